This design comes from an exercise in tuning for small area on the open sky130 flow, not from production work.
At most, simulation tests tie the RTL to the original design; equivalence was not proved.
The runs stand in the order in which they began. Some may have run side by side, so a run need not build on the results above it, and the first need not be the original design.
Not every run is shown, and edits may drop behaviour that the tests do not exercise.
Only the layout flow was run in runs 2 and 3; the RTL was not checked for function there.
Power figures rest on the tool's default switching activity, not on a simulated workload.

===== design/flow/run.sh =====
#!/bin/bash
# synth_recipe.tcl (not shown) runs the flow's synth.tcl, then flattens the netlist and writes it again
# the make line also repeats each setting of config.mk as NAME=value (left out here)
make -C /OpenROAD-flow-scripts/flow DESIGN_CONFIG=/design/flow/config.mk WORK_HOME=/design/flow/orfs CLKGATE_MAP_FILE= SYNTH_SCRIPT=/design/flow/synth_recipe.tcl finish

===== design/flow/config.mk =====
export PLATFORM = sky130hd
export DESIGN_NAME = mem_gate_top
export DESIGN_NICKNAME = mem_gate_top
export VERILOG_FILES = /design/flow/design.v
export SDC_FILE = /design/flow/constraint.sdc
export NUM_CORES = 4
export LEC_CHECK = 0
export CAP_MARGIN = 20
export CORE_MARGIN = 2
export CORE_UTILIZATION = 40
export PLACE_DENSITY = 0.6
export SLEW_MARGIN = 20

===== design/flow/constraint.sdc =====
create_clock -name core_clock -period 5.0 [get_ports {clk}]
set_input_delay 1.0000 -clock core_clock [delete_from_list [all_inputs] [get_ports {clk}]]
set_output_delay 1.0000 -clock core_clock [all_outputs]
set_load 0.01 [all_outputs]

===== design/flow/design.v =====
`default_nettype none
package mem_gate_pkg;
  localparam int PAGE_W     = 6;              
  localparam int PAGE_COUNT = 64;             
  localparam int PAGE_SHIFT = 16;             
  localparam int KEY_COUNT  = 4;              
  localparam int KEY_W      = 20;
  localparam int PL_W       = 8;              
  localparam int TID_W      = 8;              
  localparam int ADDR_W     = 32;
  localparam int DATA_W     = 32;             
  typedef enum logic [1:0] {
    SEG_CODE  = 2'd0,
    SEG_DATA  = 2'd1,
    SEG_STACK = 2'd2
  } seg_e;
  typedef enum logic {
    ERR_OKAY    = 1'b0,
    ERR_PROTERR = 1'b1                        
  } resp_err_e;
  typedef struct packed {
    logic             data_area;              
    logic [KEY_W-1:0] key;                    
    logic [PL_W-1:0]  pl;                     
  } page_attr_t;
  typedef struct packed {
    logic                           cyc;      
    logic                           we;
    seg_e                           seg;
    logic [PL_W-1:0]                pl;
    logic [KEY_COUNT-1:0][KEY_W-1:0] keys;
    logic [TID_W-1:0]               tid;
    logic [ADDR_W-1:0]              padr;
    logic [DATA_W-1:0]              data;
  } bus_req_t;
  typedef struct packed {
    logic              ack;                   
    resp_err_e         err;
    logic [TID_W-1:0]  tid;
    logic [ADDR_W-1:0] adr;
    logic [DATA_W-1:0] dat;
  } bus_resp_t;
endpackage
`default_nettype wire
`timescale 1ns/1ns
`default_nettype none
module page_attr_table (
  input  wire              clk,
  input  wire              rst,
  input  logic             attr_we_i,        
  input  logic [mem_gate_pkg::PAGE_W-1:0] attr_page_i,     
  input  mem_gate_pkg::page_attr_t       attr_i,           
  input  logic [mem_gate_pkg::PAGE_W-1:0] rd_page_i,       
  output mem_gate_pkg::page_attr_t       rd_attr_o         
);
  logic [1+mem_gate_pkg::KEY_W+mem_gate_pkg::PL_W-1:0] mem [0:mem_gate_pkg::PAGE_COUNT-1];   
  always_ff @(posedge clk) begin
    if (rst) begin
      for (int i = 0; i < mem_gate_pkg::PAGE_COUNT; i++) begin
        mem[i] <= '0;
      end
    end else if (attr_we_i) begin
      mem[attr_page_i] <= attr_i;            
    end
  end
  always_ff @(posedge clk) begin
    rd_attr_o <= mem[rd_page_i];             
  end
endmodule
`default_nettype wire
`timescale 1ns/1ns
`default_nettype none
module access_check (
  input  wire               clk,
  input  wire               rst,
  input  mem_gate_pkg::bus_req_t          req_i,             
  output logic [mem_gate_pkg::PAGE_W-1:0] rd_page_o,         
  input  mem_gate_pkg::page_attr_t        rd_attr_i,         
  output mem_gate_pkg::bus_req_t          req_o,             
  output mem_gate_pkg::bus_resp_t         loc_resp_o,        
  output logic              set_tid_valid_o,   
  output logic [mem_gate_pkg::TID_W-1:0]  set_tid_o,
  output logic              clr_tid_valid_o,   
  output logic [mem_gate_pkg::TID_W-1:0]  clr_tid_o
);
  mem_gate_pkg::bus_req_t req_q;                             
  logic     key_ok;
  logic     pl_ok;
  logic     pass;
  assign rd_page_o = req_i.padr[mem_gate_pkg::PAGE_SHIFT +: mem_gate_pkg::PAGE_W];
  always_ff @(posedge clk) begin
    req_q <= req_i;                            
    if (rst) begin
      req_q.cyc <= 1'b0;                       
    end
  end
  always_comb begin
    key_ok = (rd_attr_i.key == '0);
    for (int k = 0; k < mem_gate_pkg::KEY_COUNT; k++) begin
      if (req_q.keys[k] == rd_attr_i.key) begin
        key_ok = 1'b1;
      end
    end
    if (!rd_attr_i.data_area) begin
      pl_ok = (rd_attr_i.pl == '0) || (rd_attr_i.pl == req_q.pl);
    end else begin
      pl_ok = ((rd_attr_i.pl == '0) || (rd_attr_i.pl <= req_q.pl))
              && (req_q.seg != mem_gate_pkg::SEG_CODE);
    end
    pass = key_ok && pl_ok;
  end
  assign set_tid_valid_o = req_q.cyc && pass;
  assign set_tid_o       = req_q.tid;
  assign clr_tid_valid_o = req_q.cyc && !pass;
  assign clr_tid_o       = req_q.tid;
  always_comb begin
    loc_resp_o = '0;
    if (req_q.cyc && !pass) begin
      loc_resp_o.ack = 1'b0;
      loc_resp_o.err = mem_gate_pkg::ERR_PROTERR;
      loc_resp_o.tid = req_q.tid;
      loc_resp_o.adr = req_q.padr;
      loc_resp_o.dat = '0;
    end
  end
  always_ff @(posedge clk) begin
    if (rst) begin
      req_o <= '0;
    end else begin
      req_o <= '0;                             
      if (req_q.cyc && pass) begin
        req_o <= req_q;                        
      end
    end
  end
endmodule
`default_nettype wire
`timescale 1ns/1ns
`default_nettype none
module tid_gate (
  input  wire              clk,
  input  wire              rst,
  input  mem_gate_pkg::bus_resp_t        resp_i,             
  input  mem_gate_pkg::bus_resp_t        loc_resp_i,         
  input  logic             set_tid_valid_i,
  input  logic [mem_gate_pkg::TID_W-1:0] set_tid_i,
  input  logic             clr_tid_valid_i,
  input  logic [mem_gate_pkg::TID_W-1:0] clr_tid_i,
  output mem_gate_pkg::bus_resp_t        resp_o
);
  logic [2**mem_gate_pkg::TID_W-1:0] open_q;                 
  mem_gate_pkg::bus_resp_t           resp_q;                 
  logic                fwd;                    
  always_ff @(posedge clk) begin
    resp_q <= resp_i;
    if (rst) begin
      resp_q.ack <= 1'b0;
      resp_q.err <= mem_gate_pkg::ERR_OKAY;
    end
  end
  assign fwd = (resp_q.ack || (resp_q.err == mem_gate_pkg::ERR_PROTERR)) && open_q[resp_q.tid];
  always_ff @(posedge clk) begin
    if (rst) begin
      open_q <= '0;                            
    end else begin
      if (fwd) begin
        open_q[resp_q.tid] <= 1'b0;            
      end
      if (clr_tid_valid_i) begin
        open_q[clr_tid_i] <= 1'b0;             
      end
      if (set_tid_valid_i) begin
        open_q[set_tid_i] <= 1'b1;             
      end
    end
  end
  always_ff @(posedge clk) begin
    if (rst) begin
      resp_o <= '0;
    end else begin
      resp_o <= '0;                            
      if (fwd) begin
        resp_o <= resp_q;                      
      end else if ((loc_resp_i.ack || (loc_resp_i.err == mem_gate_pkg::ERR_PROTERR))) begin
        resp_o <= loc_resp_i;
      end
    end
  end
endmodule
`default_nettype wire
`timescale 1ns/1ns
`default_nettype none
module mem_gate_top (
  input  wire               clk,
  input  wire               rst,
  input  logic [163:0]      req_i,          
  output logic [163:0]      req_o,          
  input  logic [73:0]       resp_i,         
  output logic [73:0]       resp_o,         
  input  logic              attr_we_i,      
  input  logic [mem_gate_pkg::PAGE_W-1:0] attr_page_i,
  input  logic [28:0]       attr_i          
);
  logic [mem_gate_pkg::PAGE_W-1:0] rd_page;
  mem_gate_pkg::page_attr_t        rd_attr;
  mem_gate_pkg::bus_resp_t         loc_resp;              
  logic              set_tid_valid;
  logic [mem_gate_pkg::TID_W-1:0]  set_tid;
  logic              clr_tid_valid;
  logic [mem_gate_pkg::TID_W-1:0]  clr_tid;
  page_attr_table u_table (
    .clk         (clk),
    .rst         (rst),
    .attr_we_i   (attr_we_i),
    .attr_page_i (attr_page_i),
    .attr_i      (attr_i),
    .rd_page_i   (rd_page),
    .rd_attr_o   (rd_attr)
  );
  access_check u_check (
    .clk             (clk),
    .rst             (rst),
    .req_i           (req_i),
    .rd_page_o       (rd_page),
    .rd_attr_i       (rd_attr),
    .req_o           (req_o),
    .loc_resp_o      (loc_resp),
    .set_tid_valid_o (set_tid_valid),
    .set_tid_o       (set_tid),
    .clr_tid_valid_o (clr_tid_valid),
    .clr_tid_o       (clr_tid)
  );
  tid_gate u_gate (
    .clk             (clk),
    .rst             (rst),
    .resp_i          (resp_i),
    .loc_resp_i      (loc_resp),
    .set_tid_valid_i (set_tid_valid),
    .set_tid_i       (set_tid),
    .clr_tid_valid_i (clr_tid_valid),
    .clr_tid_i       (clr_tid),
    .resp_o          (resp_o)
  );
endmodule
`default_nettype wire

==> results of run 1 <==
[sequential cells by signal, indices dropped and copies added, names as in the netlist]
name               flops
u_check.req_o        164
u_check.req_q        164
u_gate.open_q        256
u_gate.resp_o         74
u_gate.resp_q         74
u_table.mem         1856
u_table.rd_attr_o     29
[Yosys cell counts (all sizes together) (2+ instances only)]
cell type and n:
buf 148, xor2 62, and2 2055, nand3 27, o2111ai 2, or2 2
or3b 3, o21ai 73, a41oi 4, a31o 41, nor2 103, nand2 149
nand4 10, nor2b 14, nand3b 3, mux4 655, o21bai 2, mux2i 39
or3 6, o311ai 255, o22ai 263, a22oi 18, nand2b 3, nor4 120
inv 19, a2bb2oi 2, a21oi 13, clkbuf 677, edfxtp 1856, xnor2 34
ha 16, mux2 9, a32o 2, nor3 191, dfxtp 761, a31oi 7
nor3b 42, o31a 2
[layout make-up]
type | instances | area [sq um]
timing repair buffer | 795 | 7680
clock inverter | 129 | 1110
inverter | 19 | 78.8
sequential | 2617 | 71000
fill | 23800 | 148000
antenna | 23 | 57.6
multi-input combinational | 4239 | 38500
clock buffer | 377 | 7930
tap | 3724 | 4660
[worst paths after layout]
kind | end | slack (ps) | depth (start not counted)
min reg2reg | u_gate.resp_o[30] | 420 | 1
min | u_gate.resp_o[30] | 420 | 1
max | u_gate.open_q[117] | 270 | 11
max reg2reg | u_gate.open_q[117] | 270 | 11
[power by group]
part,leakage (nW),switching [mW],total (mW),internal [mW]
registers,23.9,0.658,24.8,24.1
clock network,4.45,8.84,20.7,11.9
logic,16.0,2.49,4.03,1.54
total,44.4,12.0,49.6,37.6
[critical path, cell delays in order (launching register included)]
cell     delay [ps]
dfxtp_1        1130
xor2_1          160
nor4_1          640
nand3_1         170
nor3_1          250
o41ai_2         180
buf_4           230
nor3_2          220
buf_4           590
nand3_2         110
buf_4           450
o22ai_1         320
[stage by stage]
| stage | instances | power, mW | hold slack [ps] | util [%] | cell area, sq um |
|---|---|---|---|---|---|
| 2_1_floorplan | 7700 | 27.0 | 406 | - | 112000 |
| 3_3_place_gp | 11400 | 29.2 | 408 | 43.7 | 122000 |
| 3_5_place_dp | 11400 | 29.2 | 411 | 43.7 | 122000 |
| 4_1_cts | 11900 | 49.8 | 415 | 47.0 | 131000 |
| 5_1_grt | 11900 | 50.8 | 427 | 47.0 | 131000 |
| 6_report | 11900 | 49.6 | 417 | 47.0 | 131000 |
[layer usage]
layer | wire [microns] | vias up
met5 | 182 | -
met4 | 9890 | 24
met3 | 35200 | 525
met2 | 172000 | 3788
met1 | 152000 | 36300
li1 | - | 29300
[logic make-up after synthesis]
group	synth area share, %
and+or+nand+nor	14.5
DFF	63.4
buffers and inverters	3.02
muxes	13.6
AOI/OAI and AO/OA	4.50
xor gates and xnor gates	0.751
adders and majority gates	0.179
==> results.json, run 1 <==
{
  "cts_num_sinks": 2617,
  "setup_tns_ps": 0,
  "ys_seq_area_share_pct": 63.4,
  "synth-async-reset-ratio_pct": 0,
  "drtPass1Iterations": 6,
  "post_drt_wl_per_cell_microns": 31.0,
  "synth_top_flop_cell": "edfxtp_1",
  "critPathRequiredTime_ps": 5700,
  "vias": 70000,
  "drt_iter0_markers": 8835,
  "worst_pin_slew_ps": 1280,
  "finalHoldViolations": 0,
  "die-area_sq_um": 284000,
  "fmax_mhz": 211,
  "yosys_warnings": 3,
  "status": "finished clean",
  "port_buffers": 513,
  "hold_class": "reg -> reg",
  "dp_slack_ps": 468,
  "startpoint_type": "flip-flop",
  "post_cts_buffers": 0,
  "met1_usage_pct": 36.0,
  "place_congestion": 0.907,
  "slew_headroom_pct": 14.6,
  "grt_pass1_vias": 67800,
  "core_sq_um": 279000,
  "p_per_area_nw_per_um2": 378,
  "hold_start": "u_gate.resp_q[30]",
  "cts-root-buf": "clkbuf_16",
  "ctsResizeCount": 0,
  "crit_type": "reg -> reg",
  "cts_buffers": 291,
  "drive_gt1_share_pct": 19.1,
  "grtUsageMet2_pct": 39.9,
  "setup_viol": 0,
  "finalWorstSetupSlack_ps": 267,
  "skew_ps": 100,
  "ant_nets": 0,
  "yosysTopAreaCellShare_pct": 49.8,
  "drt-vias-per-instance": 5.87,
  "grt.busiest_layer": "met2",
  "min_period_over_period_pct": 94.7,
  "htree_num_levels": 5,
  "grt.overflow.total": 0,
  "syn_inst": 7700,
  "grtUsageTotal_pct": 25.4,
  "yosys.area.top_type": "edfxtp_1",
  "crit_start": "u_table.rd_attr_o[25]",
  "row_count": 194,
  "period_minus_slack_ps": 4730,
  "grt_max_degree": 256,
  "clk_pin_slew_ps": 60,
  "rsz0062_at_grt": "no",
  "synth_area_sq_um": 112000,
  "use_met3_pct": 5.25,
  "ys_types": 58,
  "die_w_microns": 533,
  "p_leak_nw": 44.4,
  "worstSetupEndpointType": "flip-flop",
  "ys_ff_latch": 2617,
  "ir_drop_mv": 0.248,
  "grt_pass1_wl_mm": 522,
  "worstReg2RegStart": "u_table.rd_attr_o[25]",
  "drcViolationCount": 0,
  "synth.area.top_cells": "edfxtp_1 50%, dfxtp_1 14%, mux4_2 13%",
  "antenna_found_initial": 52,
  "routed_wl_mm": 369,
  "cts.hold.buffers_added": 0,
  "synth_edf_count": 1856,
  "start_util_pct": 40.1,
  "worstPathMaxFanout": 70,
  "clkLatencyLatePin_ps": 880,
  "maxCapViolations": 0,
  "layout.cells.most_common": "and2_1",
  "die_y_microns": 533,
  "tritoncts": "done",
  "syn_to_final_growth_pct": 17.1,
  "dp_hpwl_mm": 234,
  "arrival_ps": 5430,
  "final_cell_mix": "2,054 x and2_1, 1,856 x edfxtp_1, 755 x dfxtp_1, 655 x mux4_2, 477 x clkdlybuf4s50_1",
  "cts_buffer_depth": 4,
  "ios": 514,
  "synth.avg_cell_area_sq_um": 14.5,
  "nets": 8255,
  "slew_viol_final": 0
}
==> inputs of run 2 (changes only) <==
==> design/flow/design.v (replaced) <==
`default_nettype none
package mem_gate_pkg;
  localparam int PAGE_W     = 6;              
  localparam int PAGE_COUNT = 64;             
  localparam int PAGE_SHIFT = 16;             
  localparam int KEY_COUNT  = 4;              
  localparam int KEY_W      = 20;
  localparam int PL_W       = 8;              
  localparam int TID_W      = 8;              
  localparam int ADDR_W     = 32;
  localparam int DATA_W     = 32;             
  typedef enum logic [1:0] {
    SEG_CODE  = 2'd0,
    SEG_DATA  = 2'd1,
    SEG_STACK = 2'd2
  } seg_e;
  typedef enum logic {
    ERR_OKAY    = 1'b0,
    ERR_PROTERR = 1'b1                        
  } resp_err_e;
  typedef struct packed {
    logic             data_area;              
    logic [KEY_W-1:0] key;                    
    logic [PL_W-1:0]  pl;                     
  } page_attr_t;
  typedef struct packed {
    logic                           cyc;      
    logic                           we;
    seg_e                           seg;
    logic [PL_W-1:0]                pl;
    logic [KEY_COUNT-1:0][KEY_W-1:0] keys;
    logic [TID_W-1:0]               tid;
    logic [ADDR_W-1:0]              padr;
    logic [DATA_W-1:0]              data;
  } bus_req_t;
  typedef struct packed {
    logic              ack;                   
    resp_err_e         err;
    logic [TID_W-1:0]  tid;
    logic [ADDR_W-1:0] adr;
    logic [DATA_W-1:0] dat;
  } bus_resp_t;
endpackage
`default_nettype wire
`timescale 1ns/1ns
`default_nettype none
module page_attr_table (
  input  wire              clk,
  input  wire              rst,
  input  logic             attr_we_i,        
  input  logic [mem_gate_pkg::PAGE_W-1:0] attr_page_i,     
  input  mem_gate_pkg::page_attr_t       attr_i,           
  input  logic [mem_gate_pkg::PAGE_W-1:0] rd_page_i,       
  output mem_gate_pkg::page_attr_t       rd_attr_o         
);
  localparam int EW = 1 + mem_gate_pkg::KEY_W + mem_gate_pkg::PL_W;
  localparam int N  = mem_gate_pkg::PAGE_COUNT;
  logic [EW-1:0] mem [0:N-1];
  logic [EW-1:0] wdata;
  logic [N-1:0]  rd_sel;
  logic [EW-1:0] rd_data;
  assign wdata = rst ? '0 : attr_i;
  for (genvar e = 0; e < N; e++) begin : g_ent
    always_ff @(posedge clk) begin
      if (rst || (attr_we_i && attr_page_i == e)) begin
        mem[e] <= wdata;
      end
    end
  end
  always_comb begin
    rd_data = '0;
    for (int e = 0; e < N; e++) begin
      rd_sel[e] = (rd_page_i == e);
      rd_data   = rd_data | (mem[e] & {EW{rd_sel[e]}});
    end
  end
  assign rd_attr_o = rd_data;
endmodule
`default_nettype wire
`timescale 1ns/1ns
`default_nettype none
module access_check (
  input  wire               clk,
  input  wire               rst,
  input  mem_gate_pkg::bus_req_t          req_i,             
  output logic [mem_gate_pkg::PAGE_W-1:0] rd_page_o,         
  input  mem_gate_pkg::page_attr_t        rd_attr_i,         
  output mem_gate_pkg::bus_req_t          req_o,             
  output mem_gate_pkg::bus_req_t          req_q_o,           
  output logic              pass_o,            
  output logic              fail_o             
);
  mem_gate_pkg::bus_req_t req_q;
  logic     key_ok;
  logic     pl_ok;
  logic     pass;
  logic     pass_q;
  assign rd_page_o = req_i.padr[mem_gate_pkg::PAGE_SHIFT +: mem_gate_pkg::PAGE_W];
  always_comb begin
    key_ok = (rd_attr_i.key == '0);
    for (int k = 0; k < mem_gate_pkg::KEY_COUNT; k++) begin
      if (req_i.keys[k] == rd_attr_i.key) key_ok = 1'b1;
    end
    if (!rd_attr_i.data_area) begin
      pl_ok = (rd_attr_i.pl == '0) || (rd_attr_i.pl == req_i.pl);
    end else begin
      pl_ok = ((rd_attr_i.pl == '0) || (rd_attr_i.pl <= req_i.pl))
              && (req_i.seg != mem_gate_pkg::SEG_CODE);
    end
    pass = key_ok && pl_ok;
  end
  always_ff @(posedge clk) begin
    req_q     <= req_i;
    req_q.cyc <= req_i.cyc && !rst;
    pass_q    <= pass;
  end
  assign req_q_o = req_q;
  assign pass_o  = req_q.cyc && pass_q;
  assign fail_o  = req_q.cyc && !pass_q;
  always_ff @(posedge clk) begin
    req_o     <= req_q;
    req_o.cyc <= req_q.cyc && pass_q && !rst;
  end
endmodule
`default_nettype wire
`timescale 1ns/1ns
`default_nettype none
module tid_gate (
  input  wire              clk,
  input  wire              rst,
  input  mem_gate_pkg::bus_resp_t        resp_i,             
  input  logic             pass_i,             
  input  logic             fail_i,             
  input  logic [mem_gate_pkg::TID_W-1:0] req_tid_i,
  input  logic [mem_gate_pkg::ADDR_W-1:0] req_adr_i,
  output mem_gate_pkg::bus_resp_t        resp_o
);
  localparam int NT = 2**mem_gate_pkg::TID_W;
  logic [NT-1:0]            open_q;
  logic [NT-1:0]            open_d;
  mem_gate_pkg::bus_resp_t  resp_q;
  logic                     vld_q;
  logic                     fwd;
  logic [15:0] req_row, req_col, set_row;      
  logic [15:0] rsp_row, rsp_col;               
  logic [15:0] rd_row;                         
  logic [15:0] row_bit;                        
  always_ff @(posedge clk) begin
    resp_q     <= resp_i;
    resp_q.ack <= resp_i.ack && !rst;
    vld_q      <= (resp_i.ack || resp_i.err) && !rst;
  end
  always_comb begin
    for (int j = 0; j < 16; j++) begin
      req_row[j] = (pass_i || fail_i) && (req_tid_i[7:4] == j);
      set_row[j] = pass_i && !rst && (req_tid_i[7:4] == j);
      req_col[j] = (req_tid_i[3:0] == j);
      rd_row[j]  = (resp_q.tid[7:4] == j);
      rsp_row[j] = rst || (vld_q && rd_row[j]);
      rsp_col[j] = rst || (resp_q.tid[3:0] == j);
    end
  end
  always_comb begin
    for (int a = 0; a < 16; a++) begin
      row_bit[a] = |(open_q[a*16 +: 16] & rsp_col);
    end
  end
  assign fwd = vld_q && |(row_bit & rd_row);
  always_comb begin
    for (int a = 0; a < 16; a++) begin
      for (int b = 0; b < 16; b++) begin
        open_d[a*16+b] = (set_row[a] && req_col[b]) ||
                         (open_q[a*16+b] && !((req_row[a] && req_col[b]) || (rsp_row[a] && rsp_col[b])));
      end
    end
  end
  always_ff @(posedge clk) begin
    open_q <= open_d;
  end
  always_ff @(posedge clk) begin
    resp_o.ack <= fwd && resp_q.ack && !rst;
    resp_o.err <= mem_gate_pkg::resp_err_e'((fwd ? resp_q.err : fail_i) && !rst);
    resp_o.tid <= fwd ? resp_q.tid : req_tid_i;
    resp_o.adr <= fwd ? resp_q.adr : req_adr_i;
    resp_o.dat <= fwd ? resp_q.dat : '0;
  end
endmodule
`default_nettype wire
`timescale 1ns/1ns
`default_nettype none
module mem_gate_top (
  input  wire               clk,
  input  wire               rst,
  input  logic [163:0]      req_i,          
  output logic [163:0]      req_o,          
  input  logic [73:0]       resp_i,         
  output logic [73:0]       resp_o,         
  input  logic              attr_we_i,      
  input  logic [mem_gate_pkg::PAGE_W-1:0] attr_page_i,
  input  logic [28:0]       attr_i          
);
  logic [mem_gate_pkg::PAGE_W-1:0] rd_page;
  mem_gate_pkg::page_attr_t        rd_attr;
  mem_gate_pkg::bus_req_t          req_q;
  logic                            pass;
  logic                            fail;
  page_attr_table u_table (
    .clk         (clk),
    .rst         (rst),
    .attr_we_i   (attr_we_i),
    .attr_page_i (attr_page_i),
    .attr_i      (attr_i),
    .rd_page_i   (rd_page),
    .rd_attr_o   (rd_attr)
  );
  access_check u_check (
    .clk       (clk),
    .rst       (rst),
    .req_i     (req_i),
    .rd_page_o (rd_page),
    .rd_attr_i (rd_attr),
    .req_o     (req_o),
    .req_q_o   (req_q),
    .pass_o    (pass),
    .fail_o    (fail)
  );
  tid_gate u_gate (
    .clk       (clk),
    .rst       (rst),
    .resp_i    (resp_i),
    .pass_i    (pass),
    .fail_i    (fail),
    .req_tid_i (req_q.tid),
    .req_adr_i (req_q.padr),
    .resp_o    (resp_o)
  );
endmodule
`default_nettype wire
==> run 2 against run 1 <==
Final area shrank 11%; still clean on timing, DRC and antenna; clock power is essentially flat; worst setup slack lost 86 ps; sequential share of layout area grew 6.2 points; die area shrank 15%; sequential cell count shrank 27; non-clock buffer count grew 244; register-to-register slack gained 20 ps; synthesized cell count shrank 15%; sequential power is essentially flat; critical endpoint is now u_check.pass_q; critical path depth grew 5.
==> results.json, run 2 <==
{
  "grt.overflow.total": 0,
  "min_period_over_period_pct": 96.4,
  "worstPathMaxFanout": 25,
  "finalHoldViolations": 0,
  "hold_ws_ps": 315,
  "syn_inst": 6509,
  "cts_buffer_depth": 4,
  "dpl-instance-area_sq_um": 108000,
  "fillCellCount": 19900,
  "drcViolationCount": 0,
  "syn_to_final_growth_pct": 23.1,
  "dp_slack_ps": -572,
  "synth_area_sq_um": 94800,
  "synth.area.top_cells": "edfxtp_1 59%, dfxtp_1 16%, nand3_1 4.4%",
  "drt-vias-per-instance": 6.58,
  "drtPass1Iterations": 7,
  "finalWorstSetupSlack_ps": 181,
  "slew_viol_final": 0,
  "worstRegToRegCells": 10,
  "slew_headroom_pct": 17.6,
  "cts.hold.buffers_added": 0,
  "synth_top_flop_cell": "edfxtp_1",
  "fmax_mhz": 207,
  "antenna_found_initial": 14,
  "synth-async-reset-ratio_pct": 0,
  "ys_top_cells_by_count": "1,856 x edfxtp_1, 828 x nand3_1, 734 x dfxtp_1, 366 x a22oi_1, 346 x clkbuf_1",
  "die-area_sq_um": 241000,
  "post_cts_buffers": 0,
  "worstReg2RegStart": "u_gate.resp_q[64]",
  "period_minus_slack_ps": 4820,
  "place_congestion": 0.973,
  "dp_hpwl_mm": 233,
  "core_sq_um": 235000,
  "rsz0062_at_grt": "no",
  "min_to": "u_check.req_o[16]",
  "crit_type": "in -> reg",
  "yosysTopAreaCellShare_pct": 58.8,
  "cts_num_sinks": 2590,
  "routed_wl_mm": 387,
  "yosys_warnings": 4,
  "start_util_pct": 40.3,
  "vias": 70200,
  "cts_buffers": 287,
  "grt_pass1_vias": 65100,
  "status": "finished clean",
  "row_count": 178,
  "hold_start": "u_check.req_q[16]",
  "final_cell_mix": "1,856 x edfxtp_1, 824 x nand3_1, 734 x dfxtp_1, 506 x clkdlybuf4s50_1, 428 x buf_4",
  "die_y_microns": 491,
  "startpoint_type": "primary input",
  "layout.cells.most_common": "edfxtp_1",
  "die_w_microns": 491,
  "top_regs": "u_table.mem (1856), u_gate.open_q (256)",
  "p_per_area_nw_per_um2": 423,
  "tritoncts": "done",
  "grt_max_degree": 167,
  "ios": 514,
  "yosysMostFrequentCell": "edfxtp_1",
  "yosys.area.top_type": "edfxtp_1",
  "htree_num_levels": 5,
  "nets": 7592,
  "largest_register_ffs": 1856,
  "drt_iter0_markers": 14300,
  "power.total_mw": 49.3,
  "top_register": "u_table.mem",
  "worstSetupEndpointType": "flip-flop",
  "seq_area_sq_um": 70400,
  "maxCapViolations": 0,
  "multi_input_area_sq_um": 22800,
  "hold_class": "reg -> reg",
  "cts-root-buf": "clkbuf_16",
  "ir_drop_mv": 0.391,
  "ctsResizeCount": 0,
  "critPathRequiredTime_ps": 5870,
  "ys_seq_area_share_pct": 74.3,
  "port_buffers": 513,
  "ys_types": 88,
  "whs_path_depth": 0,
  "fin_area_sq_um": 117000,
  "rr_endpoint": "u_gate.resp_o[33]",
  "setup_viol": 0,
  "setup_tns_ps": 0,
  "grt_pass1_wl_mm": 527,
  "worst_pin_slew_ps": 1230,
  "skew_ps": 79.4,
  "drive_gt1_share_pct": 15.8,
  "grtUsageTotal_pct": 30.9,
  "post_drt_wl_per_cell_microns": 36.3,
  "arrival_ps": 5690,
  "clk_pin_slew_ps": 60,
  "ff2ff_setup_slack_ps": 290,
  "ys_ff_latch": 2590,
  "p_leak_nw": 41.0,
  "synth_edf_count": 1856,
  "synth.avg_cell_area_sq_um": 14.6,
  "clkLatencyLatePin_ps": 960,
  "ant_nets": 0
}
[run 2: cell types whose count changed in the layout (fill, tap and decap cells not counted), moves of 256 or more]
cell,before,now
o221ai_1,0,258
mux4_2,655,0
nand3_1,21,824
o22ai_1,263,4
nand4_1,10,305
o31ai_1,1,257
and2_1,2054,4
a22oi_1,17,366
[run 2: layout make-up]
cell class / count / area share (%)
timing repair buffer: 1039 / 8.87
clock inverter: 120 / 0.888
inverter: 44 / 0.142
sequential: 2590 / 60.4
clock buffer: 369 / 6.75
antenna: 8 / 0.0172
multi-input combinational: 3346 / 19.6
tap: 3150 / 3.38
[run 2: stage by stage]
| step | std cells | util (%) |
|---|---|---|
| 6_report | 10700 | 49.5 |
| 5_1_grt | 10700 | 49.5 |
| 4_1_cts | 10700 | 49.5 |
| 3_5_place_dp | 10200 | 45.7 |
| 3_3_place_gp | 10200 | 45.6 |
| 2_1_floorplan | 6509 | - |
[run 2: cells by family after synthesis]
| logic type | synth area share (%) |
|---|---|
| and+or+nand+nor | 11.1 |
| muxes | 1.13 |
| AOI/OAI and AO/OA | 10.1 |
| adders and majority gates | 0.106 |
| DFF | 74.3 |
| xor gates and xnor gates | 0.739 |
| buffers and inverters | 2.51 |
[run 2: worst max-delay path, cell delays in order]
cell and delay (ps):
buf_4 300, buf_4 400, nor4b_2 120, buf_4 220, buf_4 180, buf_4 200, nand3_1 100, nand4_1 220
nor4_1 720, nand4_1 510, nor4_1 560, buf_4 240, nand2_1 120, nor4_1 440, a31oi_1 80, a41oi_1 220
[run 2: report_power, final]
part,internal [mW],switching [mW],total (mW)
registers,24.6,0.445,25.1
logic,1.17,2.69,3.86
clock network,11.9,8.50,20.4
[run 2: how the worst max path moves through the flow]
stage	slack, ps	from	depth (start not counted)	to
2_1_floorplan	780	rst	7	u_table.mem[0][10]
3_3_place_gp	-880	req_i[51]	18	u_check.pass_q
3_5_place_dp	-570	req_i[50]	16	u_check.pass_q
4_1_cts	420	req_i[50]	16	u_check.pass_q
5_1_grt	150	req_i[50]	16	u_check.pass_q
6_report	180	req_i[50]	16	u_check.pass_q
[run 2: routing by layer]
layer,GRT usage [%],routed length [microns],part of all wire (%),up-vias
met3,9.50,58900,15,1239
met5,0,78,0.020,-
li1,-,-,-,27600
met1,40.7,136000,35,34700
met2,45.8,167000,43,6546
met4,16.7,24600,6.4,12
==> inputs of run 3 (changes only) <==
--- a/design/flow/config.mk
+++ b/design/flow/config.mk
@@ -8,5 +8,6 @@
 export CAP_MARGIN = 20
 export CORE_MARGIN = 2
-export CORE_UTILIZATION = 40
-export PLACE_DENSITY = 0.6
+export CORE_UTILIZATION = 65
+export CTS_BUF_LIST = sky130_fd_sc_hd__clkbuf_4 sky130_fd_sc_hd__clkbuf_8
+export PLACE_DENSITY = 0.75
 export SLEW_MARGIN = 20
==> run 3 against run 2 <==
Still clean; worst setup slack gained 36 ps; global-route usage grew 17 points; wire length down 5.4%; sequential cell count unchanged; worst hold slack worse by 86 ps; clock power down 14%; sequential share of layout area grew 1.4 points.
==> results.json, run 3 <==
{
  "fillCellCount": 8248,
  "crit_type": "in -> reg",
  "status": "finished clean",
  "hold_class": "in -> reg",
  "post_cts_buffers": 0,
  "fin_area_sq_um": 114000,
  "grt_pass1_wl_mm": 500,
  "ys_ff_latch": 2590,
  "ys_types": 88,
  "routed_wl_mm": 366,
  "tritoncts": "done",
  "skew_ps": 40.7,
  "top_register": "u_table.mem",
  "ctsResizeCount": 0,
  "rr_endpoint": "u_gate.resp_o[47]",
  "row_count": 140,
  "synth.area.top_cells": "edfxtp_1 59%, dfxtp_1 16%, nand3_1 4.4%",
  "setup_viol": 0,
  "ir_drop_mv": 0.261,
  "ys_top_cells_by_count": "1,856 x edfxtp_1, 828 x nand3_1, 734 x dfxtp_1, 366 x a22oi_1, 346 x clkbuf_1",
  "grt_max_degree": 180,
  "min_to": "u_check.req_q[51]",
  "syn_to_final_growth_pct": 20.3,
  "layout.cells.most_common": "edfxtp_1",
  "cts_num_sinks": 2590,
  "yosys.area.top_type": "edfxtp_1",
  "dpl-instance-area_sq_um": 106000,
  "die-area_sq_um": 149000,
  "top_regs": "u_table.mem (1856), u_gate.open_q (256)",
  "slew_viol_final": 0,
  "synth_area_sq_um": 94800,
  "grt.overflow.total": 0,
  "whs_path_depth": 1,
  "setup_tns_ps": 0,
  "drtPass1Iterations": 19,
  "clk_pin_slew_ps": 70,
  "synth-async-reset-ratio_pct": 0,
  "vias": 72100,
  "nets": 7667,
  "worst_pin_slew_ps": 1350,
  "dp_hpwl_mm": 217,
  "die_w_microns": 386,
  "syn_inst": 6509,
  "finalWorstSetupSlack_ps": 217,
  "min_period_over_period_pct": 95.7,
  "cts_buffer_depth": 4,
  "cts_buffers": 404,
  "drive_gt1_share_pct": 18.0,
  "start_util_pct": 65.3,
  "clkLatencyLatePin_ps": 1050,
  "hold_start": "req_i[51]",
  "synth_edf_count": 1856,
  "yosysTopAreaCellShare_pct": 58.8,
  "worstPathMaxFanout": 38,
  "htree_num_levels": 5,
  "yosysMostFrequentCell": "edfxtp_1",
  "synth_top_flop_cell": "edfxtp_1",
  "critPathRequiredTime_ps": 5970,
  "period_minus_slack_ps": 4780,
  "arrival_ps": 5760,
  "p_leak_nw": 40.7,
  "core_sq_um": 145000,
  "cts.hold.buffers_added": 0,
  "worstRegToRegCells": 10,
  "ant_nets": 0,
  "cts-root-buf": "clkbuf_8",
  "worstSetupEndpointType": "flip-flop",
  "synth.avg_cell_area_sq_um": 14.6,
  "p_per_area_nw_per_um2": 408,
  "yosys_warnings": 4,
  "die_y_microns": 386,
  "finalHoldViolations": 0,
  "drt_iter0_markers": 15900,
  "maxCapViolations": 0,
  "grtUsageTotal_pct": 48.1,
  "ys_seq_area_share_pct": 74.3,
  "power.total_mw": 46.5,
  "post_drt_wl_per_cell_microns": 38.1,
  "drcViolationCount": 0,
  "largest_register_ffs": 1856,
  "rsz0062_at_grt": "no",
  "place_congestion": 1.01,
  "utilization_pct": 78.5,
  "ff2ff_setup_slack_ps": 540,
  "fmax_mhz": 209,
  "antenna_found_initial": 17,
  "slew_headroom_pct": 9.97,
  "worstReg2RegStart": "u_gate.resp_q[66]",
  "final_cell_mix": "1,856 x edfxtp_1, 825 x nand3_1, 734 x dfxtp_1, 506 x clkdlybuf4s50_1, 446 x clkbuf_8",
  "grt_pass1_vias": 67900,
  "startpoint_type": "primary input",
  "port_buffers": 513,
  "ios": 514,
  "dp_slack_ps": -614,
  "drt-vias-per-instance": 7.52
}
run 3: cell counts after synthesis:
No cell type changed its count.
run 3: area by class of cell:
cell class	instances	area, sq um	share of cell area, %
clock inverter	122	797	0.699
timing repair buffer	997	10300	9.06
sequential	2590	70400	61.8
clock buffer	570	7060	6.20
antenna	8	20.0	0.0176
multi-input combinational	3346	22800	20.0
inverter	44	165	0.145
tap	1917	2400	2.10
run 3: report_power, final:
part           internal [mW]  leakage (nW)  total, mW  switching [mW]
Sequential              24.6          24.0       25.1           0.478
Combinational           1.19          12.5       3.83            2.64
Clock                   9.51          4.19       17.6            8.10
Total                   35.3          40.7       46.5            11.2
run 3: how the worst max path moves through the flow:
stage                          from                  to  slack [ps]  depth (start not counted)
after detailed placement  req_i[48]      u_check.pass_q        -610                         15
after global routing      req_i[48]      u_check.pass_q         190                         16
final                     req_i[49]      u_check.pass_q         220                         16
after floorplan                 rst  u_table.mem[0][10]         780                          7
after global placement    req_i[48]      u_check.pass_q        -980                         15
after CTS                 req_i[48]      u_check.pass_q         490                         15
run 3: metrics by stage:
stage | std cells | hold WS, ps
final | 9594 | 229
after global routing | 9589 | 200
after global placement | 8874 | 310
after detailed placement | 8888 | 312
after CTS | 9580 | 194
after floorplan | 6509 | 310
run 3: cells by family after synthesis:
group                      count (synthesis)  share of synthesized area [%]
AOI/OAI and AO/OA                       1227                           10.1
xor gates and xnor gates                  80                          0.739
adders and majority gates                  8                          0.106
buffers and inverters                    573                           2.51
DFF                                     2590                           74.3
muxes                                     99                           1.13
and+or+nand+nor                         1932                           11.1
run 3: metal layers:
| layer | part of all wire, % | up-vias | GRT usage [%] |
|---|---|---|---|
| met2 | 42 | 8320 | 68.1 |
| met1 | 31 | 34000 | 60.0 |
| met4 | 8.6 | 20 | 32.5 |
| li1 | - | 27800 | - |
| met3 | 19 | 1964 | 20.9 |
| met5 | 0.036 | - | 0.227 |
run 3: worst max-delay path: stages:
cell,delay [ps]
buf_2,190
buf_12,200
nor2_4,920
buf_4,480
buf_4,430
a22oi_1,320
o2bb2ai_1,840
nor4_1,220
nand4_1,160
buf_4,150
buf_4,120
xnor2_1,110
nand4_1,100
nor2_1,110
a31oi_1,90
a41oi_1,230
==> inputs of run 4 (changes only) <==
--- a/design/flow/design.v
+++ b/design/flow/design.v
@@ -68,12 +68,8 @@
     end
   end
-  always_comb begin
-    rd_data = '0;
-    for (int e = 0; e < N; e++) begin
-      rd_sel[e] = (rd_page_i == e);
-      rd_data   = rd_data | (mem[e] & {EW{rd_sel[e]}});
-    end
-  end
-  assign rd_attr_o = rd_data;
+  assign rd_data = mem[rd_page_i];
+  always_ff @(posedge clk) begin
+    rd_attr_o <= rd_data;
+  end
 endmodule
 `default_nettype wire
@@ -95,30 +91,28 @@
   logic     pl_ok;
   logic     pass;
-  logic     pass_q;
   assign rd_page_o = req_i.padr[mem_gate_pkg::PAGE_SHIFT +: mem_gate_pkg::PAGE_W];
+  always_ff @(posedge clk) begin
+    req_q     <= req_i;
+    req_q.cyc <= req_i.cyc && !rst;
+  end
   always_comb begin
     key_ok = (rd_attr_i.key == '0);
     for (int k = 0; k < mem_gate_pkg::KEY_COUNT; k++) begin
-      if (req_i.keys[k] == rd_attr_i.key) key_ok = 1'b1;
+      if (req_q.keys[k] == rd_attr_i.key) key_ok = 1'b1;
     end
     if (!rd_attr_i.data_area) begin
-      pl_ok = (rd_attr_i.pl == '0) || (rd_attr_i.pl == req_i.pl);
+      pl_ok = (rd_attr_i.pl == '0) || (rd_attr_i.pl == req_q.pl);
     end else begin
-      pl_ok = ((rd_attr_i.pl == '0) || (rd_attr_i.pl <= req_i.pl))
-              && (req_i.seg != mem_gate_pkg::SEG_CODE);
+      pl_ok = ((rd_attr_i.pl == '0) || (rd_attr_i.pl <= req_q.pl))
+              && (req_q.seg != mem_gate_pkg::SEG_CODE);
     end
     pass = key_ok && pl_ok;
   end
-  always_ff @(posedge clk) begin
-    req_q     <= req_i;
-    req_q.cyc <= req_i.cyc && !rst;
-    pass_q    <= pass;
-  end
   assign req_q_o = req_q;
-  assign pass_o  = req_q.cyc && pass_q;
-  assign fail_o  = req_q.cyc && !pass_q;
+  assign pass_o  = req_q.cyc && pass;
+  assign fail_o  = req_q.cyc && !pass;
   always_ff @(posedge clk) begin
     req_o     <= req_q;
-    req_o.cyc <= req_q.cyc && pass_q && !rst;
+    req_o.cyc <= req_q.cyc && pass && !rst;
   end
 endmodule
==> design/flow/flow/run.sh (new file) <==
#!/bin/bash
set -euo pipefail
export BUFFER_PORTS_ARGS="-buffer_cell sky130_fd_sc_hd__buf_1"
export CTS_ARGS="-sink_clustering_enable -repair_clock_nets -dont_use_dummy_load -sink_clustering_size 28 -sink_clustering_max_diameter 60 -buf_list {sky130_fd_sc_hd__clkbuf_16}"
bash standard.sh > standard.log 2>&1
==> design/flow/standard.sh (new file) <==
#!/bin/bash
# synth_recipe.tcl (not shown) runs the flow's synth.tcl, then flattens the netlist and writes it again
# the make line also repeats each setting of config.mk as NAME=value (left out here)
make -C /OpenROAD-flow-scripts/flow DESIGN_CONFIG=/design/flow/config.mk WORK_HOME=/design/flow/orfs CLKGATE_MAP_FILE= SYNTH_SCRIPT=/design/flow/synth_recipe.tcl "${@:-finish}"
==> design/flow/config.mk (replaced) <==
export PLATFORM = sky130hd
export DESIGN_NAME = mem_gate_top
export DESIGN_NICKNAME = mem_gate_top
export VERILOG_FILES = /design/flow/design.v
export SDC_FILE = /design/flow/constraint.sdc
export NUM_CORES = 4
export LEC_CHECK = 0
export CAP_MARGIN = 10
export CORE_MARGIN = 2
export CORE_UTILIZATION = 40
export GPL_TIMING_DRIVEN = 0
export PLACE_DENSITY = 0.6
export SLEW_MARGIN = 10
removed: design/flow/run.sh
==> run 4 against run 3 <==
Critical endpoint is now u_table.rd_attr_o[24]; clock skew grew 79 ps; largest cell class unchanged; now fails the layout checks on max-capacitance violations, max-slew violations, negative setup slack; maximum frequency fell by 13%; first-iteration DRC count down 3.6%.
==> results.json, run 4 <==
{
  "seq_area_sq_um": 71000,
  "slew_viol_final": 33,
  "die-area_sq_um": 233000,
  "dp_hpwl_mm": 291,
  "nets": 6847,
  "yosys.area.top_type": "edfxtp_1",
  "syn_to_final_growth_pct": 15.7,
  "top_register": "u_table.mem",
  "grt_max_degree": 51,
  "dp_slack_ps": -1150,
  "top_regs": "u_table.mem (1856), u_gate.open_q (256)",
  "synth.avg_cell_area_sq_um": 16.0,
  "place_congestion": 0.992,
  "arrival_ps": 6200,
  "critPathRequiredTime_ps": 5700,
  "p_per_area_nw_per_um2": 390,
  "ir_drop_mv": 0.334,
  "grt_pass1_vias": 60000,
  "syn_inst": 5737,
  "fmax_mhz": 182,
  "ys_top_cells_by_count": "1,856 x edfxtp_1, 797 x a22oi_1, 762 x dfxtp_1, 376 x clkbuf_1",
  "worstPathMaxFanout": 10,
  "period_minus_slack_ps": 5500,
  "drtPass1Iterations": 10,
  "core_sq_um": 227000,
  "synth-async-reset-ratio_pct": 0,
  "synth_edf_count": 1856,
  "min_period_over_period_pct": 110,
  "ant_nets": 0,
  "fin_area_sq_um": 106000,
  "post_drt_wl_per_cell_microns": 45.9,
  "antenna_found_initial": 60,
  "ys_seq_area_share_pct": 77.5,
  "grtUsageTotal_pct": 36.8,
  "largest_register_ffs": 1856,
  "tritoncts": "done",
  "setup_viol": 40,
  "finalWorstSetupSlack_ps": -504,
  "ys_types": 58,
  "synth_top_flop_cell": "edfxtp_1",
  "grt.overflow.total": 0,
  "htree_num_levels": 4,
  "vias": 68300,
  "synth.area.top_cells": "edfxtp_1 61%, dfxtp_1 17%, a22oi_1 6.5%",
  "drt-vias-per-instance": 7.08,
  "p_leak_nw": 34.7,
  "row_count": 175,
  "hold_class": "in -> reg",
  "slew_headroom_pct": -13.2,
  "cts_buffers": 163,
  "final_cell_mix": "1,856 x edfxtp_1, 796 x a22oi_1, 762 x dfxtp_1, 527 x buf_1",
  "cts-root-buf": "clkbuf_16",
  "fillCellCount": 19500,
  "grt_pass1_wl_mm": 566,
  "ios": 514,
  "drive_gt1_share_pct": 10.1,
  "maxCapViolations": 3,
  "crit_type": "in -> reg",
  "cts_num_sinks": 2618,
  "multi_input_area_sq_um": 19700,
  "yosysMostFrequentCell": "edfxtp_1",
  "worstSetupEndpointType": "flip-flop",
  "dpl-instance-area_sq_um": 102000,
  "synth_area_sq_um": 91600,
  "startpoint_type": "primary input",
  "clk_pin_slew_ps": 100,
  "setup_tns_ps": -4080,
  "status": "complete, but fails checks",
  "rsz0062_at_grt": "yes",
  "violations": "max-capacitance violations, max-slew violations, negative setup slack",
  "die_y_microns": 483,
  "drcViolationCount": 0,
  "drt_iter0_markers": 15300,
  "yosysTopAreaCellShare_pct": 60.8,
  "skew_ps": 120,
  "cts_buffer_depth": 3,
  "clkLatencyLatePin_ps": 880,
  "start_util_pct": 40.3,
  "finalHoldViolations": 0,
  "port_buffers": 511,
  "routed_wl_mm": 443,
  "die_w_microns": 483,
  "ys_ff_latch": 2618,
  "yosys_warnings": 4,
  "worst_pin_slew_ps": 1700,
  "layout.cells.most_common": "edfxtp_1"
}
==> run 4: changes by cell type after synthesis, sizes merged, moves of 76 or more <==
cell,delta
a22oi,+431
nand2,-88
buf,-109
o21ai,+76
nand4,-90
and3,-161
nand3,-721
==> run 4: area by class of cell <==
| type | count | area share, % |
|---|---|---|
| inverters | 11 | 0.0390 |
| repair buffers | 662 | 4.98 |
| diodes | 78 | 0.184 |
| plain buffers | 451 | 1.86 |
| clock buffers | 163 | 3.85 |
| flip-flops and latches | 2618 | 67.0 |
| multi-input cells | 2656 | 18.6 |
| well taps | 3009 | 3.55 |
==> run 4: repair_timing <==
action	CTS	global route
hold buffers	0	0
setup endpoints to repair	333	9
resized for setup	3	13
gates cloned	0	0
setup buffers	0	0
==> run 4: through the flow <==
stage	power, mW	util (%)	std cells	hold WS [ps]
final	41.3	46.6	9648	187
after global routing	41.9	46.5	9591	166
after CTS	41.0	46.4	9564	128
after detailed placement	28.8	44.7	9402	313
after global placement	28.4	42.8	9257	310
after floorplan	26.8	-	5737	310
==> run 4: final timing paths <==
| check | from | end | slack, ps | cells after the start |
|---|---|---|---|---|
| setup / recovery | req_i[51] | u_table.rd_attr_o[24] | -500 | 10 |
| hold / removal | req_i[87] | u_check.req_q[87] | 190 | 1 |
| setup reg to reg | u_gate.resp_q[64] | u_gate.resp_o[54] | 20 | 12 |
| hold reg to reg | u_check.req_q[16] | u_check.req_o[16] | 300 | 0 |
==> run 4: logic make-up (layout without fill, tap and decap cells) <==
kind of cell	Yosys count	count (layout)	share of synthesized area, %
buffers and inverters	463	1287	1.97
AND/OR/NAND/NOR	758	758	4.60
multiplexers	41	41	0.615
other	0	78	0
adder cells (fa/ha/maj)	8	8	0.109
XOR/XNOR	80	80	0.765
flip-flops	2618	2618	77.5
AO/OA/AOI/OAI	1769	1769	14.5
==> run 4: per-layer routing <==
| metal | track usage [%] | vias up | wire, microns |
|---|---|---|---|
| met2 | 52.0 | 7634 | 182000 |
| met5 | 0 | - | 259 |
| li1 | - | 25000 | - |
| met3 | 17.1 | 1892 | 78000 |
| met1 | 44.3 | 33700 | 143000 |
| met4 | 25.9 | 38 | 39800 |
==> run 4: critical path, cell delays in order <==
cell and delay, ps:
buf_1 510, nor2b_1 350, nand3_1 300, nor2_1 260
buf_1 1070, buf_1 1080, a22oi_1 150, nand4_1 390
nor4_1 180, a21oi_1 870
==> run 4: power by group <==
group	total [mW]	leakage (nW)	internal (mW)	switching, mW
clock network	12.8	2.01	5.77	7.04
registers	25.3	24.2	24.8	0.475
logic	3.20	8.47	0.746	2.46
total	41.3	34.7	31.3	9.97
==> inputs of run 5 (changes only) <==
--- a/design/flow/config.mk
+++ b/design/flow/config.mk
@@ -9,5 +9,4 @@
 export CORE_MARGIN = 2
 export CORE_UTILIZATION = 40
-export GPL_TIMING_DRIVEN = 0
 export PLACE_DENSITY = 0.6
 export SLEW_MARGIN = 10
==> run 5 against run 4 <==
Fails layout checks on max-slew violations; register-to-register slack improved by 840 ps; sequential cell count unchanged; die area unchanged; via count decreased by 6.4%; count of clock-buffer cells in the layout shrank 7; non-clock buffer count fell by 269; final cell count down 3.5%; sequential share of layout area increased by 1.2 points; first-iteration DRC count decreased by 11%; critical path depth decreased by 1; worst setup slack improved by 1400 ps; critical endpoint is now u_gate.resp_o[63].
==> results.json, run 5 <==
{
  "status": "complete, but fails checks",
  "violations": "max-slew violations",
  "slew_viol_final": 132,
  "synth.avg_cell_area_sq_um": 16.0,
  "utilization_pct": 45.8,
  "largest_register_ffs": 1856,
  "ctsResizeCount": 0,
  "yosys_warnings": 4,
  "start_util_pct": 40.3,
  "ys_top_cells_by_count": "1,856 x edfxtp_1, 797 x a22oi_1, 762 x dfxtp_1, 376 x clkbuf_1",
  "synth_edf_count": 1856,
  "final_cell_mix": "1,856 x edfxtp_1, 797 x a22oi_1, 762 x dfxtp_1, 512 x buf_1",
  "synth_top_flop_cell": "edfxtp_1",
  "use_met3_pct": 9.11,
  "row_count": 175,
  "yosysMostFrequentCell": "edfxtp_1",
  "finalHoldViolations": 0,
  "hold_ws_ps": 230,
  "synth_compound_area_share_pct": 14.5,
  "post_cts_buffers": 0,
  "min_to": "u_check.req_q[160]",
  "antenna_found_initial": 19,
  "critPathRequiredTime_ps": 5720,
  "worstSetupEndpointType": "flip-flop",
  "fillCellCount": 19700,
  "worstPathMaxFanout": 58,
  "die_w_microns": 483,
  "synth.area.top_cells": "edfxtp_1 61%, dfxtp_1 17%, a22oi_1 6.5%",
  "synthAdderAreaFrac_pct": 0.109,
  "top_register": "u_table.mem",
  "rsz0062_at_grt": "no",
  "grt_pass1_wl_mm": 497,
  "worstReg2RegStart": "u_gate.resp_q[67]",
  "setup_viol": 0,
  "worstRegToRegCells": 9,
  "synth-async-reset-ratio_pct": 0,
  "period_minus_slack_ps": 4140,
  "met1_usage_pct": 40.3,
  "skew_ps": 98.2,
  "post_drt_wl_per_cell_microns": 40.5,
  "hold_class": "in -> reg",
  "p_per_area_nw_per_um2": 390,
  "drt-vias-per-instance": 6.87,
  "synth_mux_area_share_pct": 0.615,
  "ant_nets": 0,
  "ys_ff_latch": 2618,
  "slew_headroom_pct": -8.78,
  "clk_pin_slew_ps": 100,
  "setup_tns_ps": 0,
  "ys_seq_area_share_pct": 77.5,
  "fmax_mhz": 241,
  "port_buffers": 513,
  "hold_start": "req_i[160]",
  "grtUsageTotal_pct": 31.2,
  "tritoncts": "done",
  "cts_buffers": 156,
  "grt.busiest_layer": "met2",
  "maxCapViolations": 0,
  "ios": 514,
  "drt_iter0_markers": 13600,
  "yosys.area.top_type": "edfxtp_1",
  "whs_path_depth": 1,
  "rr_endpoint": "u_gate.resp_o[63]",
  "grt.overflow.total": 0,
  "yosysTopAreaCellShare_pct": 60.8,
  "crit_type": "reg -> reg",
  "dp_hpwl_mm": 225,
  "drcViolationCount": 0,
  "top_regs": "u_table.mem (1856), u_gate.open_q (256)",
  "arrival_ps": 4870,
  "layout.cells.most_common": "edfxtp_1",
  "startpoint_type": "flip-flop",
  "cts-root-buf": "clkbuf_16",
  "cts_num_sinks": 2618,
  "syn_to_final_growth_pct": 13.6,
  "synth_area_sq_um": 91600,
  "die_y_microns": 483,
  "syn_inst": 5737,
  "synth-simple-area-share_pct": 4.60,
  "p_leak_nw": 33.8,
  "core_sq_um": 227000,
  "drive_gt1_share_pct": 11.5,
  "nets": 6571,
  "ir_drop_mv": 0.413,
  "drtPass1Iterations": 8,
  "vias": 63900,
  "grtUsageMet2_pct": 46.8,
  "cts_buffer_depth": 3,
  "clkLatencyLatePin_ps": 890,
  "grt_pass1_vias": 57800,
  "grt_max_degree": 258,
  "ff2ff_setup_slack_ps": 860,
  "min_period_over_period_pct": 82.9,
  "place_congestion": 0.936,
  "die-area_sq_um": 233000,
  "synth_comb_area_leader": "compound AO/OA/AOI/OAI gates",
  "synthXorXnorAreaFrac_pct": 0.765,
  "worst_pin_slew_ps": 1630,
  "ys_types": 58,
  "htree_num_levels": 4,
  "routed_wl_mm": 377,
  "cts.hold.buffers_added": 0
}
==> run 5: cell counts after synthesis <==
No cell type changed its count.
==> run 5: area by class of cell <==
| class | instances | area (sq um) | share of cell area (%) |
|---|---|---|---|
| Clock buffer | 156 | 3900 | 3.75 |
| Sequential cell | 2618 | 71000 | 68.2 |
| Tap cell | 3009 | 3760 | 3.62 |
| Timing Repair Buffer | 844 | 5450 | 5.24 |
| Antenna cell | 12 | 30.0 | 0.0288 |
| Inverter | 11 | 41.3 | 0.0397 |
| Multi-Input combinational cell | 2656 | 19900 | 19.1 |
==> run 5: worst max-delay path, cell delays in order (launching register included) <==
cell and delay, ps:
dfxtp_1 800, and4b_1 980, or2_1 550, a22oi_1 150
nand4_1 190, o211ai_1 110, and4_1 260, a31oi_4 230
buf_12 290, mux2_2 380
==> run 5: report_power, final <==
part | total (mW) | switching (mW) | internal, mW | leakage (nW)
Sequential | 25.6 | 0.720 | 24.8 | 24.2
Clock | 12.4 | 6.83 | 5.53 | 1.92
Combinational | 2.64 | 2.02 | 0.619 | 7.69
==> run 5: worst max path at each step <==
stage,startpoint,end,slack [ps],depth (start not counted)
floorplan,rst,u_table.mem[0][10],820,7
global placement,req_i[52],u_table.rd_attr_o[3],350,8
detailed placement,req_i[52],u_table.rd_attr_o[3],410,8
CTS,u_gate.resp_q[64],u_gate.resp_o[63],940,9
global route,u_gate.resp_q[64],u_gate.resp_o[63],770,9
finish,u_gate.resp_q[67],u_gate.resp_o[63],860,9
==> run 5: per-stage QoR <==
stage	std cells	area, sq um	setup slack, ps	power (mW)
after detailed placement	9130	100000	410	28.5
after global routing	9294	104000	766	41.3
after floorplan	5737	91600	818	26.8
after global placement	9126	99900	354	28.4
after CTS	9286	104000	936	40.4
final	9306	104000	856	40.6
==> run 5: metal layers <==
layer,part of all wire [%],routed length (microns)
met3,15,56800
met4,7.0,26400
met1,34,129000
met5,0.036,135
met2,44,165000
==> run 5: cells by family after synthesis <==
family,count (synthesis)
AO/OA/AOI/OAI,1769
XOR/XNOR,80
adder cells (fa/ha/maj),8
buffers and inverters,463
flip-flops,2618
multiplexers,41
AND/OR/NAND/NOR,758
==> inputs of run 6 (changes only) <==
==> design/flow/flow/run.sh (replaced) <==
#!/bin/bash
set -euo pipefail
export REMOVE_ABC_BUFFERS=1
export BUFFER_PORTS_ARGS="-buffer_cell sky130_fd_sc_hd__buf_1"
export CTS_ARGS="-sink_clustering_enable -repair_clock_nets -dont_use_dummy_load -sink_clustering_size 28 -sink_clustering_max_diameter 60 -buf_list {sky130_fd_sc_hd__clkbuf_16}"
bash standard.sh > standard.log 2>&1
--- a/design/flow/config.mk
+++ b/design/flow/config.mk
@@ -9,4 +9,5 @@
 export CORE_MARGIN = 2
 export CORE_UTILIZATION = 40
+export GPL_TIMING_DRIVEN = 0
 export PLACE_DENSITY = 0.6
 export SLEW_MARGIN = 10
==> run 6 against run 5 <==
The run now finishes clean; core utilization increased by 1.7 points; worst hold slack worse by 32 ps; sequential power is essentially flat; sequential share of layout area fell by 2.5 points; clock power hardly changed; synthesized cell count stayed put.
==> results.json, run 6 <==
{
  "cts_buffers": 152,
  "layout.cells.most_common": "edfxtp_1",
  "ir_drop_mv": 0.407,
  "ys_top_cells_by_count": "1,856 x edfxtp_1, 797 x a22oi_1, 762 x dfxtp_1, 376 x clkbuf_1",
  "power.total_mw": 40.7,
  "syn_inst": 5737,
  "whs_path_depth": 1,
  "slew_viol_final": 0,
  "htree_num_levels": 4,
  "die-area_sq_um": 233000,
  "synth_edf_count": 1856,
  "finalWorstSetupSlack_ps": 158,
  "clkLatencyLatePin_ps": 890,
  "clk_pin_slew_ps": 100,
  "grt_pass1_vias": 57900,
  "fillCellCount": 18900,
  "worstPathMaxFanout": 76,
  "yosys_warnings": 4,
  "worstRegToRegCells": 10,
  "core_sq_um": 227000,
  "hold_class": "in -> reg",
  "p_leak_nw": 35.0,
  "synth.avg_cell_area_sq_um": 16.0,
  "ant_nets": 0,
  "p_per_area_nw_per_um2": 377,
  "top_regs": "u_table.mem (1856), u_gate.open_q (256)",
  "post_drt_wl_per_cell_microns": 41.4,
  "synth.area.top_cells": "edfxtp_1 61%, dfxtp_1 17%, a22oi_1 6.5%",
  "grt_pass1_wl_mm": 505,
  "worstSetupEndpointType": "flip-flop",
  "nets": 6545,
  "antenna_found_initial": 21,
  "worstReg2RegStart": "u_table.rd_attr_o[10]",
  "row_count": 175,
  "dpl-instance-area_sq_um": 104000,
  "cts-root-buf": "clkbuf_16",
  "setup_viol": 0,
  "synth_area_sq_um": 91600,
  "drcViolationCount": 0,
  "yosysMostFrequentCell": "edfxtp_1",
  "crit_type": "reg -> reg",
  "port_buffers": 513,
  "status": "finished clean",
  "dp_hpwl_mm": 247,
  "min_period_over_period_pct": 96.8,
  "die_w_microns": 483,
  "vias": 64100,
  "tritoncts": "done",
  "arrival_ps": 5540,
  "fmax_mhz": 207,
  "largest_register_ffs": 1856,
  "final_cell_mix": "1,856 x edfxtp_1, 797 x a22oi_1, 761 x dfxtp_1, 512 x buf_1",
  "maxCapViolations": 0,
  "grt_max_degree": 77,
  "ios": 514,
  "rr_endpoint": "u_gate.open_q[141]",
  "drive_gt1_share_pct": 11.9,
  "slew_headroom_pct": 12.9,
  "hold_ws_ps": 198,
  "die_y_microns": 483,
  "synth-async-reset-ratio_pct": 0,
  "finalHoldViolations": 0,
  "drt-vias-per-instance": 6.91,
  "top_register": "u_table.mem",
  "final_cells": 9283,
  "grt.overflow.total": 0,
  "yosys.area.top_type": "edfxtp_1",
  "ys_ff_latch": 2618,
  "period_minus_slack_ps": 4840,
  "cts.hold.buffers_added": 0,
  "place_congestion": 0.842,
  "cts_buffer_depth": 3,
  "fin_area_sq_um": 108000,
  "drtPass1Iterations": 7,
  "critPathRequiredTime_ps": 5690,
  "cts_num_sinks": 2618,
  "drt_iter0_markers": 13600,
  "synth_top_flop_cell": "edfxtp_1",
  "ff2ff_setup_slack_ps": 160,
  "rsz0062_at_grt": "no",
  "dp_cells": 9110,
  "start_util_pct": 40.3,
  "skew_ps": 125,
  "min_to": "u_check.req_q[104]",
  "ys_types": 58,
  "ys_seq_area_share_pct": 77.5,
  "hold_start": "req_i[104]",
  "grtUsageTotal_pct": 31.8,
  "yosysTopAreaCellShare_pct": 60.8,
  "syn_to_final_growth_pct": 17.9,
  "worst_pin_slew_ps": 1310,
  "dp_slack_ps": -802,
  "startpoint_type": "flip-flop",
  "routed_wl_mm": 384
}
run 6: worst max path at each step:
stage	from	to	slack, ps	depth (start not counted)
4_1_cts	u_gate.resp_q[64]	u_gate.resp_o[72]	8	11
2_1_floorplan	u_check.req_q[153]	u_gate.open_q[0]	-1870	10
6_report	u_table.rd_attr_o[10]	u_gate.open_q[141]	160	10
5_1_grt	u_table.rd_attr_o[10]	u_gate.open_q[75]	180	10
3_5_place_dp	rst	u_gate.resp_o[69]	-800	14
3_3_place_gp	rst	u_table.mem[61][28]	-14780	2
run 6: per-stage QoR:
step | utilization, % | setup TNS, ps
global route | 47.5 | 0
CTS | 47.4 | 0
floorplan | - | -603470
finish | 47.5 | 0
global placement | 42.0 | -
detailed placement | 45.7 | -139280
run 6: final cells by class:
type | count | area (sq um) | share of cell area (%)
antenna | 15 | 37.5 | 0.0347
multi-input combinational | 2657 | 20500 | 18.9
timing repair buffer | 821 | 8950 | 8.29
clock buffer | 152 | 3800 | 3.52
tap | 3009 | 3760 | 3.48
sequential | 2618 | 71000 | 65.7
inverter | 11 | 41.3 | 0.0382
run 6: repair_timing:
| action | 4_1_cts | 5_1_grt |
|---|---|---|
| pin swaps | 1 | 1 |
| cloned | 1 | 0 |
| resized for setup | 5 | 1 |
| setup buffers | 0 | 3 |
| endpoints found under the setup margin | 270 | 23 |
run 6: worst max-delay path, cell delays in order (launching register included):
cell	delay, ps
dfxtp_1	830
xor2_1	180
nor4_2	720
nand3_1	350
nor3_1	380
a31oi_1	170
a32oi_4	580
nand3_4	440
buf_16	360
buf_16	270
o31ai_1	330
run 6: layer usage:
metal | vias to the layer above | track usage, % | share of wire (%) | wire (microns)
met1 | 32200 | 41.1 | 34 | 131000
met2 | 6318 | 48.2 | 44 | 168000
met4 | 4 | 17.1 | 6.6 | 25200
met5 | - | 0 | 0.0047 | 18
met3 | 1292 | 9.38 | 15 | 59200
li1 | 24300 | - | - | -
run 6: logic make-up (layout without fill, tap and decap cells):
| logic type | count (synthesis) | in the layout | share of synthesized area (%) |
|---|---|---|---|
| other cells | 0 | 15 | 0 |
| mux | 41 | 41 | 0.615 |
| fa+ha+maj | 8 | 8 | 0.109 |
| buf+inv | 463 | 984 | 1.97 |
| compound gates | 1769 | 1769 | 14.5 |
| xor+xnor | 80 | 80 | 0.765 |
| simple gates | 758 | 759 | 4.60 |
| flops | 2618 | 2618 | 77.5 |
run 6: where the power goes:
group          switching, mW  internal, mW  leakage, nW  total [mW]
sequential             0.694          24.8         24.2        25.5
combinational           2.17         0.812         8.90        2.98
clock                   6.80          5.40         1.87        12.2
total                   9.66          31.0         35.0        40.7
==> inputs of run 7 (changes only) <==
==> design/flow/flow/run.sh (replaced) <==
#!/bin/bash
set -euo pipefail
export BUFFER_PORTS_ARGS="-buffer_cell sky130_fd_sc_hd__buf_1"
export CTS_ARGS="-sink_clustering_enable -repair_clock_nets -dont_use_dummy_load -sink_clustering_size 28 -sink_clustering_max_diameter 60 -buf_list {sky130_fd_sc_hd__clkbuf_16}"
bash standard.sh > standard.log 2>&1
--- a/design/flow/config.mk
+++ b/design/flow/config.mk
@@ -6,8 +6,7 @@
 export NUM_CORES = 4
 export LEC_CHECK = 0
-export CAP_MARGIN = 10
+export CAP_MARGIN = 20
 export CORE_MARGIN = 2
 export CORE_UTILIZATION = 40
-export GPL_TIMING_DRIVEN = 0
 export PLACE_DENSITY = 0.6
-export SLEW_MARGIN = 10
+export SLEW_MARGIN = 20
==> run 7 against run 6 <==
Still clean on timing, DRC and antenna; worst hold slack better by 24 ps; global-route usage shrank 0.52 points; first-iteration DRC count increased by 1.0%; via count is 0.92% lower; critical path type unchanged.
==> results.json, run 7 <==
{
  "largest_register_ffs": 1856,
  "worstReg2RegStart": "u_gate.resp_q[67]",
  "dp_cells": 9143,
  "ir_drop_mv": 0.408,
  "post_drt_wl_per_cell_microns": 40.5,
  "core_sq_um": 227000,
  "arrival_ps": 4910,
  "synth_top_flop_cell": "edfxtp_1",
  "power.switching_mw": 9.55,
  "ys_types": 58,
  "yosys_warnings": 4,
  "ys_top_cells_by_count": "1,856 x edfxtp_1, 797 x a22oi_1, 762 x dfxtp_1, 376 x clkbuf_1",
  "syn_inst": 5737,
  "layout.cells.most_common": "edfxtp_1",
  "synth.avg_cell_area_sq_um": 16.0,
  "ios": 514,
  "drive_gt1_share_pct": 11.6,
  "cts-root-buf": "clkbuf_16",
  "synth_area_sq_um": 91600,
  "skew_ps": 103,
  "power.total_mw": 40.5,
  "grt_max_degree": 258,
  "die_w_microns": 483,
  "drtPass1Iterations": 8,
  "final_cells": 9306,
  "synth.area.top_cells": "edfxtp_1 61%, dfxtp_1 17%, a22oi_1 6.5%",
  "ff2ff_setup_slack_ps": 800,
  "slew_headroom_pct": 14.7,
  "worstRegToRegCells": 9,
  "worstPathMaxFanout": 58,
  "critPathRequiredTime_ps": 5700,
  "yosysMostFrequentCell": "edfxtp_1",
  "setup_tns_ps": 0,
  "drt_iter0_markers": 13800,
  "ant_nets": 0,
  "top_register": "u_table.mem",
  "clkLatencyLatePin_ps": 900,
  "cts_buffers": 155,
  "whs_path_depth": 1,
  "synth-async-reset-ratio_pct": 0,
  "yosys.area.top_type": "edfxtp_1",
  "grt_pass1_wl_mm": 498,
  "port_buffers": 513,
  "finalWorstSetupSlack_ps": 798,
  "cts_num_sinks": 2618,
  "routed_wl_mm": 377,
  "fmax_mhz": 238,
  "cts.hold.buffers_added": 0,
  "top_regs": "u_table.mem (1856), u_gate.open_q (256)",
  "rr_endpoint": "u_gate.resp_o[62]",
  "die_y_microns": 483,
  "dp_slack_ps": 345,
  "clk_pin_slew_ps": 100,
  "drt-vias-per-instance": 6.83,
  "syn_to_final_growth_pct": 13.9,
  "start_util_pct": 40.3,
  "rsz0062_at_grt": "no",
  "nets": 6578,
  "maxCapViolations": 0,
  "ctsResizeCount": 0,
  "p_leak_nw": 33.9,
  "yosysTopAreaCellShare_pct": 60.8,
  "drcViolationCount": 0,
  "power_frac_comb_pct": 6.5,
  "slew_viol_final": 0,
  "period_minus_slack_ps": 4200,
  "final_cell_mix": "1,856 x edfxtp_1, 797 x a22oi_1, 762 x dfxtp_1, 512 x buf_1",
  "post_cts_buffers": 0,
  "finalHoldViolations": 0,
  "dp_hpwl_mm": 227,
  "p_per_area_nw_per_um2": 388,
  "internal_power_mw": 31.0,
  "fillCellCount": 19500,
  "htree_num_levels": 4,
  "grtUsageTotal_pct": 31.3,
  "grt_pass1_vias": 57700,
  "die-area_sq_um": 233000,
  "vias": 63500,
  "setup_viol": 0,
  "antenna_found_initial": 17,
  "clock_power_share_pct": 30.4,
  "min_to": "u_check.req_q[162]",
  "startpoint_type": "flip-flop",
  "worstSetupEndpointType": "flip-flop",
  "place_congestion": 0.936,
  "ys_seq_area_share_pct": 77.5,
  "ys_ff_latch": 2618,
  "tritoncts": "done",
  "synth_edf_count": 1856,
  "seqPwrFrac_pct": 63.1,
  "worst_pin_slew_ps": 1280,
  "min_period_over_period_pct": 84.0,
  "grt.overflow.total": 0,
  "p_sw_share_pct": 23.6,
  "status": "finished clean",
  "crit_type": "reg -> reg",
  "hold_start": "req_i[162]",
  "cts_buffer_depth": 3,
  "hold_class": "in -> reg",
  "row_count": 175
}
==> run 7: layer usage <==
metal | global-route usage, % | vias up | wire length (microns)
met5 | 0 | - | 92
met4 | 18.7 | 16 | 27700
met3 | 8.76 | 1291 | 57400
met2 | 46.7 | 6318 | 164000
met1 | 40.6 | 31600 | 128000
li1 | - | 24300 | -
==> run 7: kinds of logic (layout without fill, tap and decap cells) <==
logic type / count (synthesis) / after routing / share of synthesized area (%)
buf+inv: 463 / 1018 / 1.97
mux: 41 / 41 / 0.615
xor+xnor: 80 / 80 / 0.765
other cells: 0 / 5 / 0
compound gates: 1769 / 1769 / 14.5
flops: 2618 / 2618 / 77.5
fa+ha+maj: 8 / 8 / 0.109
simple gates: 758 / 758 / 4.60
==> run 7: final cells by class <==
type / count / area [sq um] / area share, %
Clock buffer: 155 / 3880 / 3.72
Multi-Input combinational cell: 2656 / 19900 / 19.1
Inverter: 11 / 41.3 / 0.0396
Timing Repair Buffer: 852 / 5720 / 5.49
Antenna cell: 5 / 12.5 / 0.0120
Tap cell: 3009 / 3760 / 3.61
Sequential cell: 2618 / 71000 / 68.0
==> run 7: worst max-delay path by stage <==
stage                           start                   end  cells after the start
finish              u_gate.resp_q[67]     u_gate.resp_o[62]                      9
global route        u_gate.resp_q[67]     u_gate.resp_o[63]                      9
CTS                 u_gate.resp_q[64]     u_gate.resp_o[63]                      9
detailed placement          req_i[52]  u_table.rd_attr_o[3]                      8
global placement            req_i[52]  u_table.rd_attr_o[3]                      8
floorplan                         rst    u_table.mem[0][10]                      7
==> run 7: worst max-delay path, cell delays in order, from the launching register on <==
cell	delay, ps
dfxtp_1	800
and4b_1	1020
or2_1	550
a22oi_1	150
nand4_1	200
o211ai_1	110
and4_1	260
a31oi_4	240
buf_12	300
mux2_4	330
==> run 7: through the flow <==
stage / hold slack (ps) / cell area, sq um / util, %
after floorplan: 310 / 91600 / -
after global placement: 310 / 99900 / 43.9
after CTS: 166 / 104000 / 45.8
after detailed placement: 313 / 100000 / 44.1
after global routing: 193 / 104000 / 45.9
final: 222 / 104000 / 45.9
==> run 7: power groups by stage <==
stage | Combinational, mW | Clock, mW | Sequential, mW
final | 2.65 | 12.3 | 25.6
after global routing | 2.65 | 13.0 | 25.7
after CTS | 2.52 | 12.3 | 25.5
after detailed placement | 2.51 | 0 | 26.0
after global placement | 2.46 | 0 | 26.0
after floorplan | 1.07 | 0 | 25.7
==> inputs of run 8 (changes only) <==
--- a/design/flow/config.mk
+++ b/design/flow/config.mk
@@ -8,5 +8,5 @@
 export CAP_MARGIN = 20
 export CORE_MARGIN = 2
-export CORE_UTILIZATION = 40
-export PLACE_DENSITY = 0.6
+export CORE_UTILIZATION = 50
+export PLACE_DENSITY = 0.7
 export SLEW_MARGIN = 20
==> run 8 against run 7 <==
Critical path type unchanged; largest cell class unchanged; power down 1.6%; worst hold slack got worse by 1.8 ps; global-route usage increased by 6.3 points; still clean; final cell count is 6.9% lower; synthesized cell count did not move; die area decreased by 20%; largest power group unchanged; critical path depth is the same; combinational power is 2% lower; wire length decreased by 4.2%.
==> results.json, run 8 <==
{
  "grtUsageMet2_pct": 54.3,
  "seqPwrFrac_pct": 64.2,
  "layout.cells.most_common": "edfxtp_1",
  "dp_hpwl_mm": 217,
  "nets": 6555,
  "hold_class": "in -> reg",
  "die_y_microns": 432,
  "start_util_pct": 50.2,
  "internal_power_mw": 30.5,
  "htree_num_levels": 4,
  "top_regs": "u_table.mem (1856), u_gate.open_q (256)",
  "setup_viol": 0,
  "drt-vias-per-instance": 7.44,
  "syn_to_final_growth_pct": 12.4,
  "post_drt_wl_per_cell_microns": 41.7,
  "synth.area.top_cells": "edfxtp_1 61%, dfxtp_1 17%, a22oi_1 6.5%",
  "row_count": 157,
  "syn_inst": 5737,
  "place_congestion": 0.980,
  "synth.avg_cell_area_sq_um": 16.0,
  "yosysMostFrequentCell": "edfxtp_1",
  "finalHoldViolations": 0,
  "ys_seq_area_share_pct": 77.5,
  "power.total_mw": 39.9,
  "tritoncts": "done",
  "final_cells": 8662,
  "ys_ff_latch": 2618,
  "drt_iter0_markers": 15100,
  "worst_pin_slew_ps": 1300,
  "top_register": "u_table.mem",
  "skew_ps": 77.1,
  "port_buffers": 513,
  "status": "finished clean",
  "critPathRequiredTime_ps": 5700,
  "setup_tns_ps": 0,
  "clkLatencyLatePin_ps": 870,
  "grt_pass1_vias": 58800,
  "cts-root-buf": "clkbuf_16",
  "arrival_ps": 4960,
  "period_minus_slack_ps": 4260,
  "yosysTopAreaCellShare_pct": 60.8,
  "cts_num_sinks": 2618,
  "grtUsageTotal_pct": 37.6,
  "cts_buffer_depth": 3,
  "yosys.area.top_type": "edfxtp_1",
  "p_sw_share_pct": 23.5,
  "crit_type": "reg -> reg",
  "fillCellCount": 13800,
  "startpoint_type": "flip-flop",
  "maxCapViolations": 0,
  "drive_gt1_share_pct": 11.4,
  "drtPass1Iterations": 9,
  "post_cts_buffers": 0,
  "routed_wl_mm": 362,
  "dp_cells": 8506,
  "ir_drop_mv": 0.320,
  "synth_top_flop_cell": "edfxtp_1",
  "power_frac_comb_pct": 6.5,
  "final_cell_mix": "1,856 x edfxtp_1, 797 x a22oi_1, 762 x dfxtp_1, 512 x buf_1",
  "slew_headroom_pct": 12.8,
  "synth-async-reset-ratio_pct": 0,
  "grt_pass1_wl_mm": 482,
  "ys_types": 58,
  "core_sq_um": 182000,
  "synth_area_sq_um": 91600,
  "clock_power_share_pct": 29.3,
  "cts.hold.buffers_added": 0,
  "p_leak_nw": 33.7,
  "worstSetupEndpointType": "flip-flop",
  "yosys_warnings": 4,
  "ant_nets": 0,
  "hold_ws_ps": 221,
  "ctsResizeCount": 0,
  "ios": 514,
  "vias": 64500,
  "met1_usage_pct": 46.3,
  "die_w_microns": 432,
  "clk_pin_slew_ps": 100,
  "synth_edf_count": 1856,
  "use_met3_pct": 14.8,
  "largest_register_ffs": 1856,
  "grt.overflow.total": 0,
  "rsz0062_at_grt": "no",
  "ys_top_cells_by_count": "1,856 x edfxtp_1, 797 x a22oi_1, 762 x dfxtp_1, 376 x clkbuf_1",
  "p_per_area_nw_per_um2": 387,
  "dp_slack_ps": 418,
  "finalWorstSetupSlack_ps": 739,
  "power.switching_mw": 9.35,
  "fmax_mhz": 235,
  "cts_buffers": 142,
  "min_period_over_period_pct": 85.2,
  "slew_viol_final": 0,
  "antenna_found_initial": 12,
  "drcViolationCount": 0,
  "grt.busiest_layer": "met2",
  "die-area_sq_um": 187000,
  "worstPathMaxFanout": 64,
  "grt_max_degree": 74
}
[run 8: cell counts after synthesis]
No cell type changed its count.
[run 8: worst max-delay path: stages (launching register included)]
cell and delay [ps]:
dfxtp_1 900, xor2_1 150, nor4_1 570, nand3_1 140, nor3_1 190, a31oi_1 90, a32oi_1 560, nand3_4 700
buf_12 460, o31ai_1 310
[run 8: power by group through the flow]
stage / Combinational (mW) / Clock, mW / Sequential (mW)
after global placement: 2.35 / 0 / 26.0
after CTS: 2.43 / 11.6 / 25.5
after floorplan: 1.07 / 0 / 25.7
final: 2.61 / 11.7 / 25.6
after detailed placement: 2.42 / 0 / 26.0
after global routing: 2.58 / 12.3 / 25.7
[run 8: final cells by class]
type                    count  area (sq um)  area share, %
flip-flops and latches   2618         71000           69.0
well taps                2385          2980           2.90
multi-input cells        2656         20000           19.4
clock buffers             142          3550           3.45
diodes                      8          20.0         0.0194
repair buffers            842          5380           5.23
inverters                  11          41.3         0.0401
[run 8: metal layers]
layer	up-vias	part of all wire, %	wire length [microns]
met5	-	0.0061	22
met4	4	9.1	33000
met3	1845	18	65300
met2	7413	42	152000
met1	30900	31	111000
li1	24300	-	-
[run 8: through the flow]
step,utilization (%),area [sq um]
final,56.4,103000
after global placement,54.2,98900
after floorplan,-,91600
after detailed placement,54.4,99200
after CTS,56.3,103000
after global routing,56.4,103000
[run 8: worst paths after layout]
check / startpoint / endpoint / slack, ps / cells after the start
max: u_table.rd_attr_o[24] / u_gate.open_q[198] / 740 / 9
min: req_i[94] / u_check.req_q[94] / 220 / 1
max reg2reg: u_table.rd_attr_o[24] / u_gate.open_q[198] / 740 / 9
min reg2reg: u_check.req_q[50] / u_check.req_o[50] / 310 / 0
[run 8: kinds of logic after synthesis]
logic type	Yosys count	share of synthesized area, %
DFF	2618	77.5
AOI/OAI and AO/OA	1769	14.5
and+or+nand+nor	758	4.60
buffers and inverters	463	1.97
xor gates and xnor gates	80	0.765
muxes	41	0.615
adders and majority gates	8	0.109
==> inputs of run 9 (changes only) <==
==> design/flow/flow/run.sh (replaced) <==
#!/bin/bash
set -euo pipefail
export BUFFER_PORTS_ARGS="-buffer_cell sky130_fd_sc_hd__buf_1"
export CTS_ARGS="-sink_clustering_enable -repair_clock_nets -dont_use_dummy_load -sink_clustering_size 18 -sink_clustering_max_diameter 45 -sink_clustering_buffer sky130_fd_sc_hd__clkbuf_8 -buf_list {sky130_fd_sc_hd__clkbuf_8 sky130_fd_sc_hd__clkbuf_16}"
bash standard.sh > standard.log 2>&1
==> run 9 against run 8 <==
Sequential share of layout area up 0.14 points; die area unchanged; clock skew up 34 ps; worst setup slack better by 11 ps; register-to-register slack about the same; sequential power about the same; maximum frequency up 0.26%; wire length about the same; core utilization down 0.12 points; combinational power about the same; critical path type unchanged; largest power group unchanged.
==> results.json, run 9 <==
{
  "ys_seq_area_share_pct": 77.5,
  "post_cts_buffers": 0,
  "tritoncts": "done",
  "crit_family": "simple AND/OR/NAND/NOR gates",
  "synth_top_flop_cell": "edfxtp_1",
  "slowest_stage": "dfxtp_1",
  "ant_nets": 0,
  "drt-vias-per-instance": 7.42,
  "p_per_area_nw_per_um2": 382,
  "fin_area_sq_um": 103000,
  "slew_headroom_pct": 13.2,
  "grt.overflow.total": 0,
  "cts-root-buf": "clkbuf_16",
  "maxCapViolations": 0,
  "drt_iter0_markers": 14200,
  "p_leak_nw": 33.6,
  "worstSetupEndpointType": "flip-flop",
  "fmax_mhz": 235,
  "syn_to_final_growth_pct": 12.1,
  "synth.area.top_cells": "edfxtp_1 61%, dfxtp_1 17%, a22oi_1 6.5%",
  "synth-async-reset-ratio_pct": 0,
  "layout.cells.most_common": "edfxtp_1",
  "yosys.area.top_type": "edfxtp_1",
  "htree_num_levels": 4,
  "clkLatencyLatePin_ps": 860,
  "row_count": 157,
  "crit_buf_inv": 1,
  "synth.avg_cell_area_sq_um": 16.0,
  "startpoint_type": "flip-flop",
  "ios": 514,
  "clk_pin_slew_ps": 110,
  "drtPass1Iterations": 9,
  "dp_hpwl_mm": 217,
  "slew_viol_final": 0,
  "port_buffers": 513,
  "top_regs": "u_table.mem (1856), u_gate.open_q (256)",
  "die_w_microns": 432,
  "skew_ps": 111,
  "cts.hold.buffers_added": 0,
  "drive_gt1_share_pct": 12.6,
  "ff2ff_setup_slack_ps": 750,
  "min_period_over_period_pct": 85.0,
  "grtUsageTotal_pct": 37.6,
  "finalHoldViolations": 0,
  "grt_pass1_vias": 59500,
  "yosysMostFrequentCell": "edfxtp_1",
  "arrival_ps": 4950,
  "cts_buffer_depth": 3,
  "hold_class": "in -> reg",
  "antenna_found_initial": 14,
  "power.total_mw": 39.3,
  "cp_cell_sequence": "xor2_1, nor4_1, nand3_1, nor3_1, a31oi_1, a32oi_1, nand3_4, buf_12, o31ai_1",
  "top_register": "u_table.mem",
  "routed_wl_mm": 362,
  "period_minus_slack_ps": 4250,
  "crit_type": "reg -> reg",
  "synth_area_sq_um": 91600,
  "grt_pass1_wl_mm": 482,
  "worst_pin_slew_ps": 1300,
  "syn_inst": 5737,
  "max_stage_delay_ps": 900,
  "place_congestion": 0.980,
  "rsz0062_at_grt": "no",
  "synth_edf_count": 1856,
  "critPathRequiredTime_ps": 5700,
  "cts_num_sinks": 2618,
  "yosysTopAreaCellShare_pct": 60.8,
  "worstPathMaxFanout": 62,
  "drcViolationCount": 0,
  "grt_max_degree": 74,
  "dpl-instance-area_sq_um": 99200,
  "ir_drop_mv": 0.276,
  "post_drt_wl_per_cell_microns": 41.3,
  "setup_tns_ps": 0,
  "largest_register_ffs": 1856,
  "die-area_sq_um": 187000,
  "die_y_microns": 432,
  "ys_ff_latch": 2618,
  "vias": 64900,
  "status": "finished clean",
  "core_sq_um": 182000,
  "setup_viol": 0,
  "ys_top_cells_by_count": "1,856 x edfxtp_1, 797 x a22oi_1, 762 x dfxtp_1, 376 x clkbuf_1",
  "final_cell_mix": "1,856 x edfxtp_1, 797 x a22oi_1, 762 x dfxtp_1, 512 x buf_1",
  "cts_buffers": 228,
  "ys_types": 58,
  "yosys_warnings": 4,
  "ctsResizeCount": 0,
  "start_util_pct": 50.2,
  "nets": 6641
}
-- run 9: cell type report --
| class | count | area, sq um |
|---|---|---|
| Fill cell | 13800 | 79800 |
| Sequential cell | 2618 | 71000 |
| Multi-Input combinational cell | 2656 | 20000 |
| Timing Repair Buffer | 842 | 5390 |
| Clock buffer | 228 | 3330 |
| Tap cell | 2385 | 2980 |
| Inverter | 11 | 41.3 |
| Antenna cell | 11 | 27.5 |
-- run 9: path summary, 6_finish.rpt --
| check | start | to | cells after the start |
|---|---|---|---|
| setup / recovery | u_table.rd_attr_o[24] | u_gate.open_q[109] | 9 |
| hold / removal | req_i[89] | u_check.req_q[89] | 1 |
| setup reg to reg | u_table.rd_attr_o[24] | u_gate.open_q[109] | 9 |
| hold reg to reg | u_check.req_q[9] | u_check.req_o[9] | 0 |
-- run 9: report_power, final --
group | internal (mW) | total [mW] | switching, mW
logic | 0.615 | 2.60 | 1.99
clock network | 4.36 | 11.1 | 6.69
registers | 24.9 | 25.6 | 0.750
-- run 9: through the flow --
stage / hold WS [ps] / cells / util, % / setup WS, ps
finish: 208 / 8751 / 56.3 / 750
global placement: 310 / 8492 / 54.2 / 392
detailed placement: 313 / 8506 / 54.4 / 418
floorplan: 310 / 5737 / - / 818
CTS: 178 / 8734 / 56.2 / 885
global route: 187 / 8742 / 56.3 / 613
-- run 9: layer usage --
layer  vias up  part of all wire [%]  track usage, %
li1      24400                     -               -
met1     31100                    31            45.9
met2      7472                    42            53.9
met3      1862                    18            15.7
met4        12                   9.0            26.6
met5         -                 0.030               0
-- run 9: logic make-up after synthesis --
logic type,after synthesis,share of synthesized area (%)
fa+ha+maj,8,0.109
flops,2618,77.5
xor+xnor,80,0.765
mux,41,0.615
compound gates,1769,14.5
buf+inv,463,1.97
simple gates,758,4.60
==> inputs of run 10 (changes only) <==
--- a/design/flow/config.mk
+++ b/design/flow/config.mk
@@ -8,5 +8,5 @@
 export CAP_MARGIN = 20
 export CORE_MARGIN = 2
-export CORE_UTILIZATION = 50
-export PLACE_DENSITY = 0.7
+export CORE_UTILIZATION = 56
+export PLACE_DENSITY = 0.74
 export SLEW_MARGIN = 20
==> run 10 against run 9 <==
Clock power hardly changed; maximum frequency is 2.4% higher; combinational power hardly changed; wire length is 3.3% lower; highest routed layer unchanged; sequential power hardly changed; global-route usage is 3.0 points higher; count of clock-buffer cells in the layout is 12 lower; still clean; via count is 0.31% lower; final area is 0.18% lower; clock skew is 47 ps higher; non-clock buffer count is 13 higher.
==> results.json, run 10 <==
{
  "synth_comb_area_leader": "compound AO/OA/AOI/OAI gates",
  "hold_ws_ps": 230,
  "ys_types": 58,
  "grt_pass1_vias": 58900,
  "yosysMostFrequentCell": "edfxtp_1",
  "ys_ff_latch": 2618,
  "synth_mux_area_share_pct": 0.615,
  "period_minus_slack_ps": 4150,
  "die-area_sq_um": 167000,
  "crit_family": "simple AND/OR/NAND/NOR gates",
  "synth_top_flop_cell": "edfxtp_1",
  "drive_gt1_share_pct": 12.5,
  "worst_pin_slew_ps": 1300,
  "hold_class": "in -> reg",
  "cts_num_sinks": 2618,
  "nets": 6642,
  "tritoncts": "done",
  "ctsResizeCount": 0,
  "clkLatencyLatePin_ps": 890,
  "crit_type": "reg -> reg",
  "final_cells": 8550,
  "routed_wl_mm": 350,
  "finalHoldViolations": 0,
  "cts_buffer_depth": 3,
  "top_register": "u_table.mem",
  "min_period_over_period_pct": 83.0,
  "grt_max_degree": 140,
  "synthXorXnorAreaFrac_pct": 0.765,
  "cts-root-buf": "clkbuf_16",
  "final_cell_mix": "1,856 x edfxtp_1, 797 x a22oi_1, 762 x dfxtp_1, 512 x buf_1, 259 x buf_4",
  "synth_area_sq_um": 91600,
  "grt.overflow.total": 0,
  "setup_viol": 0,
  "fmax_mhz": 241,
  "ir_drop_mv": 0.339,
  "met1_usage_pct": 49.7,
  "p_per_area_nw_per_um2": 379,
  "grtUsageTotal_pct": 40.6,
  "max_stage_delay_ps": 840,
  "drt-vias-per-instance": 7.57,
  "utilization_pct": 63.1,
  "clk_pin_slew_ps": 100,
  "critPathRequiredTime_ps": 5710,
  "htree_num_levels": 4,
  "grt.busiest_layer": "met2",
  "dp_hpwl_mm": 208,
  "syn_inst": 5737,
  "largest_register_ffs": 1856,
  "synth-async-reset-ratio_pct": 0,
  "drcViolationCount": 0,
  "power.total_mw": 38.9,
  "crit_buf_inv": 1,
  "rsz0062_at_grt": "no",
  "slew_headroom_pct": 13.5,
  "antenna_found_initial": 17,
  "synth_compound_area_share_pct": 14.5,
  "use_met3_pct": 17.8,
  "fillCellCount": 11500,
  "post_cts_buffers": 0,
  "ios": 514,
  "yosys_warnings": 4,
  "cp.depth": 9,
  "p_leak_nw": 33.7,
  "start_util_pct": 56.4,
  "post_drt_wl_per_cell_microns": 40.9,
  "synthAdderAreaFrac_pct": 0.109,
  "yosysTopAreaCellShare_pct": 60.8,
  "dpl-instance-area_sq_um": 99000,
  "fin_area_sq_um": 103000,
  "cts_buffers": 216,
  "synth.area.top_cells": "edfxtp_1 61%, dfxtp_1 17%, a22oi_1 6.5%",
  "ys_seq_area_share_pct": 77.5,
  "die_w_microns": 408,
  "cts.hold.buffers_added": 0,
  "synth.avg_cell_area_sq_um": 16.0,
  "synth-simple-area-share_pct": 4.60,
  "worstSetupEndpointType": "flip-flop",
  "startpoint_type": "flip-flop",
  "finalWorstSetupSlack_ps": 849,
  "drt_iter0_markers": 15300,
  "port_buffers": 513,
  "grt_pass1_wl_mm": 467,
  "ys_top_cells_by_count": "1,856 x edfxtp_1, 797 x a22oi_1, 762 x dfxtp_1, 376 x clkbuf_1",
  "ant_nets": 0,
  "top_regs": "u_table.mem (1856), u_gate.open_q (256)",
  "core_sq_um": 163000,
  "die_y_microns": 408,
  "dp_slack_ps": 559,
  "synth_edf_count": 1856,
  "row_count": 148,
  "worstRegToRegCells": 9,
  "worstPathMaxFanout": 103,
  "vias": 64700,
  "slowest_stage": "dfxtp_1",
  "syn_to_final_growth_pct": 11.9,
  "slew_viol_final": 0,
  "arrival_ps": 4860,
  "dp_cells": 8301,
  "skew_ps": 158,
  "layout.cells.most_common": "edfxtp_1",
  "place_congestion": 0.957,
  "whs_path_depth": 1,
  "grtUsageMet2_pct": 58.0,
  "yosys.area.top_type": "edfxtp_1",
  "maxCapViolations": 0,
  "drtPass1Iterations": 9,
  "setup_tns_ps": 0,
  "cp_cell_sequence": "xor2_1, nor4_1, nand3_1, nor3_1, a31oi_1, a32oi_1, nand3_4, buf_12, o31ai_1",
  "status": "finished clean"
}
[run 10: layout make-up]
cell class / instances / area (sq um) / area share [%]
Tap cell: 2175 / 2720 / 2.65
Antenna cell: 19 / 47.5 / 0.0464
Clock buffer: 216 / 3160 / 3.09
Multi-Input combinational cell: 2656 / 19900 / 19.4
Inverter: 11 / 41.3 / 0.0403
Timing Repair Buffer: 855 / 5670 / 5.52
Sequential cell: 2618 / 71000 / 69.2
[run 10: worst register-to-register path, stage by stage (launching register included)]
cell and delay, ps:
dfxtp_1 840, xor2_1 150, nor4_1 660, nand3_1 170, nor3_1 190, a31oi_1 90, a32oi_1 560, nand3_4 450
buf_12 380, o31ai_1 520
[run 10: cell families after synthesis]
group | Yosys count
adder cells (fa/ha/maj) | 8
buffers and inverters | 463
AO/OA/AOI/OAI | 1769
flip-flops | 2618
AND/OR/NAND/NOR | 758
multiplexers | 41
XOR/XNOR | 80
[run 10: worst paths after layout]
| kind | startpoint | endpoint | slack, ps |
|---|---|---|---|
| max | u_table.rd_attr_o[24] | u_gate.open_q[111] | 850 |
| min reg2reg | u_check.req_q[51] | u_check.req_o[51] | 290 |
| max reg2reg | u_table.rd_attr_o[24] | u_gate.open_q[111] | 850 |
| min | req_i[127] | u_check.req_q[127] | 230 |
[run 10: per-layer routing]
layer / part of all wire [%] / up-vias / routed length, microns
met4: 9.1 / 18 / 31700
li1: - / 24400 / -
met2: 42 / 7520 / 146000
met5: 0.070 / - / 243
met1: 30 / 30800 / 106000
met3: 19 / 1939 / 65600
[run 10: power by group]
| part | internal [mW] | switching, mW | total (mW) |
|---|---|---|---|
| Sequential | 24.8 | 0.713 | 25.6 |
| Combinational | 0.635 | 1.97 | 2.61 |
| Clock | 4.16 | 6.59 | 10.8 |
==> inputs of run 11 (changes only) <==
==> design/flow/flow/run.sh (replaced) <==
#!/bin/bash
set -euo pipefail
export BUFFER_PORTS_ARGS="-buffer_cell sky130_fd_sc_hd__buf_1"
export CTS_ARGS="-sink_clustering_enable -repair_clock_nets -dont_use_dummy_load -sink_clustering_size 32 -sink_clustering_max_diameter 72 -buf_list {sky130_fd_sc_hd__clkbuf_16}"
bash standard.sh > standard.log 2>&1
--- a/design/flow/config.mk
+++ b/design/flow/config.mk
@@ -8,5 +8,5 @@
 export CAP_MARGIN = 20
 export CORE_MARGIN = 2
-export CORE_UTILIZATION = 56
-export PLACE_DENSITY = 0.74
+export CORE_UTILIZATION = 50
+export PLACE_DENSITY = 0.7
 export SLEW_MARGIN = 20
==> run 11 against run 10 <==
Via count hardly changed; clock power hardly changed; worst setup slack worse by 64 ps; count of clock-buffer cells in the layout is 102 lower; combinational power hardly changed; maximum frequency is 1.5% lower; final area is 0.28% lower; first-iteration DRC count is 2.6% lower; sequential share of layout area is 0.19 points higher; critical path type unchanged; final cell count is 1.1% higher; sequential cell count stayed put.
==> results.json, run 11 <==
{
  "layout.cells.most_common": "edfxtp_1",
  "grt_pass1_wl_mm": 480,
  "final_cell_mix": "1,856 x edfxtp_1, 797 x a22oi_1, 762 x dfxtp_1, 512 x buf_1",
  "largest_register_ffs": 1856,
  "die_w_microns": 432,
  "drt_iter0_markers": 14900,
  "crit_start": "u_table.rd_attr_o[24]",
  "worstReg2RegStart": "u_table.rd_attr_o[24]",
  "crit_type": "reg -> reg",
  "hold_ws_ps": 238,
  "synthXorXnorAreaFrac_pct": 0.765,
  "p_leak_nw": 33.3,
  "post_drt_wl_per_cell_microns": 41.9,
  "ir_drop_mv": 0.295,
  "crit_family": "simple AND/OR/NAND/NOR gates",
  "post_cts_buffers": 0,
  "max_stage_delay_ps": 910,
  "synth.area.top_cells": "edfxtp_1 61%, dfxtp_1 17%, a22oi_1 6.5%",
  "power.switching_mw": 9.16,
  "synth.avg_cell_area_sq_um": 16.0,
  "power.total_mw": 38.7,
  "die-area_sq_um": 187000,
  "rr_endpoint": "u_gate.open_q[71]",
  "synth-simple-area-share_pct": 4.60,
  "status": "finished clean",
  "cts_buffers": 114,
  "place_congestion": 0.980,
  "die_y_microns": 432,
  "cts_num_sinks": 2618,
  "yosys.area.top_type": "edfxtp_1",
  "period_minus_slack_ps": 4220,
  "start_util_pct": 50.2,
  "ys_seq_area_share_pct": 77.5,
  "slew_headroom_pct": 12.8,
  "drive_gt1_share_pct": 11.0,
  "worstSetupEndpointType": "flip-flop",
  "drcViolationCount": 0,
  "drt-vias-per-instance": 7.48,
  "hold_class": "in -> reg",
  "internal_power_mw": 29.5,
  "ff2ff_setup_slack_ps": 780,
  "min_period_over_period_pct": 84.3,
  "row_count": 157,
  "synth_area_sq_um": 91600,
  "grt_pass1_vias": 58600,
  "port_buffers": 513,
  "cp.depth": 9,
  "ys_ff_latch": 2618,
  "critPathRequiredTime_ps": 5700,
  "ctsResizeCount": 0,
  "startpoint_type": "flip-flop",
  "ys_top_cells_by_count": "1,856 x edfxtp_1, 797 x a22oi_1, 762 x dfxtp_1, 376 x clkbuf_1",
  "drtPass1Iterations": 7,
  "cts-root-buf": "clkbuf_16",
  "cts_buffer_depth": 3,
  "grt.overflow.total": 0,
  "top_register": "u_table.mem",
  "tritoncts": "done",
  "skew_ps": 86.1,
  "syn_to_final_growth_pct": 11.6,
  "power_frac_comb_pct": 6.7,
  "synth_comb_area_leader": "compound AO/OA/AOI/OAI gates",
  "worstRegToRegCells": 9,
  "syn_inst": 5737,
  "worstPathMaxFanout": 62,
  "ant_nets": 0,
  "antenna_found_initial": 12,
  "synth_edf_count": 1856,
  "p_per_area_nw_per_um2": 378,
  "synthAdderAreaFrac_pct": 0.109,
  "clock_power_share_pct": 27.1,
  "synth_compound_area_share_pct": 14.5,
  "core_sq_um": 182000,
  "fmax_mhz": 237,
  "vias": 64600,
  "grt_max_degree": 74,
  "synth_mux_area_share_pct": 0.615,
  "slowest_stage": "dfxtp_1",
  "top_regs": "u_table.mem (1856), u_gate.open_q (256)",
  "critPathCapture": "u_gate.open_q[71]",
  "synth_top_flop_cell": "edfxtp_1",
  "p_sw_share_pct": 23.7,
  "cts.hold.buffers_added": 0,
  "htree_num_levels": 3,
  "slew_viol_final": 0,
  "rsz0062_at_grt": "no",
  "setup_tns_ps": 0,
  "utilization_pct": 56.0,
  "ys_types": 58,
  "yosys_warnings": 4,
  "arrival_ps": 4910,
  "yosysMostFrequentCell": "edfxtp_1",
  "yosysTopAreaCellShare_pct": 60.8,
  "dp_hpwl_mm": 217,
  "clk_pin_slew_ps": 120,
  "synth-async-reset-ratio_pct": 0,
  "ios": 514,
  "grtUsageTotal_pct": 37.4,
  "crit_buf_inv": 1,
  "seqPwrFrac_pct": 66.2,
  "maxCapViolations": 0,
  "nets": 6527,
  "finalHoldViolations": 0,
  "cp_cell_sequence": "xor2_1, nor4_1, nand3_1, nor3_1, a31oi_1, a32oi_1, nand3_4, buf_12, o31ai_1",
  "setup_viol": 0,
  "routed_wl_mm": 362,
  "clkLatencyLatePin_ps": 840,
  "worst_pin_slew_ps": 1310
}
run 11: cell counts after synthesis:
No cell type changed its count.
run 11: layer usage:
metal | GRT usage (%) | vias to the layer above | part of all wire, %
li1 | - | 24200 | -
met1 | 46.2 | 31200 | 31
met2 | 54.8 | 7462 | 42
met3 | 14.4 | 1758 | 18
met4 | 24.9 | 4 | 8.6
met5 | 0 | - | 0.015
run 11: metrics by stage:
step / instances / instance area (sq um) / setup WS, ps
after global routing: 8627 / 102000 / 562
after CTS: 8620 / 102000 / 905
final: 8640 / 102000 / 785
after floorplan: 5737 / 91600 / 818
after global placement: 8492 / 98900 / 392
after detailed placement: 8506 / 99200 / 418
run 11: how the worst min path moves through the flow:
stage | from | to | slack [ps] | cells past startpoint
after floorplan | u_check.req_q[0] | u_check.req_o[0] | 310 | 0
after global placement | u_check.req_q[30] | u_check.req_o[30] | 310 | 0
after detailed placement | u_check.req_q[3] | u_check.req_o[3] | 310 | 0
after CTS | req_i[151] | u_check.req_q[151] | 210 | 1
after global routing | req_i[107] | u_check.req_q[107] | 230 | 1
final | req_i[151] | u_check.req_q[151] | 240 | 1
run 11: area by class of cell:
class,instances,area (sq um)
Multi-Input combinational cell,2656,20000
Tap cell,2385,2980
Fill cell,13800,80200
Clock buffer,114,2850
Sequential cell,2618,71000
Antenna cell,14,35.0
Inverter,11,41.3
Timing Repair Buffer,842,5390
run 11: power groups by stage:
stage	logic, mW	clock network (mW)	registers [mW]
after global placement	2.35	0	26.0
after global routing	2.57	11.1	25.7
final	2.61	10.5	25.6
after CTS	2.43	10.4	25.5
after floorplan	1.07	0	25.7
after detailed placement	2.42	0	26.0
run 11: cells by family (layout without fill, tap and decap cells):
kind of cell | after synthesis | in the layout
flops | 2618 | 2618
compound gates | 1769 | 1769
simple gates | 758 | 758
buf+inv | 463 | 967
xor+xnor | 80 | 80
mux | 41 | 41
fa+ha+maj | 8 | 8
other cells | 0 | 14

separate check: timing with driven ports:
Ports are ideal in the flow. The routed layouts listed here were re-timed in OpenROAD.
Step 1: set_driving_cell puts a clkbuf_16 on clk and a buf_2 on each other input, an assumption about the parent block.
Step 2 moves the port delays by t, midway between the first and last clock arrival at a register: inputs arrive t later, outputs are due t later. That takes back most of the time a late clock gives input paths.
Slacks: ideal ports / drivers / drivers and shift; pairs: ideal ports / drivers.
run | t (ns) | setup WS [ns] | clock arrival spread, ns
run 1 | 0.929 | 0.267 / 0.267 / 0.267 | 0.100 / 0.100
run 2 | 1.018 | 0.181 / 0.248 / -0.770 | 0.091 / 0.091
run 3 | 1.130 | 0.217 / 0.185 / -0.945 | 0.080 / 0.080
run 4 | 0.929 | -0.504 / -0.506 / -1.435 | 0.138 / 0.138
run 5 | 0.923 | 0.856 / 0.856 / 0.243 | 0.122 / 0.122
run 6 | 0.910 | 0.158 / 0.158 / -0.354 | 0.170 / 0.169
run 7 | 0.935 | 0.798 / 0.798 / 0.186 | 0.131 / 0.132
run 8 | 0.900 | 0.739 / 0.739 / 0.363 | 0.145 / 0.145
run 9 | 0.889 | 0.750 / 0.750 / 0.243 | 0.142 / 0.142
run 10 | 0.899 | 0.849 / 0.849 / 0.347 | 0.176 / 0.176
run 11 | 0.891 | 0.785 / 0.785 / 0.285 | 0.093 / 0.093
Met with ideal ports but missed after step 2: setup timing in run 2, run 3 and run 6. For run 3, which loses most, drivers alone change the setup slack by -0.032 ns; drivers and shift together by -1.162 ns.
